Background: an optimization exercise with open tools, aiming at small area. Do not read the settings as production practice.
Function was checked by simulation only, so behaviour that the tests miss may differ from the original.
The runs stand in the order in which they began. Some may have run side by side, so a run need not build on the results above it, and the first need not be the original design.
Not every run is shown, and edits may drop behaviour that the tests do not exercise.
No activity file was given, so power comes from the tool's default toggle rates. The flow treats the clock pin as an ideal source, which a real chip does not have.

<file path="design/flow/config.mk">
export PLATFORM = sky130hd
export DESIGN_NAME = mem_walker_stride_nest
export DESIGN_NICKNAME = mem_walker_stride_nest
export VERILOG_FILES = /design/flow/design.v
export SDC_FILE = /design/flow/constraint.sdc
export NUM_CORES = 4
export LEC_CHECK = 0
export CAP_MARGIN = 20
export CORE_MARGIN = 2
export CORE_UTILIZATION = 40
export SLEW_MARGIN = 20
</file>
<file path="design/flow/constraint.sdc">
create_clock -name core_clock -period 10.0 [get_ports {clk}]
set_input_delay 2.0000 -clock core_clock [delete_from_list [all_inputs] [get_ports {clk}]]
set_output_delay 2.0000 -clock core_clock [all_outputs]
set_load 0.01 [all_outputs]
</file>
<file path="design/flow/run.sh">
#!/bin/bash
# synth_recipe.tcl (not shown) runs the flow's synth.tcl, then flattens the netlist and writes it again
# the make line also repeats each setting of config.mk as NAME=value (left out here)
make -C /OpenROAD-flow-scripts/flow DESIGN_CONFIG=/design/flow/config.mk WORK_HOME=/design/flow/orfs CLKGATE_MAP_FILE= SYNTH_SCRIPT=/design/flow/synth_recipe.tcl finish
</file>
<file path="design/flow/design.v">
package mem_walker_pkg;
  typedef enum logic [1:0] {
    ST_IDLE  = 2'd0,
    ST_CFG   = 2'd1,
    ST_RUN   = 2'd2,
    ST_DRAIN = 2'd3
  } walk_state_e;
  localparam int unsigned BUF_DEPTH  = 2;
  localparam int unsigned BUF_PTR_W  = 1;
  localparam int unsigned BUF_CNT_W  = 2;
  localparam int unsigned SEXT_MAX_W = 64;
  function automatic logic [SEXT_MAX_W-1:0] sign_extend(input logic [SEXT_MAX_W-1:0] value,
                                                        input int unsigned width);
    logic [SEXT_MAX_W-1:0] shifted;
    shifted     = value << (SEXT_MAX_W - width);
    sign_extend = $signed(shifted) >>> (SEXT_MAX_W - width);
  endfunction
endpackage
import mem_walker_pkg::*;
module mem_walker_out_fifo
#(
  parameter int DATA_W = 48
) (
  input  logic                 clk,
  input  logic                 reset,
  input  logic                 push_valid,
  input  logic [DATA_W-1:0]    push_data,
  input  logic                 pop_ready,
  output logic [DATA_W-1:0]    out_data,
  output logic                 out_valid,
  output logic [BUF_CNT_W-1:0] count
);
  logic [DATA_W-1:0]    mem_q [BUF_DEPTH];
  logic [DATA_W-1:0]    mem_d [BUF_DEPTH];
  logic [BUF_PTR_W-1:0] wr_ptr_q, wr_ptr_d;
  logic [BUF_PTR_W-1:0] rd_ptr_q, rd_ptr_d;
  logic [BUF_CNT_W-1:0] count_q, count_d;
  logic                 full, pop, push;
  assign out_valid = count_q != '0;
  assign out_data  = mem_q[rd_ptr_q];
  assign count     = count_q;
  assign full      = count_q == BUF_CNT_W'(BUF_DEPTH);
  assign pop       = out_valid && pop_ready;
  assign push      = push_valid && (!full || pop);
  always_comb begin
    for (int i = 0; i < int'(BUF_DEPTH); i++) begin
      mem_d[i] = mem_q[i];
    end
    wr_ptr_d = wr_ptr_q;
    rd_ptr_d = rd_ptr_q;
    if (push) begin
      for (int i = 0; i < int'(BUF_DEPTH); i++) begin
        if (wr_ptr_q == BUF_PTR_W'(i)) mem_d[i] = push_data;
      end
      wr_ptr_d = wr_ptr_q + BUF_PTR_W'(1);
    end
    if (pop) begin
      rd_ptr_d = rd_ptr_q + BUF_PTR_W'(1);
    end
    count_d = count_q + BUF_CNT_W'(push) - BUF_CNT_W'(pop);
  end
  always_ff @(posedge clk or negedge reset) begin
    if (!reset) begin
      for (int i = 0; i < int'(BUF_DEPTH); i++) begin
        mem_q[i] <= '0;
      end
      wr_ptr_q <= '0;
      rd_ptr_q <= '0;
      count_q  <= '0;
    end else begin
      for (int i = 0; i < int'(BUF_DEPTH); i++) begin
        mem_q[i] <= mem_d[i];
      end
      wr_ptr_q <= wr_ptr_d;
      rd_ptr_q <= rd_ptr_d;
      count_q  <= count_d;
    end
  end
endmodule
import mem_walker_pkg::*;
module mem_walker_stride_nest
#(
  parameter int NUM_LOOPS     = 16,
  parameter int LOOP_ID_W     = 4,
  parameter int ADDR_WIDTH    = 48,
  parameter int ADDR_STRIDE_W = 16
) (
  input  logic                     clk,
  input  logic                     reset,
  input  logic [ADDR_WIDTH-1:0]    base_addr,
  input  logic                     loop_init,
  input  logic                     loop_enter,
  input  logic                     loop_index_valid,
  input  logic                     loop_exit,
  input  logic [LOOP_ID_W-1:0]     loop_index,
  input  logic                     loop_ctrl_done,
  input  logic                     cfg_addr_stride_v,
  input  logic [ADDR_STRIDE_W-1:0] cfg_addr_stride,
  output logic [ADDR_WIDTH-1:0]    addr_out,
  output logic                     addr_out_valid,
  input  logic                     addr_out_ready,
  output logic                     loop_stall,
  output logic                     busy,
  output logic                     cfg_err
);
  localparam logic [LOOP_ID_W:0] TABLE_FULL = (LOOP_ID_W + 1)'(NUM_LOOPS);
  mem_walker_pkg::walk_state_e state_q, state_d;
  logic [LOOP_ID_W:0]       cnt_q, cnt_d;
  logic [ADDR_STRIDE_W-1:0] stride_q [NUM_LOOPS];
  logic [ADDR_STRIDE_W-1:0] stride_d [NUM_LOOPS];
  logic [ADDR_WIDTH-1:0]    itr_q    [NUM_LOOPS];
  logic [ADDR_WIDTH-1:0]    itr_d    [NUM_LOOPS];
  logic [ADDR_WIDTH-1:0]    cur_q, cur_d;
  logic                     err_q, err_d;
  logic                     fifo_push, fifo_pop, fifo_full;
  logic [ADDR_WIDTH-1:0]    fifo_push_data;
  logic [BUF_CNT_W-1:0]     fifo_count;
  logic                     in_range, cfg_state, step_pushes;
  logic [ADDR_WIDTH-1:0]    step_stride, step_sum;
  logic                     unused_exit;
  assign unused_exit = loop_exit;
  assign fifo_pop    = addr_out_valid && addr_out_ready;
  assign fifo_full   = fifo_count == BUF_CNT_W'(BUF_DEPTH);
  assign cfg_state   = (state_q == ST_IDLE) || (state_q == ST_CFG);
  assign in_range    = {1'b0, loop_index} < cnt_q;
  assign step_stride = in_range
                     ? {{(ADDR_WIDTH-ADDR_STRIDE_W){stride_q[loop_index][ADDR_STRIDE_W-1]}}, stride_q[loop_index]}
                     : '0;
  assign step_sum    = (loop_enter ? cur_q : itr_q[loop_index]) + step_stride;
  assign step_pushes = 1'b1;
  always_comb begin
    state_d        = state_q;
    cnt_d          = cnt_q;
    for (int i = 0; i < NUM_LOOPS; i++) begin
      stride_d[i] = stride_q[i];
      itr_d[i]    = itr_q[i];
    end
    cur_d          = cur_q;
    err_d          = err_q;
    fifo_push      = 1'b0;
    fifo_push_data = '0;
    if (cfg_addr_stride_v) begin
      if (cfg_state && (cnt_q != TABLE_FULL)) begin
        for (int i = 0; i < NUM_LOOPS; i++) begin
          if (cnt_q[LOOP_ID_W-1:0] == LOOP_ID_W'(i)) stride_d[i] = cfg_addr_stride;
        end
        cnt_d = cnt_q + 1'b1;
      end else begin
        err_d = 1'b1;
      end
    end
    if (loop_init && (state_q != ST_DRAIN)) begin
      cur_d          = base_addr;
      fifo_push      = 1'b1;
      fifo_push_data = base_addr;
    end else if (state_q == ST_RUN) begin
      if (loop_index_valid) begin
        for (int i = 0; i < NUM_LOOPS; i++) begin
          if (loop_index == LOOP_ID_W'(i)) itr_d[i] = step_sum;
        end
        cur_d             = step_sum;
        fifo_push         = step_pushes;
        fifo_push_data    = step_sum;
        if (!in_range) begin
          err_d = 1'b1;
        end
      end else if (loop_enter) begin
        for (int i = 0; i < NUM_LOOPS; i++) begin
          if (loop_index == LOOP_ID_W'(i)) itr_d[i] = cur_q;
        end
      end
    end
    if (fifo_push && fifo_full && !fifo_pop) begin
      err_d = 1'b1;
    end
    case (state_q)
      ST_IDLE: begin
        if (loop_init)              state_d = ST_RUN;
        else if (cfg_addr_stride_v) state_d = ST_CFG;
      end
      ST_CFG: begin
        if (loop_init) state_d = ST_RUN;
      end
      ST_RUN: begin
        if (loop_ctrl_done) state_d = ST_DRAIN;
      end
      ST_DRAIN: begin
        if ((fifo_count == '0) || ((fifo_count == BUF_CNT_W'(1)) && fifo_pop)) begin
          state_d = ST_IDLE;
          cnt_d   = '0;
        end
      end
      default: state_d = ST_IDLE;
    endcase
  end
  always_ff @(posedge clk or negedge reset) begin
    if (!reset) begin
      state_q <= ST_IDLE;
      cnt_q   <= '0;
      cur_q   <= '0;
      err_q   <= 1'b0;
      for (int i = 0; i < NUM_LOOPS; i++) begin
        stride_q[i] <= '0;
        itr_q[i]    <= '0;
      end
    end else begin
      state_q  <= state_d;
      cnt_q    <= cnt_d;
      cur_q    <= cur_d;
      err_q    <= err_d;
      for (int i = 0; i < NUM_LOOPS; i++) begin
        stride_q[i] <= stride_d[i];
        itr_q[i]    <= itr_d[i];
      end
    end
  end
  mem_walker_out_fifo #(
    .DATA_W(ADDR_WIDTH)
  ) u_out_fifo (
    .clk       (clk),
    .reset     (reset),
    .push_valid(fifo_push),
    .push_data (fifo_push_data),
    .pop_ready (addr_out_ready),
    .out_data  (addr_out),
    .out_valid (addr_out_valid),
    .count     (fifo_count)
  );
  assign loop_stall = (fifo_count != '0) && !fifo_pop;
  assign busy       = state_q != ST_IDLE;
  assign cfg_err    = err_q;
endmodule
</file>
==> impl_metrics.toml, run 1 <==
[worst_setup_path]
rr_worst_depth = 18
crit_path_end_kind = "register"
slowest_stage = "nor2_4"
crit_path_start_kind = "input pin"
cp.arrival_ns = 8.99
critical_path_buf_inv_count = 2
worstSetupPathType = "in2reg"
crit_chain = "clkdlybuf4s50_1 -> nand2_1 -> nor2_4 -> buf_4 -> a22o_1 -> a221oi_1 -> nand3_1 -> o22ai_1 -> nor2_1 -> ha_1 -> a21oi_1 -> o21ai_0 -> a211oi_1 -> nand3_2 -> a21bo_2 -> a31o_2 -> nand3_1 -> mux2i_2 -> a21oi_1"
cp.required_ns = 10.57
cpLargestDelayFamily = "simple AND/OR/NAND/NOR gates"
worst-path-stages = 19
max_stage_delay_ns = 1.08
critPathMaxFanout = 20

[job]
maxCapViolCount = 0

[route]
dr.pass1.iters = 6
routed_wl_um = 177000
vias = 42000
wl_per_cell_um = 24.7
route.detailed.drc = 0
vias_per_cell = 5.86
drtAntennaViolNets = 0
drt_iter0_markers = 4155

[die]
die_x_um = 369
core_mm2 = 0.133
rows = 134
initial_utilization = 0.402
dieArea_mm2 = 0.137
top_level_ports = 129
die_h_um = 369

[timing]
max_freq_mhz = 119
fin_ws_ns = 1.59
clock_skew_ns = 0.0435
finalHoldViolations = 0
period_needed_ns = 8.42
relSlewSlack = 0.237
slew_viol_final = 0
fin_crit_sh = 0.841
setup_violations = 0
tightest_slew_ns = 1.14
rsz0062_at_grt = "no"
finalSetupTns_ns = 0

[clock_tree]
cts-root-buf = "clkbuf_16"
cts_hold_buf = 0
post_cts_buffers = 0
cts_tree = "done"
clk_path_buf_depth = 3
h-tree-depth = 3
clk_latency_ns = 0.75
cts_sinks = 1180
cts-buffers-inserted = 116
clk_transition_reported_paths_ns = 0.07
cts_resized = 0

[synth]
synth_area_mm2 = 0.0534
synth_cell_type_count = 78
ys_seq_area_frac = 0.553
yosys_warnings = 8
synth_seq_cells = 1180
synthArstFlopShare = 1.00
yosys-top-cells-area = "dfrtp_1 (55%), o21ai_0 (7.4%), mux2_2 (7.2%)"
synthCells = 5351
yosys.area.top_type = "dfrtp_1"
syn_area_per_cell_um2 = 9.99
yosysTopAreaCellShare = 0.553
ys.flop_type = "dfrtp_1"
synth-edff-count = 0
synth_nets = 5489

[finish]
syn_to_final_growth_pct = 14.4
multi_input_area_mm2 = 0.0226
n_fill_cell = 12400
nets = 5447
drive_above_1_share = 0.147
final_cells = 7175
fin_util = 0.460
regArea_mm2 = 0.0295

[pwr]
vdd_drop_max_mv = 0.193
leakagePower_uw = 0.0269
power.density_mw_per_mm2 = 301

[placement]
gp_congestion = 0.975
port_buffers = 127
dp.cells = 6953
dp_hpwl_um = 106000
pre_cts_ws_ns = 0.781

[global_routing]
antenna_found_initial = 9
grt_util_all_layers = 0.258
grt_pass1_vias = 40100
grt_first_pass_wirelength_um = 266000
overflow = 0
grt_max_degree = 175

[status]
status = "complete, no violations"

[hold_path]
whs_path_depth = 2
hold_path_class = "reg2reg"
==> area by class of cell <==
cell class,instances,share of cell area
well taps,1768,0.0362
diodes,1,0.0000409
inverters,27,0.00166
flip-flops and latches,1180,0.483
multi-input cells,3701,0.369
clock inverters,49,0.00974
repair buffers,283,0.0455
clock buffers,166,0.0546
==> state kept, by name, summed over array words and instances (netlist names) <==
name,flops
cnt_q,5
cur_q,48
err_q,1
itr_q,768
state_q,2
stride_q,256
u_out_fifo.count_q,2
u_out_fifo.mem_q,96
u_out_fifo.rd_ptr_q,1
u_out_fifo.wr_ptr_q,1
==> path summary, 6_finish.rpt <==
kind                                                     start                                   to  slack [ns]
setup / recovery                                 loop_index[0]            itr_q[15][40]$_DFFE_PN0P_        1.59
hold / removal             u_out_fifo.mem_q[0][25]$_DFFE_PN0P_  u_out_fifo.mem_q[0][25]$_DFFE_PN0P_        0.47
setup reg to reg                            cnt_q[1]$_DFF_PN0_  u_out_fifo.mem_q[1][45]$_DFFE_PN0P_        4.06
hold reg to reg            u_out_fifo.mem_q[0][25]$_DFFE_PN0P_  u_out_fifo.mem_q[0][25]$_DFFE_PN0P_        0.47
max in group asynchronous                                reset      u_out_fifo.rd_ptr_q$_DFFE_PN0P_        6.70
min in group asynchronous                                reset              itr_q[1][9]$_DFFE_PN0P_        1.30
==> cells by family after synthesis <==
kind of cell / after synthesis / synth area share
compound gates: 1760 / 0.198
xor+xnor: 49 / 0.00803
fa+ha+maj: 61 / 0.0144
buf+inv: 470 / 0.0336
flops: 1180 / 0.553
mux: 389 / 0.0810
simple gates: 1442 / 0.112
==> report_power, final <==
part / switching (uW) / internal [uW]
clock network: 1950 / 2580
logic: 3620 / 2260
registers: 1130 / 6860
total: 6700 / 11700
==> layer usage <==
metal,GRT usage,vias to the layer above,share of wire
met5,0,-,0
met3,0.0456,260,0.087
met1,0.370,21100,0.44
met4,0.0739,0,0.026
li1,-,19000,-
met2,0.398,1741,0.45
==> through the flow <==
stage / area, um^2 / hold WS (ns) / total power (uW)
3_3_place_gp: 57000 / 0.456 / 13600
6_report: 61100 / 0.472 / 18400
3_5_place_dp: 57000 / 0.464 / 13800
2_1_floorplan: 53400 / 0.444 / 11500
4_1_cts: 60900 / 0.478 / 18400
5_1_grt: 61100 / 0.497 / 19500
==> cells in the mapped netlist (8+ instances only) <==
master	instances
mux2i_1	44
inv_1	26
a221oi_1	43
a21o_1	16
a22o_1	43
nor2b_1	9
clkbuf_1	376
o21bai_1	8
buf_1	47
o22ai_1	66
nor2_1	259
xor2_1	14
ha_1	60
a22oi_1	386
and3_1	8
a21oi_1	295
nor3_1	26
mux2_2	343
nand2b_1	9
o21ai_2	10
xnor2_1	35
nand3_1	66
o21a_1	10
buf_2	16
nand2_1	921
and2_1	8
a31oi_1	43
dfrtp_1	1180
nand4_1	100
o21ai_0	788
==> placed cells by master (no fill, tap or decap), types with 60 or more instances in the layout <==
cell type,Yosys,layout
a22oi_1,386,386
a21oi_1,295,294
ha_1,60,60
nand3_1,66,66
clkbuf_16,0,119
clkdlybuf4s50_1,0,124
nor2_1,259,235
dfrtp_1,1180,1179
nand2_1,921,903
o21ai_0,788,788
mux2_2,343,343
buf_4,1,134
nand4_1,100,100
o22ai_1,66,66
==> worst min-delay path: cells and delay by family (launching register included) <==
kind	cells	cell delay [ns]
flip-flops	1	0.34
AO/OA/AOI/OAI	1	0.06
AND/OR/NAND/NOR	1	0.04
==> run 2: changes to the inputs <==
==> design/flow/design.v (replaced) <==
package mem_walker_pkg;
  typedef enum logic [1:0] {
    ST_IDLE  = 2'd0,
    ST_CFG   = 2'd1,
    ST_RUN   = 2'd2,
    ST_DRAIN = 2'd3
  } walk_state_e;
  localparam int unsigned BUF_DEPTH  = 2;
  localparam int unsigned BUF_PTR_W  = 1;
  localparam int unsigned BUF_CNT_W  = 2;
endpackage
import mem_walker_pkg::*;
module mem_walker_out_fifo
#(
  parameter int DATA_W = 48
) (
  input  logic                 clk,
  input  logic                 reset,
  input  logic                 push_valid,
  input  logic [DATA_W-1:0]    push_data,
  input  logic                 pop_ready,
  output logic [DATA_W-1:0]    out_data,
  output logic                 out_valid,
  output logic [BUF_CNT_W-1:0] count
);
  logic [DATA_W-1:0]    mem0_q, mem1_q;
  logic                 rd_ptr_q, wr_ptr;
  logic [BUF_CNT_W-1:0] count_q;
  logic                 full, pop, push;
  assign out_valid = count_q != '0;
  assign out_data  = rd_ptr_q ? mem1_q : mem0_q;
  assign count     = count_q;
  assign full      = count_q[1];
  assign pop       = out_valid && pop_ready;
  assign push      = push_valid && (!full || pop);
  assign wr_ptr    = rd_ptr_q ^ count_q[0];
  always_ff @(posedge clk) begin
    if (push && !wr_ptr) mem0_q <= push_data;
    if (push &&  wr_ptr) mem1_q <= push_data;
  end
  always_ff @(posedge clk or negedge reset) begin
    if (!reset) begin
      rd_ptr_q <= 1'b0;
      count_q  <= '0;
    end else begin
      if (pop) rd_ptr_q <= !rd_ptr_q;
      count_q <= count_q + BUF_CNT_W'(push) - BUF_CNT_W'(pop);
    end
  end
endmodule
import mem_walker_pkg::*;
module mem_walker_stride_nest
#(
  parameter int NUM_LOOPS     = 16,
  parameter int LOOP_ID_W     = 4,
  parameter int ADDR_WIDTH    = 48,
  parameter int ADDR_STRIDE_W = 16
) (
  input  logic                     clk,
  input  logic                     reset,
  input  logic [ADDR_WIDTH-1:0]    base_addr,
  input  logic                     loop_init,
  input  logic                     loop_enter,
  input  logic                     loop_index_valid,
  input  logic                     loop_exit,
  input  logic [LOOP_ID_W-1:0]     loop_index,
  input  logic                     loop_ctrl_done,
  input  logic                     cfg_addr_stride_v,
  input  logic [ADDR_STRIDE_W-1:0] cfg_addr_stride,
  output logic [ADDR_WIDTH-1:0]    addr_out,
  output logic                     addr_out_valid,
  input  logic                     addr_out_ready,
  output logic                     loop_stall,
  output logic                     busy,
  output logic                     cfg_err
);
  localparam int AW = ADDR_WIDTH;
  localparam int SW = ADDR_STRIDE_W;
  mem_walker_pkg::walk_state_e state_q, state_d;
  logic [LOOP_ID_W:0]       cnt_q, cnt_d;
  logic                     err_q, err_d;
  logic [SW-1:0]            stride_q [NUM_LOOPS];
  logic [AW-1:0]            itr_q    [NUM_LOOPS];
  logic [NUM_LOOPS-1:0]     itr_vld_q;
  logic [AW-1:0]            cur_q;
  logic                     fifo_push, fifo_pop, fifo_full;
  logic [AW-1:0]            fifo_push_data;
  logic [BUF_CNT_W-1:0]     fifo_count;
  logic                     run, cfg_state, init, step, itr_we, cfg_we;
  logic [NUM_LOOPS-1:0]     idx_dec, cnt_dec, below_cnt;
  logic [SW-1:0]            stride_rd;
  logic [AW-1:0]            opa, opb, step_sum;
  logic                     in_range;
  logic                     unused_exit;
  assign unused_exit = loop_exit;
  assign run       = state_q == ST_RUN;
  assign cfg_state = !state_q[1];
  assign init      = loop_init && (state_q != ST_DRAIN);
  assign step      = run && loop_index_valid;
  assign itr_we    = run && !loop_init && (loop_index_valid || loop_enter);
  assign cfg_we    = cfg_addr_stride_v && cfg_state && !cnt_q[LOOP_ID_W];
  always_comb begin
    for (int i = 0; i < NUM_LOOPS; i++) begin
      idx_dec[i]   = loop_index == LOOP_ID_W'(i);
      cnt_dec[i]   = cnt_q[LOOP_ID_W-1:0] == LOOP_ID_W'(i);
      below_cnt[i] = (LOOP_ID_W+1)'(i) < cnt_q;
    end
  end
  assign in_range = |(idx_dec & below_cnt);
  always_comb begin
    stride_rd = '0;
    opa       = loop_enter ? cur_q : '0;
    for (int i = 0; i < NUM_LOOPS; i++) begin
      stride_rd = stride_rd | ({SW{idx_dec[i] && below_cnt[i]}} & stride_q[i]);
      opa       = opa | ({AW{idx_dec[i] && itr_vld_q[i] && !loop_enter}} & itr_q[i]);
    end
    opb = loop_index_valid ? {{(AW-SW){stride_rd[SW-1]}}, stride_rd} : '0;
  end
  assign step_sum       = opa + opb;
  assign fifo_push      = init || step;
  assign fifo_push_data = init ? base_addr : step_sum;
  assign fifo_pop       = addr_out_valid && addr_out_ready;
  assign fifo_full      = fifo_count[1];
  always_ff @(posedge clk) begin
    for (int i = 0; i < NUM_LOOPS; i++) begin
      if (cfg_we && cnt_dec[i]) stride_q[i] <= cfg_addr_stride;
      if (itr_we && idx_dec[i]) itr_q[i] <= step_sum;
    end
    if (init || step) cur_q <= fifo_push_data;
  end
  always_comb begin
    state_d = state_q;
    cnt_d   = cfg_we ? cnt_q + 1'b1 : cnt_q;
    err_d   = err_q
            || (cfg_addr_stride_v && !cfg_we)
            || (step && !loop_init && !in_range)
            || (fifo_push && fifo_full && !fifo_pop);
    case (state_q)
      ST_IDLE: begin
        if (loop_init)              state_d = ST_RUN;
        else if (cfg_addr_stride_v) state_d = ST_CFG;
      end
      ST_CFG: begin
        if (loop_init) state_d = ST_RUN;
      end
      ST_RUN: begin
        if (loop_ctrl_done) state_d = ST_DRAIN;
      end
      default: begin
        if (!fifo_count[1] && (!fifo_count[0] || fifo_pop)) begin
          state_d = ST_IDLE;
          cnt_d   = '0;
        end
      end
    endcase
  end
  always_ff @(posedge clk or negedge reset) begin
    if (!reset) begin
      state_q   <= ST_IDLE;
      cnt_q     <= '0;
      err_q     <= 1'b0;
      itr_vld_q <= '0;
    end else begin
      state_q   <= state_d;
      cnt_q     <= cnt_d;
      err_q     <= err_d;
      if (itr_we) itr_vld_q <= itr_vld_q | idx_dec;
    end
  end
  mem_walker_out_fifo #(
    .DATA_W(AW)
  ) u_out_fifo (
    .clk       (clk),
    .reset     (reset),
    .push_valid(fifo_push),
    .push_data (fifo_push_data),
    .pop_ready (addr_out_ready),
    .out_data  (addr_out),
    .out_valid (addr_out_valid),
    .count     (fifo_count)
  );
  assign loop_stall = addr_out_valid && !addr_out_ready;
  assign busy       = state_q != ST_IDLE;
  assign cfg_err    = err_q;
endmodule
==> run 2 against run 1 <==
Net effect:
- maximum frequency grew 1.5%
- sequential power shrank 16%
- worst hold slack lost 0.0033 ns
- clock power shrank 6.8%
- final area shrank 11%
- sequential share of layout area grew 18 points
- routed wire length shrank 25%
- synthesized area shrank 13%
- critical path depth grew 1
- total power shrank 27%
- non-clock buffer count shrank 59
==> impl_metrics.toml, run 2 <==
[synth]
yosys.area.top_type = "edfxtp_1"
synth_seq_cells = 1195
yosys-top-cells-area = "edfxtp_1 (75%), a22oi_1 (3.8%), a222oi_1 (1.7%)"
syn_area_per_cell_um2 = 16.7
yosys_warnings = 4
ys_seq_area_frac = 0.767
synth_area_mm2 = 0.0466
synth_most_common_cell = "edfxtp_1"
synth_commonest_cells = "edfxtp_1 (1168), a22oi_1 (236), nand2_1 (193)"
synthArstFlopShare = 0.0226
synth-edff-count = 1168
synth_cell_type_count = 76
ys.flop_type = "edfxtp_1"
synthCells = 2785
synth_nets = 2922
yosysTopAreaCellShare = 0.753

[worst_setup_path]
critPathMaxFanout = 19
cpLargestDelayFamily = "simple AND/OR/NAND/NOR gates"
r2r-start = "cnt_q[4]$_DFF_PN0_"
cp.arrival_ns = 8.68
worst-r2r-setup-slack_ns = 3.57
worst_path_most_repeated_cell = "nor2_1"
crit_path_end_kind = "register"
crit_chain = "clkdlybuf4s50_1 -> nand2b_1 -> nor2_1 -> and3_2 -> buf_4 -> a22oi_1 -> nand2_1 -> a221oi_1 -> nand3_1 -> ha_1 -> nor2_1 -> nor3_1 -> o31ai_1 -> a31oi_1 -> buf_4 -> o41ai_2 -> o31ai_1 -> o21bai_1 -> and3_1 -> nor2_1"
rr_worst_depth = 18
max_stage_delay_ns = 1.00
crit_path_start_kind = "input pin"
rr_endpoint = "itr_q[2][43]$_DFFE_PP_"
worstSetupPathType = "in2reg"
slowest_stage = "clkdlybuf4s50_1"
critical_path_buf_inv_count = 3
cp.required_ns = 10.39

[job]
maxCapViolCount = 0

[global_routing]
grt_first_pass_wirelength_um = 192000
grt_pass1_vias = 27900
antenna_found_initial = 3
overflow = 0
grt_max_degree = 51
grt_util_all_layers = 0.219

[timing]
holdWs_ns = 0.468
setup_violations = 0
period_needed_ns = 8.29
fin_crit_sh = 0.829
finalHoldViolations = 0
tightest_slew_ns = 1.18
relSlewSlack = 0.210
slew_viol_final = 0
clock_skew_ns = 0.0481
finalSetupTns_ns = 0
max_freq_mhz = 121
rsz0062_at_grt = "no"

[die]
dieArea_mm2 = 0.119
initial_utilization = 0.402
core_mm2 = 0.116
die_h_um = 345
top_level_ports = 129
rows = 125
die_x_um = 345

[route]
drtAntennaViolNets = 0
route.detailed.drc = 0
wl_per_cell_um = 29.0
vias_per_cell = 6.08
drt_iter0_markers = 3775
vias = 27900
routed_wl_um = 133000
dr.pass1.iters = 6

[hold_path]
whs_path_depth = 1
min_to = "itr_vld_q[4]$_DFFE_PN0P_"
hold_path.startpoint = "itr_vld_q[4]$_DFFE_PN0P_"
hold_path_class = "reg2reg"

[finish]
regArea_mm2 = 0.0358
drive_above_1_share = 0.143
layout_common_cells = "edfxtp_1 (1168), a22oi_1 (236), nand2_1 (192), clkdlybuf4s50_1 (126), clkbuf_16 (114)"
syn_to_final_growth_pct = 16.2
reg.largest.list = "itr_q x768, stride_q x256"
nets = 3110
regMostFlops = "itr_q"
n_fill_cell = 9662
final_common_cell = "edfxtp_1"
largest_register_ffs = 768
multi_input_area_mm2 = 0.0106

[placement]
gp_congestion = 0.939
port_buffers = 127
dp_hpwl_um = 72600

[clock_tree]
clk_latency_ns = 0.72
post_cts_buffers = 0
cts_sinks = 1195
clk_transition_reported_paths_ns = 0.06
cts_resized = 0
cts-buffers-inserted = 114
cts-root-buf = "clkbuf_16"
h-tree-depth = 3
clk_path_buf_depth = 3
cts_hold_buf = 0
cts_tree = "done"

[pwr]
leakagePower_uw = 0.0178
vdd_drop_max_mv = 0.157
power.density_mw_per_mm2 = 247
total_power_uw = 13400

[status]
status = "complete, no violations"
## run 2: cell count changes in the layout (fill, tap and decap cells not counted), moves of 150 or more
cell,change
dfrtp_1,-1153
a21oi_1,-237
nor2_1,-183
nand2_1,-711
mux2_2,-282
edfxtp_1,+1168
o21ai_0,-758
a22oi_1,-150
## run 2: report_power, final
| group | switching, uW | leakage [uW] | internal (uW) |
|---|---|---|---|
| Combinational | 1610 | 0.00502 | 862 |
| Clock | 1870 | 0.00178 | 2350 |
| Sequential | 191 | 0.0110 | 6510 |
| Total | 3670 | 0.0178 | 9710 |
## run 2: cell type report
| type | instances | area share |
|---|---|---|
| multi-input cells | 1407 | 0.195 |
| inverters | 31 | 0.00215 |
| repair buffers | 224 | 0.0390 |
| clock inverters | 72 | 0.0134 |
| diodes | 4 | 0.000185 |
| well taps | 1524 | 0.0352 |
| clock buffers | 138 | 0.0544 |
| flip-flops and latches | 1195 | 0.660 |
## run 2: cell families after synthesis
group,share of synthesized area
flip-flops,0.767
buffers and inverters,0.0154
adder cells (fa/ha/maj),0.0163
XOR/XNOR,0.00956
AO/OA/AOI/OAI,0.120
multiplexers,0.0147
AND/OR/NAND/NOR,0.0564
## run 2: metrics by stage
stage,util,setup slack (ns),cells,area (um^2)
CTS,0.465,1.95,4587,53900
global route,0.467,1.37,4594,54100
global placement,0.433,1.28,4375,50200
detailed placement,0.433,1.21,4377,50200
finish,0.467,1.71,4595,54100
floorplan,-,3.34,2785,46600
## run 2: routing by layer
layer	part of all wire	wire length [um]	track usage	vias to the layer above
met3	0.093	12500	0.0354	267
met1	0.39	52400	0.296	14300
met4	0.032	4280	0.0805	0
met2	0.48	64200	0.360	1520
li1	-	-	-	11800
met5	0	0	0	-
## run 2: worst max-delay path by stage
stage	startpoint	end	slack, ns	cells past startpoint
6_report	loop_index[0]	itr_q[2][43]$_DFFE_PP_	1.71	20
5_1_grt	loop_index[0]	itr_q[2][43]$_DFFE_PP_	1.37	20
4_1_cts	loop_index[0]	itr_q[2][43]$_DFFE_PP_	1.95	20
3_5_place_dp	loop_index[0]	itr_q[5][43]$_DFFE_PP_	1.21	20
3_3_place_gp	loop_index[0]	u_out_fifo.mem0_q[40]$_DFFE_PP_	1.28	19
2_1_floorplan	loop_index[0]	cur_q[40]$_DFFE_PN_	3.34	20
==> run 3: changes to the inputs <==
--- a/design/flow/design.v
+++ b/design/flow/design.v
@@ -17,7 +17,7 @@
   input  logic                 clk,
   input  logic                 reset,
   input  logic                 push_valid,
-  input  logic [DATA_W-1:0]    push_data,
+  input  logic [DATA_W-1:0]    push_data_n,   
   input  logic                 pop_ready,
   output logic [DATA_W-1:0]    out_data,
   output logic                 out_valid,
@@ -34,9 +34,14 @@
   assign pop       = out_valid && pop_ready;
   assign push      = push_valid && (!full || pop);
   assign wr_ptr    = rd_ptr_q ^ count_q[0];
+  logic [DATA_W-1:0]    mem0_nx, mem1_nx;
+  mem_walker_hold #(.W(DATA_W)) u_hold0 (
+    .q(mem0_q), .d_n(push_data_n), .we_n(!(push && !wr_ptr)), .y(mem0_nx));
+  mem_walker_hold #(.W(DATA_W)) u_hold1 (
+    .q(mem1_q), .d_n(push_data_n), .we_n(!(push && wr_ptr)), .y(mem1_nx));
   always_ff @(posedge clk) begin
-    if (push && !wr_ptr) mem0_q <= push_data;
-    if (push &&  wr_ptr) mem1_q <= push_data;
+    mem0_q <= mem0_nx;
+    mem1_q <= mem1_nx;
   end
   always_ff @(posedge clk or negedge reset) begin
     if (!reset) begin
@@ -47,6 +52,17 @@
       count_q <= count_q + BUF_CNT_W'(push) - BUF_CNT_W'(pop);
     end
   end
+endmodule
+module mem_walker_hold
+#(
+  parameter int W = 48
+) (
+  input  logic [W-1:0] q,
+  input  logic [W-1:0] d_n,
+  input  logic         we_n,
+  output logic [W-1:0] y
+);
+  assign y = we_n ? q : ~d_n;
 endmodule
 import mem_walker_pkg::*;
 module mem_walker_stride_nest
@@ -84,12 +100,11 @@
   logic [NUM_LOOPS-1:0]     itr_vld_q;
   logic [AW-1:0]            cur_q;
   logic                     fifo_push, fifo_pop, fifo_full;
-  logic [AW-1:0]            fifo_push_data;
   logic [BUF_CNT_W-1:0]     fifo_count;
   logic                     run, cfg_state, init, step, itr_we, cfg_we;
   logic [NUM_LOOPS-1:0]     idx_dec, cnt_dec, below_cnt;
   logic [SW-1:0]            stride_rd;
-  logic [AW-1:0]            opa, opb, step_sum;
+  logic [AW-1:0]            opa, opb, step_sum_n;
   logic                     in_range;
   logic                     unused_exit;
   assign unused_exit = loop_exit;
@@ -109,24 +124,34 @@
   assign in_range = |(idx_dec & below_cnt);
   always_comb begin
     stride_rd = '0;
-    opa       = loop_enter ? cur_q : '0;
+    opa       = loop_init ? base_addr : (loop_enter ? cur_q : '0);
     for (int i = 0; i < NUM_LOOPS; i++) begin
       stride_rd = stride_rd | ({SW{idx_dec[i] && below_cnt[i]}} & stride_q[i]);
-      opa       = opa | ({AW{idx_dec[i] && itr_vld_q[i] && !loop_enter}} & itr_q[i]);
-    end
-    opb = loop_index_valid ? {{(AW-SW){stride_rd[SW-1]}}, stride_rd} : '0;
-  end
-  assign step_sum       = opa + opb;
+      opa       = opa | ({AW{idx_dec[i] && itr_vld_q[i] && !loop_enter && !loop_init}} & itr_q[i]);
+    end
+    opb = (loop_index_valid && !loop_init) ? {{(AW-SW){stride_rd[SW-1]}}, stride_rd} : '0;
+  end
+  assign step_sum_n     = ~(opa + opb);
   assign fifo_push      = init || step;
-  assign fifo_push_data = init ? base_addr : step_sum;
   assign fifo_pop       = addr_out_valid && addr_out_ready;
   assign fifo_full      = fifo_count[1];
+  logic [SW-1:0] stride_nx [NUM_LOOPS];
+  logic [AW-1:0] itr_nx    [NUM_LOOPS];
+  logic [AW-1:0] cur_nx;
+  for (genvar i = 0; i < NUM_LOOPS; i++) begin : g_row
+    mem_walker_hold #(.W(SW)) u_stride_hold (
+      .q(stride_q[i]), .d_n(~cfg_addr_stride), .we_n(!(cfg_we && cnt_dec[i])), .y(stride_nx[i]));
+    mem_walker_hold #(.W(AW)) u_itr_hold (
+      .q(itr_q[i]), .d_n(step_sum_n), .we_n(!(itr_we && idx_dec[i])), .y(itr_nx[i]));
+  end
+  mem_walker_hold #(.W(AW)) u_cur_hold (
+    .q(cur_q), .d_n(step_sum_n), .we_n(!(init || step)), .y(cur_nx));
   always_ff @(posedge clk) begin
     for (int i = 0; i < NUM_LOOPS; i++) begin
-      if (cfg_we && cnt_dec[i]) stride_q[i] <= cfg_addr_stride;
-      if (itr_we && idx_dec[i]) itr_q[i] <= step_sum;
-    end
-    if (init || step) cur_q <= fifo_push_data;
+      stride_q[i] <= stride_nx[i];
+      itr_q[i]    <= itr_nx[i];
+    end
+    cur_q <= cur_nx;
   end
   always_comb begin
     state_d = state_q;
@@ -173,7 +198,7 @@
     .clk       (clk),
     .reset     (reset),
     .push_valid(fifo_push),
-    .push_data (fifo_push_data),
+    .push_data_n(step_sum_n),
     .pop_ready (addr_out_ready),
     .out_data  (addr_out),
     .out_valid (addr_out_valid),
--- a/design/flow/config.mk
+++ b/design/flow/config.mk
@@ -8,4 +8,7 @@
 export CAP_MARGIN = 20
 export CORE_MARGIN = 2
 export CORE_UTILIZATION = 40
+export CTS_CLUSTER_DIAMETER = 100
+export CTS_CLUSTER_SIZE = 25
 export SLEW_MARGIN = 20
+export SYNTH_HIERARCHICAL = 1
==> run 3 against run 2 <==
Net effect:
- critical endpoint is now itr_q[1][42]$_DFF_P_
- via count is 36% higher
- clock power shrank 41%
- still clean
- maximum frequency down 0.11%
- flip-flop and latch count unchanged
==> impl_metrics.toml, run 3 <==
[clock_tree]
clk_transition_reported_paths_ns = 0.10
cts_resized = 0
clk_latency_ns = 0.70
h-tree-depth = 2
post_cts_buffers = 0
cts_sinks = 1195
cts-root-buf = "clkbuf_16"
clk_path_buf_depth = 3
cts-buffers-inserted = 53
cts_hold_buf = 0
cts_tree = "done"

[die]
die_x_um = 343
initial_utilization = 0.403
dieArea_mm2 = 0.118
core_mm2 = 0.114
rows = 124
die_h_um = 343
top_level_ports = 129

[finish]
drive_above_1_share = 0.0597
layout_common_cells = "nand2_1 (1261), dfxtp_1 (1168), o21ai_0 (1063), a22oi_1 (152), o21ai_1 (135)"
reg.largest.list = "itr_q x768, stride_q x256"
diodes = 0
largest_register_ffs = 768
multi_input_area_mm2 = 0.0199
regArea_mm2 = 0.0241
final_common_cell = "nand2_1"
regMostFlops = "itr_q"
n_fill_cell = 11500
syn_to_final_growth_pct = 7.82
nets = 5254

[global_routing]
antenna_found_initial = 3
grt_util_all_layers = 0.241
grt_max_degree = 97
grt_pass1_vias = 34900
overflow = 0
grt_first_pass_wirelength_um = 220000

[pwr]
leakagePower_uw = 0.0184
combinationalPowerShare = 0.228
vdd_drop_max_mv = 0.159
p_int_uw = 8290
power.density_mw_per_mm2 = 244
swShare = 0.315
p_sw_uw = 3820
seq_power_share = 0.568
power_frac_clock = 0.204

[worst_setup_path]
slowest_stage = "a21boi_1"
critPathMaxFanout = 19
rr_endpoint = "itr_q[1][42]$_DFF_P_"
r2r-start = "cnt_q[2]$_DFF_PN0_"
critical_path_buf_inv_count = 4
max_stage_delay_ns = 0.85
crit_path_end_kind = "register"
worstSetupPathType = "in2reg"
cp.arrival_ns = 8.83
worst-r2r-setup-slack_ns = 3.56
rr_worst_depth = 19
cpLargestDelayFamily = "compound AO/OA/AOI/OAI gates"
crit_chain = "clkdlybuf4s50_1 -> nand2b_1 -> nor3_1 -> a21boi_1 -> buf_4 -> a221oi_1 -> a31oi_1 -> ha_1 -> a2111o_1 -> a21oi_1 -> o21ai_0 -> o211ai_1 -> buf_4 -> a2111oi_2 -> nor3_1 -> o21ai_1 -> a21oi_1 -> xor2_1 -> buf_4 -> o21ai_1"
worst_path_most_repeated_cell = "buf_4"
cp.required_ns = 10.53
crit_path_start_kind = "input pin"

[timing]
period_needed_ns = 8.30
holdWs_ns = 0.454
clock_skew_ns = 0.0458
slew_viol_final = 0
tightest_slew_ns = 1.12
max_freq_mhz = 120
finalSetupTns_ns = 0
setup_violations = 0
rsz0062_at_grt = "no"
relSlewSlack = 0.255
finalHoldViolations = 0
fin_crit_sh = 0.830

[synth]
synth_most_common_cell = "nand2_1"
synth_seq_cells = 1195
synth_commonest_cells = "nand2_1 (1282), dfxtp_1 (1168), o21ai_0 (1064)"
yosysTopAreaCellShare = 0.508
synth_cell_type_count = 73
synth_nets = 5321
yosys-top-cells-area = "dfxtp_1 (51%), o21ai_0 (12%), nand2_1 (10%)"
ys.flop_type = "dfxtp_1"
synth_area_mm2 = 0.0460
yosys.area.top_type = "dfxtp_1"
yosys_warnings = 14
ys_seq_area_frac = 0.523
syn_area_per_cell_um2 = 8.88
synthCells = 5185
synthArstFlopShare = 0.0226
synth-edff-count = 0

[status]
status = "complete, no violations"

[hold_path]
hold_path.startpoint = "u_out_fifo.mem0_q[45]$_DFF_P_"
min_to = "u_out_fifo.mem0_q[45]$_DFF_P_"
whs_path_depth = 2
hold_path_class = "reg2reg"

[placement]
gp_congestion = 0.860
dp_hpwl_um = 87900
port_buffers = 127

[route]
route.detailed.drc = 0
drt_iter0_markers = 4329
vias_per_cell = 5.71
wl_per_cell_um = 22.0
dr.pass1.iters = 6
drtAntennaViolNets = 0
routed_wl_um = 146000
vias = 37900

[job]
maxCapViolCount = 0
[run 3: stage by stage]
step	total power [uW]	setup slack, ns	utilization	std cells	instance area [um^2]
floorplan	8740	1.80	-	5185	46000
global placement	9600	1.31	0.422	6573	48200
detailed placement	9720	1.32	0.422	6574	48200
CTS	12200	2.02	0.434	6633	49600
global route	12900	1.57	0.435	6634	49600
finish	12100	1.70	0.435	6634	49600
[run 3: power by group through the flow]
stage	registers [uW]	logic, uW	clock network, uW
final	6870	2760	2470
after global routing	7030	3160	2690
after CTS	6860	2770	2530
after detailed placement	6960	2760	0
after global placement	6910	2690	0
after floorplan	6770	1980	0
[run 3: metal layers]
| layer | share of wire | GRT usage | vias up |
|---|---|---|---|
| li1 | - | - | 18300 |
| met1 | 0.44 | 0.333 | 18000 |
| met2 | 0.47 | 0.403 | 1319 |
| met3 | 0.063 | 0.0197 | 220 |
| met4 | 0.028 | 0.0719 | 0 |
| met5 | 0 | 0 | - |
[run 3: cells by family (layout without fill, tap and decap cells)]
| logic type | after synthesis | count (layout) | share of synthesized area |
|---|---|---|---|
| AND/OR/NAND/NOR | 1560 | 1560 | 0.139 |
| flip-flops | 1195 | 1195 | 0.523 |
| multiplexers | 49 | 49 | 0.0123 |
| adder cells (fa/ha/maj) | 59 | 59 | 0.0162 |
| XOR/XNOR | 51 | 51 | 0.00970 |
| buffers and inverters | 413 | 350 | 0.0520 |
| AO/OA/AOI/OAI | 1858 | 1858 | 0.249 |
[run 3: worst max-delay path by stage]
| stage | start | end | slack (ns) | cells after the start |
|---|---|---|---|---|
| 2_1_floorplan | loop_index[1] | cur_q[39]$_DFF_P_ | 1.80 | 19 |
| 3_3_place_gp | loop_index[3] | u_out_fifo.mem0_q[42]$_DFF_P_ | 1.31 | 20 |
| 3_5_place_dp | loop_index[2] | u_out_fifo.mem0_q[42]$_DFF_P_ | 1.32 | 20 |
| 4_1_cts | loop_index[2] | itr_q[2][42]$_DFF_P_ | 2.02 | 20 |
| 5_1_grt | loop_index[2] | itr_q[2][42]$_DFF_P_ | 1.57 | 19 |
| 6_report | loop_index[3] | itr_q[1][42]$_DFF_P_ | 1.70 | 20 |
[run 3: area by class of cell]
cell class	instances	area share
Tap cell	1512	0.0381
Inverter	36	0.00275
Multi-Input combinational cell	3577	0.401
Sequential cell	1195	0.485
Clock buffer	57	0.0270
Clock inverter	2	0.000555
Timing Repair Buffer	255	0.0462
[run 3: tightest hold or removal path, delay by kind of cell (launching register included)]
kind            cells  cell delay (ns)
flops               1             0.33
compound gates      1             0.05
simple gates        1             0.04
==> run 4: changes to the inputs <==
==> design/flow/flow/run.sh (new file) <==
#!/bin/bash
# Layout flow: the standard synthesis and ORFS flow (standard.sh), with
# three layout choices changed through ORFS's own variables:
#  - port buffers are the smallest buffer, buf_1, instead of the default pick;
#  - clock tree synthesis uses no dummy loads (same clustering as config.mk);
#  - after global routing, cells off the critical paths are downsized
#    (RECOVER_POWER).
# Each step's full output goes to a log of its own here; ORFS's per-stage
# logs are under orfs/logs.
set -euo pipefail
bash standard.sh synth > synth.log 2>&1
bash standard.sh \
  "BUFFER_PORTS_ARGS=-buffer_cell sky130_fd_sc_hd__buf_1" \
  "CTS_ARGS=-sink_clustering_enable -repair_clock_nets -sink_clustering_size 25 -sink_clustering_max_diameter 100 -dont_use_dummy_load" \
  RECOVER_POWER=100 \
  finish > layout.log 2>&1
==> design/flow/standard.sh (new file) <==
#!/bin/bash
# synth_recipe.tcl (not shown) runs the flow's synth.tcl, then flattens the netlist and writes it again
# the make line also repeats each setting of config.mk as NAME=value (left out here)
make -C /OpenROAD-flow-scripts/flow DESIGN_CONFIG=/design/flow/config.mk WORK_HOME=/design/flow/orfs CLKGATE_MAP_FILE= SYNTH_SCRIPT=/design/flow/synth_recipe.tcl "${@:-finish}"
removed: design/flow/run.sh
==> run 4 against run 3 <==
Net effect:
- the layout now fails its checks (max-capacitance violations, max-slew violations)
- setup slack got worse by 0.66 ns
- sequential share of layout area up 1.2 points
- cell count down 0.15%
- flip-flop and latch count is the same
- critical path depth is the same
- non-clock buffer count shrank 6
- worst hold slack improved by 0.0042 ns
- sequential power about the same
==> impl_metrics.toml, run 4 <==
[die]
die_x_um = 343
rows = 124
initial_utilization = 0.403
top_level_ports = 129
die_h_um = 343
dieArea_mm2 = 0.118
core_mm2 = 0.114

[route]
vias = 37800
vias_per_cell = 5.70
wl_per_cell_um = 22.2
drt_iter0_markers = 4406
dr.pass1.iters = 8
routed_wl_um = 147000
route.detailed.drc = 0
drtAntennaViolNets = 0

[synth]
synth_cell_type_count = 73
synthCells = 5185
synth_seq_cells = 1195
synth_commonest_cells = "nand2_1 (1282), dfxtp_1 (1168), o21ai_0 (1064)"
syn_area_per_cell_um2 = 8.88
synth_nets = 5321
ys.flop_type = "dfxtp_1"
ys_seq_area_frac = 0.523
synthArstFlopShare = 0.0226
yosys.area.top_type = "dfxtp_1"
yosysTopAreaCellShare = 0.508
synth-edff-count = 0
synth_area_mm2 = 0.0460
yosys_warnings = 14
synth_most_common_cell = "nand2_1"
yosys-top-cells-area = "dfxtp_1 (51%), o21ai_0 (12%), nand2_1 (10%)"

[global_routing]
grt_pass1_vias = 34400
grt_first_pass_wirelength_um = 220000
overflow = 0
grt_max_degree = 97
antenna_found_initial = 6
grt_util_all_layers = 0.242

[clock_tree]
h-tree-depth = 2
clk_latency_ns = 0.71
clk_transition_reported_paths_ns = 0.10
cts_resized = 0
cts_hold_buf = 0
post_cts_buffers = 0
cts-root-buf = "clkbuf_16"
cts_sinks = 1195
cts-buffers-inserted = 54
clk_path_buf_depth = 3
cts_tree = "done"

[worst_setup_path]
crit_path_start_kind = "input pin"
critPathMaxFanout = 23
cp.arrival_ns = 9.35
worstSetupPathType = "in2reg"
worst-r2r-setup-slack_ns = 3.08
cp.required_ns = 10.39
crit_path_end_kind = "register"

[timing]
tightest_slew_ns = 4.26
finalSetupTns_ns = 0
fin_crit_sh = 0.896
max_freq_mhz = 112
slew_viol_final = 1111
rsz0062_at_grt = "no"
setup_violations = 0
clock_skew_ns = 0.103
fin_ws_ns = 1.04
relSlewSlack = -1.84
period_needed_ns = 8.96
finalHoldViolations = 0

[finish]
syn_to_final_growth_pct = 5.11
largest_register_ffs = 768
drive_above_1_share = 0.0411
reg.largest.list = "itr_q x768, stride_q x256"
regMostFlops = "itr_q"
nets = 5249
layout_common_cells = "nand2_1 (1282), o21ai_0 (1190), dfxtp_1 (1168), a22oi_1 (152)"
final_common_cell = "nand2_1"
design_area_mm2 = 0.0484

[status]
violations = "max-capacitance violations, max-slew violations"
status = "finished with violations"

[hold_path]
hold_path_class = "reg2reg"

[pwr]
total_power_uw = 11900
power.density_mw_per_mm2 = 246
leakagePower_uw = 0.0176
vdd_drop_max_mv = 0.232

[placement]
dp_hpwl_um = 88900
port_buffers = 127
pre_cts_ws_ns = 1.36
gp_congestion = 0.861
placed_area_mm2 = 0.0474

[job]
maxCapViolCount = 25
run 4: cell counts after synthesis:
No cell type changed its count.
run 4: area by class of cell:
cell class	instances	area [um^2]
antenna	1	2.50
clock buffer	54	1350
fill	11700	65800
inverter	36	136
multi-input combinational	3577	19700
sequential	1195	24100
tap	1512	1890
timing repair buffer	249	1260
run 4: power by group:
part | internal (uW) | switching, uW
combinational | 954 | 1570
sequential | 6160 | 736
clock | 965 | 1500
total | 8080 | 3810
run 4: stage by stage:
stage / instances / util / hold slack (ns)
2_1_floorplan: 5185 / - / 0.420
3_3_place_gp: 6568 / 0.415 / 0.433
3_5_place_dp: 6569 / 0.415 / 0.438
4_1_cts: 6623 / 0.427 / 0.461
5_1_grt: 6623 / 0.424 / 0.480
6_report: 6624 / 0.424 / 0.459
run 4: metal layers:
metal  global-route usage  up-vias  part of all wire
li1                     -    18300                 -
met1                0.331    18000              0.44
met2                0.403     1283              0.46
met3               0.0260      220             0.068
met4               0.0697        2             0.028
met5                    0        -          0.000088
run 4: worst paths after layout:
kind	startpoint	cells after the start	end
max in group asynchronous	reset	1	itr_vld_q[15]$_DFFE_PN0P_
worst min register to register	u_out_fifo.mem0_q[17]$_DFF_P_	2	u_out_fifo.mem0_q[17]$_DFF_P_
worst min-delay path	u_out_fifo.mem0_q[17]$_DFF_P_	2	u_out_fifo.mem0_q[17]$_DFF_P_
worst max register to register	cnt_q[2]$_DFF_PN0_	18	itr_q[12][31]$_DFF_P_
min in group asynchronous	reset	1	state_q[1]$_DFFE_PN0P_
worst max-delay path	loop_init	20	itr_q[4][42]$_DFF_P_
run 4: worst max-delay path, stage by stage:
cell and delay (ns):
clkbuf_1 0.42, clkbuf_1 1.53, nor2b_4 0.47, a222oi_1 0.45
nand2_1 0.13, a221oi_1 0.25, nand3_1 0.12, ha_1 0.26
fa_1 0.50, a211o_1 0.35, a21oi_1 0.26, o21ai_0 0.22
o211ai_1 0.53, a2111oi_2 0.19, nor3_1 0.46, o21ai_0 0.29
a21oi_1 0.33, xor2_1 0.20, buf_4 0.24, o21ai_0 0.10
run 4: cells by family (layout without fill, tap and decap cells):
family | after synthesis | count (layout) | synth area share
mux | 49 | 49 | 0.0123
buf+inv | 413 | 339 | 0.0520
fa+ha+maj | 59 | 59 | 0.0162
compound gates | 1858 | 1858 | 0.249
other cells | 0 | 1 | 0
xor+xnor | 51 | 51 | 0.00970
flops | 1195 | 1195 | 0.523
simple gates | 1560 | 1560 | 0.139
==> run 5: changes to the inputs <==
==> design/flow/flow/run.sh (replaced) <==
#!/bin/bash
# Layout flow: the standard synthesis and ORFS flow (standard.sh), with
# two layout choices changed through ORFS's own variables:
#  - port buffers are the smallest buffer, buf_1, instead of the default pick;
#  - clock tree synthesis uses no dummy loads (same clustering as config.mk).
# Each step's full output goes to a log of its own here; ORFS's per-stage
# logs are under orfs/logs.
set -euo pipefail
bash standard.sh synth > synth.log 2>&1
bash standard.sh \
  "BUFFER_PORTS_ARGS=-buffer_cell sky130_fd_sc_hd__buf_1" \
  "CTS_ARGS=-sink_clustering_enable -repair_clock_nets -sink_clustering_size 25 -sink_clustering_max_diameter 100 -dont_use_dummy_load" \
  finish > layout.log 2>&1
==> run 5 against run 4 <==
Net effect:
- the run now finishes clean
- sequential power about the same
- worst hold slack about the same
- synthesized area stayed put
- maximum frequency grew 11%
- via count rose by 0.21%
- clock power about the same
- critical path depth is 2 lower
==> impl_metrics.toml, run 5 <==
[finish]
final_cells = 6623
nets = 5249
multi_input_area_mm2 = 0.0199
syn_to_final_growth_pct = 5.99
largest_register_ffs = 768
final_common_cell = "nand2_1"
diodes = 0
reg.largest.list = "itr_q x768, stride_q x256"
design_area_mm2 = 0.0488
n_fill_cell = 11600
layout_common_cells = "nand2_1 (1261), dfxtp_1 (1168), o21ai_0 (1063), a22oi_1 (152), o21ai_1 (135)"
drive_above_1_share = 0.0593
regArea_mm2 = 0.0241
regMostFlops = "itr_q"

[clock_tree]
clk_latency_ns = 0.71
cts_tree = "done"
cts_sinks = 1195
cts-root-buf = "clkbuf_16"
post_cts_buffers = 0
cts_hold_buf = 0
clk_path_buf_depth = 3
cts_resized = 0
cts-buffers-inserted = 54
clk_transition_reported_paths_ns = 0.10
h-tree-depth = 2

[global_routing]
grt_first_pass_wirelength_um = 220000
overflow = 0
grt_pass1_vias = 34400
antenna_found_initial = 6
grt_max_degree = 97
grt_util_all_layers = 0.242

[timing]
relSlewSlack = 0.225
max_freq_mhz = 124
rsz0062_at_grt = "no"
slew_viol_final = 0
finalHoldViolations = 0
tightest_slew_ns = 1.16
clock_skew_ns = 0.102
period_needed_ns = 8.08
setup_violations = 0
finalSetupTns_ns = 0
fin_crit_sh = 0.808
holdWs_ns = 0.459

[pwr]
vdd_drop_max_mv = 0.235
power.density_mw_per_mm2 = 245
leakagePower_uw = 0.0180
total_power_uw = 12000

[die]
dieArea_mm2 = 0.118
core_mm2 = 0.114
initial_utilization = 0.403
die_h_um = 343
rows = 124
die_x_um = 343
top_level_ports = 129

[synth]
synth_seq_cells = 1195
yosys-top-cells-area = "dfxtp_1 (51%), o21ai_0 (12%), nand2_1 (10%)"
synth_cell_type_count = 73
synth-edff-count = 0
yosysTopAreaCellShare = 0.508
synthCells = 5185
synth_commonest_cells = "nand2_1 (1282), dfxtp_1 (1168), o21ai_0 (1064)"
syn_area_per_cell_um2 = 8.88
synth_nets = 5321
synth_area_mm2 = 0.0460
synthArstFlopShare = 0.0226
yosys.area.top_type = "dfxtp_1"
ys_seq_area_frac = 0.523
yosys_warnings = 14
synth_most_common_cell = "nand2_1"
ys.flop_type = "dfxtp_1"

[worst_setup_path]
rr_worst_depth = 20
worst-path-stages = 18
max_stage_delay_ns = 0.99
critical_path_buf_inv_count = 3
worst_path_most_repeated_cell = "a21o_1"
cp.required_ns = 10.53
crit_path_start_kind = "input pin"
rr_endpoint = "itr_q[15][46]$_DFF_P_"
crit_chain = "buf_1 -> nand2b_1 -> nor3_1 -> a21boi_1 -> buf_4 -> a221oi_1 -> a31oi_4 -> buf_4 -> ha_1 -> a21o_1 -> a21o_1 -> a21o_1 -> a311oi_1 -> nor2_1 -> nand3b_1 -> a31oi_1 -> xor2_2 -> o21ai_0"
slowest_stage = "a21boi_1"
r2r-start = "cnt_q[2]$_DFF_PN0_"
cpLargestDelayFamily = "compound AO/OA/AOI/OAI gates"
worstSetupPathType = "in2reg"
critPathMaxFanout = 26
cp.arrival_ns = 8.60
worst-r2r-setup-slack_ns = 3.38
crit_path_end_kind = "register"

[route]
vias = 37900
dr.pass1.iters = 6
route.detailed.drc = 0
vias_per_cell = 5.71
drtAntennaViolNets = 0
routed_wl_um = 147000
wl_per_cell_um = 22.2
drt_iter0_markers = 4291

[placement]
dp.cells = 6569
placed_area_mm2 = 0.0474
port_buffers = 127
gp_congestion = 0.861
dp_hpwl_um = 88900

[hold_path]
hold_path_class = "reg2reg"
min_to = "u_out_fifo.mem0_q[17]$_DFF_P_"
hold_path.startpoint = "u_out_fifo.mem0_q[17]$_DFF_P_"
whs_path_depth = 2

[job]
maxCapViolCount = 0

[status]
status = "complete, no violations"
## run 5: cell counts after synthesis
Identical to the previous run, type by type.
## run 5: worst max path at each step
stage | startpoint | slack (ns) | to
global placement | loop_index[2] | 1.49 | cur_q[35]$_DFF_P_
finish | loop_index[2] | 1.92 | itr_q[9][35]$_DFF_P_
CTS | loop_index[2] | 2.08 | itr_q[9][35]$_DFF_P_
floorplan | loop_index[1] | 1.80 | cur_q[39]$_DFF_P_
global route | loop_index[2] | 1.57 | itr_q[15][46]$_DFF_P_
detailed placement | loop_index[2] | 1.36 | itr_q[9][35]$_DFF_P_
## run 5: stage by stage
stage	utilization	setup WS [ns]
2_1_floorplan	-	1.80
3_3_place_gp	0.415	1.49
3_5_place_dp	0.415	1.36
4_1_cts	0.427	2.08
5_1_grt	0.427	1.57
6_report	0.427	1.92
## run 5: logic make-up (layout without fill, tap and decap cells)
group                    Yosys count  after routing  synth area share
buffers and inverters            413            339            0.0520
flip-flops                      1195           1195             0.523
AND/OR/NAND/NOR                 1560           1560             0.139
multiplexers                      49             49            0.0123
adder cells (fa/ha/maj)           59             59            0.0162
AO/OA/AOI/OAI                   1858           1858             0.249
XOR/XNOR                          51             51           0.00970
## run 5: layer usage
| metal | GRT usage | vias to the layer above | share of wire |
|---|---|---|---|
| met4 | 0.0697 | 2 | 0.027 |
| met1 | 0.331 | 18100 | 0.44 |
| li1 | - | 18300 | - |
| met2 | 0.403 | 1310 | 0.46 |
| met5 | 0 | - | 0.000088 |
| met3 | 0.0260 | 216 | 0.064 |
## run 5: worst register-to-register path: cells and delay by family (launching register included)
family / cells / cell delay [ns]
adder cells (fa/ha/maj): 2 / 0.84
AO/OA/AOI/OAI: 12 / 3.39
AND/OR/NAND/NOR: 4 / 1.19
flip-flops: 1 / 0.58
buffers and inverters: 2 / 0.48
## run 5: layout make-up
type / count / share of cell area
Inverter: 36 / 0.00279
Tap cell: 1512 / 0.0388
Timing Repair Buffer: 249 / 0.0295
Multi-Input combinational cell: 3577 / 0.408
Sequential cell: 1195 / 0.493
Clock buffer: 54 / 0.0277
## run 5: power breakdown
part / leakage (uW) / total (uW) / internal, uW / switching, uW
combinational: 0.00744 / 2600 / 1000 / 1600
clock: 0.000665 / 2460 / 965 / 1500
sequential: 0.00989 / 6900 / 6160 / 737
==> run 6: changes to the inputs <==
--- a/design/flow/design.v
+++ b/design/flow/design.v
@@ -131,7 +131,17 @@
     end
     opb = (loop_index_valid && !loop_init) ? {{(AW-SW){stride_rd[SW-1]}}, stride_rd} : '0;
   end
-  assign step_sum_n     = ~(opa + opb);
+  logic [SW:0]      lo_sum;
+  logic [AW-SW-1:0] hi_eq, hi_run;
+  logic             hi_move;
+  assign lo_sum  = {1'b0, opa[SW-1:0]} + {1'b0, opb[SW-1:0]};
+  assign hi_eq   = opa[AW-1:SW] ^ {(AW-SW){opb[SW-1]}};
+  assign hi_move = lo_sum[SW] ^ opb[SW-1];
+  always_comb begin
+    hi_run[0] = 1'b1;
+    for (int i = 1; i < AW-SW; i++) hi_run[i] = hi_run[i-1] & hi_eq[i-1];
+  end
+  assign step_sum_n = ~{opa[AW-1:SW] ^ ({(AW-SW){hi_move}} & hi_run), lo_sum[SW-1:0]};
   assign fifo_push      = init || step;
   assign fifo_pop       = addr_out_valid && addr_out_ready;
   assign fifo_full      = fifo_count[1];
==> run 6 against run 5 <==
Net effect:
- largest cell class unchanged
- worst hold slack improved by 0.00070 ns
- global-route usage rose by 0.19 points
- highest routed layer unchanged
- cell count fell by 1.6%
- still clean
- maximum frequency fell by 2.3%
- non-clock buffer count rose by 8
- critical endpoint is now itr_q[14][46]$_DFF_P_
- flip-flop and latch count did not move
- largest power group unchanged
- clock power barely moved
==> impl_metrics.toml, run 6 <==
[worst_setup_path]
cp.required_ns = 10.54
worstSetupPathType = "in2reg"
crit_chain = "buf_1 -> and4b_4 -> o21a_1 -> a222oi_1 -> nand3_1 -> a221oi_1 -> a31oi_1 -> ha_1 -> inv_1 -> fa_1 -> nor2b_1 -> o31ai_1 -> o2bb2ai_1 -> o31a_1 -> o21ai_0 -> buf_4 -> nand2_1 -> o22ai_1 -> and2_1 -> nand4b_1 -> xor2_1 -> buf_4 -> o21ai_0"
slowest_stage = "o21a_1"
worst-path-stages = 23
max_stage_delay_ns = 0.86
rr_worst_depth = 22
cp.arrival_ns = 8.81
crit_path_end_kind = "register"
critPathMaxFanout = 17
crit_path_start_kind = "input pin"
critical_path_buf_inv_count = 4
cpLargestDelayFamily = "compound AO/OA/AOI/OAI gates"

[synth]
yosys_warnings = 14
synth_mux_area_frac = 0.0141
yosysTopAreaCellShare = 0.513
ys.flop_type = "dfxtp_1"
yosys.area.top_type = "dfxtp_1"
synth_seq_cells = 1195
synth_xor_area_frac = 0.0109
synth_most_common_cell = "nand2_1"
synth_area_mm2 = 0.0456
synth-simple-area-share = 0.150
synth_cell_type_count = 79
syn_area_per_cell_um2 = 8.96
synth_compound_gate_area_share = 0.233
yosys-top-cells-area = "dfxtp_1 (51%), o21ai_0 (12%), nand2_1 (10%)"
synthAdderAreaFrac = 0.00784
synthCells = 5093
ys_seq_area_frac = 0.527
synth_comb_area_leader = "compound AO/OA/AOI/OAI gates"
synth_commonest_cells = "nand2_1 (1257), dfxtp_1 (1168), o21ai_0 (1050)"
synthArstFlopShare = 0.0226
synth_nets = 5198
synth-edff-count = 0

[route]
dr.pass1.iters = 10
route.detailed.drc = 0
routed_wl_um = 147000
drt_iter0_markers = 4508
vias = 37000
drtAntennaViolNets = 0
wl_per_cell_um = 22.5
vias_per_cell = 5.68

[status]
status = "complete, no violations"

[clock_tree]
clk_transition_reported_paths_ns = 0.10
cts-root-buf = "clkbuf_16"
cts-buffers-inserted = 54
h-tree-depth = 2
clk_path_buf_depth = 3
cts_sinks = 1195
cts_tree = "done"
post_cts_buffers = 0
cts_resized = 0
clk_latency_ns = 0.71
cts_hold_buf = 0

[timing]
tightest_slew_ns = 1.15
setup_violations = 0
period_needed_ns = 8.27
fin_crit_sh = 0.827
slew_viol_final = 0
rsz0062_at_grt = "no"
finalHoldViolations = 0
finalSetupTns_ns = 0
fin_ws_ns = 1.73
clock_skew_ns = 0.0828
relSlewSlack = 0.230
max_freq_mhz = 121

[pwr]
power.density_mw_per_mm2 = 243
total_power_uw = 11700
vdd_drop_max_mv = 0.161
leakagePower_uw = 0.0175

[finish]
multi_input_area_mm2 = 0.0192
reg.largest.list = "itr_q x768, stride_q x256"
largest_register_ffs = 768
n_fill_cell = 11300
syn_to_final_growth_pct = 5.55
final_common_cell = "nand2_1"
drive_above_1_share = 0.0632
regMostFlops = "itr_q"
nets = 5126
regArea_mm2 = 0.0241
layout_common_cells = "nand2_1 (1237), dfxtp_1 (1168), o21ai_0 (1050), a22oi_1 (203), o21ai_1 (135)"

[global_routing]
overflow = 0
antenna_found_initial = 10
grt_max_degree = 82
grt_util_all_layers = 0.244
grt_first_pass_wirelength_um = 219000
grt_pass1_vias = 33700

[placement]
gp_congestion = 0.799
dp_hpwl_um = 86900
pre_cts_ws_ns = 1.32
port_buffers = 127

[die]
rows = 123
initial_utilization = 0.404
die_x_um = 342
die_h_um = 342
core_mm2 = 0.113
top_level_ports = 129
dieArea_mm2 = 0.117

[job]
maxCapViolCount = 0

[hold_path]
hold_path_class = "reg2reg"
whs_path_depth = 2
[run 6: power breakdown]
group	leakage [uW]	switching [uW]	internal (uW)	total [uW]
logic	0.00693	1450	947	2400
registers	0.00990	714	6140	6860
clock network	0.000665	1500	966	2460
[run 6: worst reg2reg max path: stages (launching register included)]
cell       delay, ns
dfrtp_1         0.68
and2_0          0.43
o21a_1          0.88
a222oi_1        0.28
nand3_1         0.15
a221oi_1        0.09
a31oi_1         0.64
ha_1            0.29
inv_1           0.06
fa_1            0.45
nor2b_1         0.18
o31ai_1         0.13
o2bb2ai_1       0.20
o31a_1          0.31
o21ai_0         0.20
buf_4           0.19
nand2_1         0.15
o22ai_1         0.36
and2_1          0.32
nand4b_1        0.14
xor2_1          0.41
buf_4           0.29
o21ai_0         0.13
[run 6: metrics by stage]
stage / utilization / hold slack [ns] / std cells / instance area, um^2
final: 0.427 / 0.460 / 6520 / 48100
after global routing: 0.427 / 0.475 / 6520 / 48100
after CTS: 0.427 / 0.462 / 6518 / 48100
after detailed placement: 0.415 / 0.437 / 6464 / 46800
after global placement: 0.414 / 0.430 / 6461 / 46700
after floorplan: - / 0.420 / 5093 / 45600
[run 6: worst paths after layout]
| path | startpoint | endpoint | slack (ns) |
|---|---|---|---|
| worst max-delay path | loop_index[3] | itr_q[14][46]$_DFF_P_ | 1.73 |
| worst min-delay path | itr_q[15][18]$_DFF_P_ | itr_q[15][18]$_DFF_P_ | 0.46 |
| worst max register to register | cnt_q[2]$_DFF_PN0_ | itr_q[14][46]$_DFF_P_ | 2.89 |
| worst min register to register | itr_q[15][18]$_DFF_P_ | itr_q[15][18]$_DFF_P_ | 0.46 |
| max in group asynchronous | reset | u_out_fifo.rd_ptr_q$_DFFE_PN0P_ | 8.06 |
| min in group asynchronous | reset | itr_vld_q[13]$_DFFE_PN0P_ | 1.34 |
[run 6: layer usage]
layer / routed length [um] / vias to the layer above / part of all wire / GRT usage
li1: - / 17800 / - / -
met2: 65700 / 1333 / 0.45 / 0.388
met4: 3870 / 16 / 0.026 / 0.0679
met1: 66400 / 17600 / 0.45 / 0.346
met3: 10700 / 220 / 0.073 / 0.0312
met5: 106 / - / 0.00072 / 0
[run 6: area by class of cell]
| type | instances | share of cell area |
|---|---|---|
| Sequential cell | 1195 | 0.500 |
| Inverter | 34 | 0.00268 |
| Clock buffer | 54 | 0.0281 |
| Tap cell | 1500 | 0.0390 |
| Multi-Input combinational cell | 3479 | 0.399 |
| Timing Repair Buffer | 257 | 0.0311 |
| Antenna cell | 1 | 0.0000520 |
[run 6: cells by family (layout without fill, tap and decap cells)]
kind of cell | Yosys count | after routing
adder cells (fa/ha/maj) | 28 | 28
buffers and inverters | 419 | 345
other | 0 | 1
AO/OA/AOI/OAI | 1750 | 1750
AND/OR/NAND/NOR | 1588 | 1588
flip-flops | 1195 | 1195
XOR/XNOR | 57 | 57
multiplexers | 56 | 56
==> run 7: changes to the inputs <==
--- a/design/flow/design.v
+++ b/design/flow/design.v
@@ -28,7 +28,8 @@
   logic [BUF_CNT_W-1:0] count_q;
   logic                 full, pop, push;
   assign out_valid = count_q != '0;
-  assign out_data  = rd_ptr_q ? mem1_q : mem0_q;
+  mem_walker_sel2 #(.W(DATA_W)) u_out_sel (
+    .a(mem0_q), .a_en(!rd_ptr_q), .b(mem1_q), .b_en(rd_ptr_q), .y(out_data));
   assign count     = count_q;
   assign full      = count_q[1];
   assign pop       = out_valid && pop_ready;
@@ -63,6 +64,18 @@
   output logic [W-1:0] y
 );
   assign y = we_n ? q : ~d_n;
+endmodule
+module mem_walker_sel2
+#(
+  parameter int W = 48
+) (
+  input  logic [W-1:0] a,
+  input  logic         a_en,
+  input  logic [W-1:0] b,
+  input  logic         b_en,
+  output logic [W-1:0] y
+);
+  assign y = ({W{a_en}} & a) | ({W{b_en}} & b);
 endmodule
 import mem_walker_pkg::*;
 module mem_walker_stride_nest
--- a/design/flow/flow/run.sh
+++ b/design/flow/flow/run.sh
@@ -9,5 +9,5 @@
 bash standard.sh synth > synth.log 2>&1
 bash standard.sh \
   "BUFFER_PORTS_ARGS=-buffer_cell sky130_fd_sc_hd__buf_1" \
-  "CTS_ARGS=-sink_clustering_enable -repair_clock_nets -sink_clustering_size 25 -sink_clustering_max_diameter 100 -dont_use_dummy_load" \
+  "CTS_ARGS=-sink_clustering_enable -repair_clock_nets -sink_clustering_size 30 -sink_clustering_max_diameter 100 -dont_use_dummy_load" \
   finish > layout.log 2>&1
--- a/design/flow/config.mk
+++ b/design/flow/config.mk
@@ -7,8 +7,9 @@
 export LEC_CHECK = 0
 export CAP_MARGIN = 20
 export CORE_MARGIN = 2
-export CORE_UTILIZATION = 40
+export CORE_UTILIZATION = 60
 export CTS_CLUSTER_DIAMETER = 100
-export CTS_CLUSTER_SIZE = 25
+export CTS_CLUSTER_SIZE = 30
+export PLACE_DENSITY = 0.8
 export SLEW_MARGIN = 20
 export SYNTH_HIERARCHICAL = 1
==> run 7 against run 6 <==
Net effect:
- clock power down 9.8%
- still clean
- setup slack improved by 0.23 ns
- routed wire length is 7.2% lower
- flip-flop and latch count stayed put
- critical endpoint is now itr_q[11][44]$_DFF_P_
==> impl_metrics.toml, run 7 <==
[placement]
port_buffers = 127
gp_congestion = 0.867
dp_hpwl_um = 79600
pre_cts_ws_ns = 1.52

[timing]
finalSetupTns_ns = 0
fin_crit_sh = 0.804
fin_ws_ns = 1.96
period_needed_ns = 8.04
slew_viol_final = 0
setup_violations = 0
rsz0062_at_grt = "no"
clock_skew_ns = 0.0529
max_freq_mhz = 124
tightest_slew_ns = 1.16
holdWs_ns = 0.464
relSlewSlack = 0.224
finalHoldViolations = 0

[finish]
layout_common_cells = "nand2_1 (1237), dfxtp_1 (1168), o21ai_0 (1050), a22oi_1 (203), o21ai_1 (135)"
drive_above_1_share = 0.0523
reg.largest.list = "itr_q x768, stride_q x256"
nets = 5119
syn_to_final_growth_pct = 3.61
n_fill_cell = 6363
regMostFlops = "itr_q"
final_common_cell = "nand2_1"
largest_register_ffs = 768

[clock_tree]
cts_hold_buf = 0
cts_resized = 0
cts_sinks = 1195
h-tree-depth = 2
clk_latency_ns = 0.65
cts-root-buf = "clkbuf_16"
clk_path_buf_depth = 3
cts_tree = "done"
post_cts_buffers = 0
cts-buffers-inserted = 45
clk_transition_reported_paths_ns = 0.11

[synth]
ys.flop_type = "dfxtp_1"
synth_most_common_cell = "nand2_1"
ys_seq_area_frac = 0.529
yosys_warnings = 14
synth_commonest_cells = "nand2_1 (1257), dfxtp_1 (1168), o21ai_0 (1050)"
synth-edff-count = 0
synth_nets = 5203
synthCells = 5098
synthArstFlopShare = 0.0226
yosys-top-cells-area = "dfxtp_1 (51%), o21ai_0 (12%), nand2_1 (10%)"
synth_seq_cells = 1195
synth_area_mm2 = 0.0455
yosys.area.top_type = "dfxtp_1"
synth_cell_type_count = 81
yosysTopAreaCellShare = 0.514
syn_area_per_cell_um2 = 8.93

[global_routing]
antenna_found_initial = 3
grt_max_degree = 98
grt_util_all_layers = 0.336
grt_first_pass_wirelength_um = 206000
grt_pass1_vias = 35100
overflow = 0

[pwr]
total_power_uw = 11500
vdd_drop_max_mv = 0.207
power.density_mw_per_mm2 = 245
leakagePower_uw = 0.0173

[route]
routed_wl_um = 136000
vias = 38500
drt_iter0_markers = 5704
vias_per_cell = 6.44
dr.pass1.iters = 7
route.detailed.drc = 0
wl_per_cell_um = 22.7
drtAntennaViolNets = 0

[worst_setup_path]
crit_chain = "buf_1 -> nor4bb_1 -> nor2b_1 -> a222oi_1 -> nand3_1 -> a221oi_1 -> a31oi_1 -> ha_1 -> nor2b_1 -> o31ai_1 -> o2bb2ai_1 -> o31a_1 -> o21ai_0 -> buf_4 -> or2_2 -> o22ai_1 -> and2_1 -> nand3b_1 -> xor2_1 -> buf_4 -> o21ai_1"
critPathMaxFanout = 17
worstSetupPathType = "in2reg"
cp.arrival_ns = 8.55
max_stage_delay_ns = 0.72
worst-path-stages = 21
crit_path_start_kind = "input pin"
cp.required_ns = 10.51
rr_worst_depth = 22
crit_path_end_kind = "register"
critical_path_buf_inv_count = 3
cpLargestDelayFamily = "simple AND/OR/NAND/NOR gates"
slowest_stage = "nor4bb_1"

[die]
core_mm2 = 0.0748
top_level_ports = 129
die_x_um = 279
initial_utilization = 0.608
dieArea_mm2 = 0.0781
rows = 100
die_h_um = 279

[job]
maxCapViolCount = 0

[hold_path]
whs_path_depth = 2
hold_path_class = "reg2reg"

[status]
status = "complete, no violations"
[run 7: power by group]
group,internal [uW],leakage (uW),switching [uW]
combinational,930,0.00689,1520
clock,816,0.000555,1410
sequential,6140,0.00990,727
[run 7: stage by stage]
stage	area (um^2)	cells	util
detailed placement	45900	5932	0.614
global route	47200	5982	0.630
CTS	47000	5977	0.629
finish	47200	5982	0.630
floorplan	45500	5098	-
global placement	45900	5931	0.613
[run 7: layout make-up]
| class | count | area [um^2] | share of cell area |
|---|---|---|---|
| sequential | 1195 | 24100 | 0.510 |
| tap | 969 | 1210 | 0.0257 |
| clock buffer | 45 | 1130 | 0.0239 |
| inverter | 35 | 133 | 0.00281 |
| multi-input combinational | 3479 | 19100 | 0.405 |
| antenna | 1 | 2.50 | 0.0000531 |
| timing repair buffer | 258 | 1530 | 0.0324 |
[run 7: worst reg2reg max path, stage by stage, from the launching register on]
cell	delay (ns)
dfrtp_1	0.56
nor2_1	0.52
nand2_1	0.14
and2_1	0.42
buf_4	0.30
a22oi_1	0.20
nand3_1	0.11
a221oi_1	0.54
a31oi_1	0.42
ha_1	0.49
nor3_1	0.19
nor2_1	0.06
o2bb2ai_1	0.28
o31a_1	0.24
o21ai_0	0.11
buf_4	0.18
or2_2	0.35
o22ai_1	0.37
and2_1	0.32
nand3b_1	0.13
xor2_1	0.35
buf_4	0.31
o21ai_1	0.09
[run 7: final timing paths]
check | from | slack, ns | endpoint
worst max-delay path | loop_index[3] | 1.96 | itr_q[11][44]$_DFF_P_
worst min-delay path | itr_q[10][17]$_DFF_P_ | 0.46 | itr_q[10][17]$_DFF_P_
worst max register to register | cnt_q[4]$_DFF_PN0_ | 3.19 | itr_q[11][44]$_DFF_P_
worst min register to register | itr_q[10][17]$_DFF_P_ | 0.46 | itr_q[10][17]$_DFF_P_
max in group asynchronous | reset | 8.07 | u_out_fifo.rd_ptr_q$_DFFE_PN0P_
min in group asynchronous | reset | 1.39 | itr_vld_q[9]$_DFFE_PN0P_
[run 7: logic make-up after synthesis]
group / Yosys count / share of synthesized area
adder cells (fa/ha/maj): 28 / 0.00786
multiplexers: 8 / 0.00192
AND/OR/NAND/NOR: 1588 / 0.151
AO/OA/AOI/OAI: 1798 / 0.243
XOR/XNOR: 57 / 0.0111
flip-flops: 1195 / 0.529
buffers and inverters: 424 / 0.0565
[run 7: per-layer routing]
layer / wire length (um) / global-route usage
met1: 54000 / 0.463
met2: 60100 / 0.534
met3: 17000 / 0.0639
met4: 4950 / 0.111
met5: 26 / 0
==> run 8: changes to the inputs <==
--- a/design/flow/design.v
+++ b/design/flow/design.v
@@ -76,6 +76,32 @@
   output logic [W-1:0] y
 );
   assign y = ({W{a_en}} & a) | ({W{b_en}} & b);
+endmodule
+module mem_walker_aoi222
+#(
+  parameter int W = 48
+) (
+  input  logic [W-1:0] a0,
+  input  logic [W-1:0] a1,
+  input  logic [W-1:0] a2,
+  input  logic         s0,
+  input  logic         s1,
+  input  logic         s2,
+  output logic [W-1:0] y_n
+);
+  assign y_n = ~(({W{s0}} & a0) | ({W{s1}} & a1) | ({W{s2}} & a2));
+endmodule
+module mem_walker_aoi22
+#(
+  parameter int W = 16
+) (
+  input  logic [W-1:0] a0,
+  input  logic [W-1:0] a1,
+  input  logic         s0,
+  input  logic         s1,
+  output logic [W-1:0] y_n
+);
+  assign y_n = ~(({W{s0}} & a0) | ({W{s1}} & a1));
 endmodule
 import mem_walker_pkg::*;
 module mem_walker_stride_nest
@@ -135,13 +161,45 @@
     end
   end
   assign in_range = |(idx_dec & below_cnt);
-  always_comb begin
+  logic [NUM_LOOPS+1:0] opa_en;       
+  logic [NUM_LOOPS-1:0] stride_en;
+  logic [AW-1:0]        opa_src [NUM_LOOPS+2];
+  logic [AW-1:0]        opa_part_n [(NUM_LOOPS+2)/3];
+  logic [SW-1:0]        stride_part_n [6];
+  always_comb begin
+    for (int i = 0; i < NUM_LOOPS; i++) begin
+      opa_en[i]    = idx_dec[i] && itr_vld_q[i] && !loop_enter && !loop_init;
+      stride_en[i] = idx_dec[i] && below_cnt[i];
+      opa_src[i]   = itr_q[i];
+    end
+    opa_en[NUM_LOOPS]    = loop_enter && !loop_init;
+    opa_en[NUM_LOOPS+1]  = loop_init;
+    opa_src[NUM_LOOPS]   = cur_q;
+    opa_src[NUM_LOOPS+1] = base_addr;
+  end
+  for (genvar g = 0; g < (NUM_LOOPS+2)/3; g++) begin : g_opa
+    mem_walker_aoi222 #(.W(AW)) u_sel (
+      .a0(opa_src[3*g]), .a1(opa_src[3*g+1]), .a2(opa_src[3*g+2]),
+      .s0(opa_en[3*g]), .s1(opa_en[3*g+1]), .s2(opa_en[3*g+2]),
+      .y_n(opa_part_n[g]));
+  end
+  for (genvar g = 0; g < 4; g++) begin : g_stride3
+    mem_walker_aoi222 #(.W(SW)) u_sel (
+      .a0(stride_q[3*g]), .a1(stride_q[3*g+1]), .a2(stride_q[3*g+2]),
+      .s0(stride_en[3*g]), .s1(stride_en[3*g+1]), .s2(stride_en[3*g+2]),
+      .y_n(stride_part_n[g]));
+  end
+  for (genvar g = 0; g < 2; g++) begin : g_stride2
+    mem_walker_aoi22 #(.W(SW)) u_sel (
+      .a0(stride_q[12+2*g]), .a1(stride_q[13+2*g]),
+      .s0(stride_en[12+2*g]), .s1(stride_en[13+2*g]),
+      .y_n(stride_part_n[4+g]));
+  end
+  always_comb begin
+    opa       = '0;
     stride_rd = '0;
-    opa       = loop_init ? base_addr : (loop_enter ? cur_q : '0);
-    for (int i = 0; i < NUM_LOOPS; i++) begin
-      stride_rd = stride_rd | ({SW{idx_dec[i] && below_cnt[i]}} & stride_q[i]);
-      opa       = opa | ({AW{idx_dec[i] && itr_vld_q[i] && !loop_enter && !loop_init}} & itr_q[i]);
-    end
+    for (int g = 0; g < (NUM_LOOPS+2)/3; g++) opa = opa | ~opa_part_n[g];
+    for (int g = 0; g < 6; g++) stride_rd = stride_rd | ~stride_part_n[g];
     opb = (loop_index_valid && !loop_init) ? {{(AW-SW){stride_rd[SW-1]}}, stride_rd} : '0;
   end
   logic [SW:0]      lo_sum;
==> run 8 against run 7 <==
Net effect:
- still clean on timing, DRC and antenna
- maximum frequency is 0.84% lower
- routed wire length shrank 7.4%
- synthesized area shrank 0.86%
- first-iteration DRC count up 3.8%
- setup slack worse by 0.068 ns
- clock-buffer cell count unchanged
- critical endpoint is now itr_q[11][34]$_DFF_P_
- largest power group unchanged
- highest routed layer unchanged
==> impl_metrics.toml, run 8 <==
[die]
rows = 100
top_level_ports = 129
initial_utilization = 0.606
die_h_um = 278
core_mm2 = 0.0744
die_x_um = 278
dieArea_mm2 = 0.0774

[timing]
fin_crit_sh = 0.811
period_needed_ns = 8.11
finalHoldViolations = 0
slew_viol_final = 0
clock_skew_ns = 0.0542
finalSetupTns_ns = 0
max_freq_mhz = 123
setup_violations = 0
holdWs_ns = 0.466
rsz0062_at_grt = "no"
tightest_slew_ns = 1.14
relSlewSlack = 0.236

[job]
maxCapViolCount = 0

[global_routing]
overflow = 0
grt_pass1_vias = 33800
grt_max_degree = 98
antenna_found_initial = 1
grt_util_all_layers = 0.312
grt_first_pass_wirelength_um = 192000

[finish]
reg.largest.list = "itr_q x768, stride_q x256"
largest_register_ffs = 768
drive_above_1_share = 0.0514
regMostFlops = "itr_q"
final_common_cell = "nand2_1"
fin_util = 0.623
diodes = 0
syn_to_final_growth_pct = 2.82
nets = 4954
layout_common_cells = "nand2_1 (1241), dfxtp_1 (1168), o21ai_0 (1058), a222oi_1 (352), o21ai_1 (134)"

[worst_setup_path]
worst_path_most_repeated_cell = "buf_4"
rr_endpoint = "itr_q[11][34]$_DFF_P_"
cp.arrival_ns = 8.61
crit_path_end_kind = "register"
r2r-start = "cnt_q[2]$_DFF_PN0_"
worst-r2r-setup-slack_ns = 3.13
max_stage_delay_ns = 0.80
slowest_stage = "xor2_1"
critPathMaxFanout = 17
crit_chain = "buf_1 -> or2_2 -> nor3_1 -> a21boi_1 -> buf_4 -> a222oi_1 -> and4_1 -> a31oi_1 -> ha_1 -> inv_1 -> fa_1 -> nor2b_1 -> o31a_1 -> o41ai_1 -> a21oi_1 -> a21o_1 -> xor2_1 -> nand3_1 -> xnor2_1 -> buf_4 -> o21ai_0"
crit_path_start_kind = "input pin"
cp.required_ns = 10.50
rr_worst_depth = 17
worstSetupPathType = "in2reg"

[status]
status = "complete, no violations"

[clock_tree]
h-tree-depth = 2
cts-buffers-inserted = 45
clk_latency_ns = 0.65
clk_path_buf_depth = 3
cts_hold_buf = 0
post_cts_buffers = 0
cts-root-buf = "clkbuf_16"
cts_sinks = 1195
cts_resized = 0
cts_tree = "done"
clk_transition_reported_paths_ns = 0.11

[synth]
synth_commonest_cells = "nand2_1 (1265), dfxtp_1 (1168), o21ai_0 (1059)"
synth_comb_area_leader = "compound AO/OA/AOI/OAI gates"
synth_nets = 5063
yosys.area.top_type = "dfxtp_1"
synth-edff-count = 0
synthArstFlopShare = 0.0226
synth_xor_area_frac = 0.0110
synth_area_mm2 = 0.0451
yosysTopAreaCellShare = 0.518
synth_most_common_cell = "nand2_1"
synthAdderAreaFrac = 0.00793
yosys-top-cells-area = "dfxtp_1 (52%), o21ai_0 (12%), nand2_1 (11%)"
synth_cell_type_count = 67
ys_seq_area_frac = 0.533
syn_area_per_cell_um2 = 9.10
ys.flop_type = "dfxtp_1"
synth_compound_gate_area_share = 0.240
synth_mux_area_frac = 0.00211
synthCells = 4958
synth_seq_cells = 1195
yosys_warnings = 18
synth-simple-area-share = 0.143

[route]
vias_per_cell = 6.42
routed_wl_um = 126000
drt_iter0_markers = 5919
drtAntennaViolNets = 0
dr.pass1.iters = 10
route.detailed.drc = 0
vias = 37300
wl_per_cell_um = 21.7

[hold_path]
min_to = "itr_q[5][39]$_DFF_P_"
whs_path_depth = 2
hold_path_class = "reg2reg"
hold_path.startpoint = "itr_q[5][39]$_DFF_P_"

[pwr]
leakagePower_uw = 0.0168
power.density_mw_per_mm2 = 248
vdd_drop_max_mv = 0.375

[placement]
port_buffers = 127
gp_congestion = 0.904
dp_hpwl_um = 74700
==> run 8: cell count changes in the layout (fill, tap and decap cells not counted), moves of 29 or more <==
cell | previous run | this run
a22o_1 | 110 | 48
nand3_1 | 65 | 36
buf_4 | 125 | 95
a22oi_1 | 203 | 10
a221oi_1 | 94 | 1
and3_1 | 70 | 4
a222oi_1 | 124 | 352
==> run 8: worst max-delay path by stage <==
stage	from	endpoint	slack, ns	cells after the start
floorplan	loop_index[3]	cur_q[37]$_DFF_P_	2.63	21
global placement	loop_init	u_out_fifo.mem0_q[45]$_DFF_P_	1.61	18
detailed placement	loop_init	itr_q[15][45]$_DFF_P_	1.51	18
CTS	loop_index[1]	itr_q[15][45]$_DFF_P_	2.17	19
global route	loop_index[3]	itr_q[11][34]$_DFF_P_	1.68	21
finish	loop_index[3]	itr_q[11][34]$_DFF_P_	1.89	21
==> run 8: final cells by class <==
class | instances | area [um^2]
Clock buffer | 45 | 1130
Fill cell | 6307 | 28100
Inverter | 34 | 129
Multi-Input combinational cell | 3349 | 18600
Sequential cell | 1195 | 24100
Tap cell | 969 | 1210
Timing Repair Buffer | 224 | 1230
==> run 8: cell families after synthesis <==
logic type      after synthesis
compound gates             1709
xor+xnor                     56
simple gates               1549
flops                      1195
mux                           7
fa+ha+maj                    28
buf+inv                     414
==> run 8: report_power, final <==
| group | internal (uW) | leakage [uW] | switching (uW) | total, uW |
|---|---|---|---|---|
| Clock | 817 | 0.000555 | 1400 | 2210 |
| Combinational | 907 | 0.00632 | 1580 | 2480 |
| Sequential | 6120 | 0.00989 | 715 | 6830 |
| Total | 7840 | 0.0168 | 3690 | 11500 |
==> run 8: worst max-delay path, delay by kind of cell <==
| family | cells | cell delay [ns] |
|---|---|---|
| AOI/OAI and AO/OA | 8 | 1.92 |
| xor gates and xnor gates | 2 | 1.51 |
| adders and majority gates | 2 | 0.72 |
| buffers and inverters | 4 | 0.77 |
| and+or+nand+nor | 5 | 1.68 |
==> run 8: per-layer routing <==
layer,GRT usage,share of wire
met5,0,0.00011
met4,0.133,0.041
met3,0.0466,0.11
met2,0.500,0.45
met1,0.423,0.40
==> run 8: stage by stage <==
step	std cells	cell area, um^2	total power [uW]	worst slack, ns
floorplan	4958	45100	8570	2.63
global placement	5769	45100	9160	1.61
detailed placement	5769	45100	9330	1.51
CTS	5814	46200	11500	2.17
global route	5816	46400	12200	1.68
finish	5816	46400	11500	1.89
==> run 9: changes to the inputs <==
--- a/design/flow/design.v
+++ b/design/flow/design.v
@@ -90,18 +90,6 @@
   output logic [W-1:0] y_n
 );
   assign y_n = ~(({W{s0}} & a0) | ({W{s1}} & a1) | ({W{s2}} & a2));
-endmodule
-module mem_walker_aoi22
-#(
-  parameter int W = 16
-) (
-  input  logic [W-1:0] a0,
-  input  logic [W-1:0] a1,
-  input  logic         s0,
-  input  logic         s1,
-  output logic [W-1:0] y_n
-);
-  assign y_n = ~(({W{s0}} & a0) | ({W{s1}} & a1));
 endmodule
 import mem_walker_pkg::*;
 module mem_walker_stride_nest
@@ -183,18 +171,13 @@
       .s0(opa_en[3*g]), .s1(opa_en[3*g+1]), .s2(opa_en[3*g+2]),
       .y_n(opa_part_n[g]));
   end
-  for (genvar g = 0; g < 4; g++) begin : g_stride3
+  for (genvar g = 0; g < 5; g++) begin : g_stride3
     mem_walker_aoi222 #(.W(SW)) u_sel (
       .a0(stride_q[3*g]), .a1(stride_q[3*g+1]), .a2(stride_q[3*g+2]),
       .s0(stride_en[3*g]), .s1(stride_en[3*g+1]), .s2(stride_en[3*g+2]),
       .y_n(stride_part_n[g]));
   end
-  for (genvar g = 0; g < 2; g++) begin : g_stride2
-    mem_walker_aoi22 #(.W(SW)) u_sel (
-      .a0(stride_q[12+2*g]), .a1(stride_q[13+2*g]),
-      .s0(stride_en[12+2*g]), .s1(stride_en[13+2*g]),
-      .y_n(stride_part_n[4+g]));
-  end
+  assign stride_part_n[5] = ~({SW{stride_en[15]}} & stride_q[15]);
   always_comb begin
     opa       = '0;
     stride_rd = '0;
==> run 9 against run 8 <==
Net effect:
- synthesized area fell by 0.44%
- total power fell by 0.15%
- largest cell class unchanged
- final area fell by 0.29%
- highest routed layer is now met4
- die area fell by 0.43%
- still clean on timing, DRC and antenna
- non-clock buffer count rose by 2
==> impl_metrics.toml, run 9 <==
[die]
core_mm2 = 0.0743
dieArea_mm2 = 0.0771
die_h_um = 278
top_level_ports = 129
rows = 100
initial_utilization = 0.604
die_x_um = 278

[worst_setup_path]
rr_worst_depth = 19
crit_path_start_kind = "input pin"
cp.required_ns = 10.47
worstSetupPathType = "in2reg"
worst-r2r-setup-slack_ns = 3.29
cp-startpoint = "loop_index[3]"
cp-endpoint = "itr_q[2][46]$_DFF_P_"
cpLargestDelayFamily = "compound AO/OA/AOI/OAI gates"
crit_chain = "buf_1 -> nand2b_1 -> nor3_1 -> a21boi_1 -> buf_4 -> a222oi_1 -> and4_1 -> a31oi_1 -> ha_1 -> inv_1 -> fa_1 -> nand2b_1 -> a21oi_1 -> o211ai_2 -> a31oi_1 -> a211oi_2 -> buf_4 -> xnor2_1 -> buf_4 -> nor4_1 -> xor2_2 -> o21ai_0"
slowest_stage = "nor3_1"
rr_endpoint = "itr_q[2][46]$_DFF_P_"
cp.arrival_ns = 8.48
max_stage_delay_ns = 0.66
worst_path_most_repeated_cell = "buf_4"
worst-path-stages = 22
critPathMaxFanout = 22
critical_path_buf_inv_count = 5
crit_path_end_kind = "register"
r2r-start = "cnt_q[2]$_DFF_PN0_"

[global_routing]
grt_max_degree = 98
grt_pass1_vias = 34200
overflow = 0
antenna_found_initial = 1
grt_util_all_layers = 0.311
grt_first_pass_wirelength_um = 192000

[job]
maxCapViolCount = 0

[synth]
synth_cell_type_count = 63
yosys.area.top_type = "dfxtp_1"
ys_seq_area_frac = 0.536
synth_seq_cells = 1195
synthArstFlopShare = 0.0226
yosys_warnings = 19
synth_area_mm2 = 0.0449
yosysTopAreaCellShare = 0.520
synth_most_common_cell = "nand2_1"
synth-edff-count = 0
synth_commonest_cells = "nand2_1 (1278), dfxtp_1 (1168), o21ai_0 (1049)"
synthCells = 4957
yosys-top-cells-area = "dfxtp_1 (52%), o21ai_0 (12%), nand2_1 (11%)"
synth_nets = 5062
ys.flop_type = "dfxtp_1"
syn_area_per_cell_um2 = 9.06

[clock_tree]
cts_tree = "done"
h-tree-depth = 2
clk_latency_ns = 0.67
cts_sinks = 1195
cts-root-buf = "clkbuf_16"
clk_path_buf_depth = 3
clk_transition_reported_paths_ns = 0.11
cts_resized = 0
post_cts_buffers = 0
cts_hold_buf = 0
cts-buffers-inserted = 46

[timing]
period_needed_ns = 8.01
finalSetupTns_ns = 0
max_freq_mhz = 125
slew_viol_final = 0
setup_violations = 0
tightest_slew_ns = 1.16
fin_crit_sh = 0.801
rsz0062_at_grt = "no"
finalHoldViolations = 0
relSlewSlack = 0.230
clock_skew_ns = 0.0821

[route]
dr.pass1.iters = 8
routed_wl_um = 125000
vias = 37100
drt_iter0_markers = 5990
route.detailed.drc = 0
drtAntennaViolNets = 0
wl_per_cell_um = 21.4
vias_per_cell = 6.38

[finish]
reg.largest.list = "itr_q x768, stride_q x256"
regArea_mm2 = 0.0241
nets = 4961
syn_to_final_growth_pct = 2.97
regMostFlops = "itr_q"
n_fill_cell = 6443
drive_above_1_share = 0.0472
multi_input_area_mm2 = 0.0184
layout_common_cells = "nand2_1 (1255), dfxtp_1 (1168), o21ai_0 (1049), a222oi_1 (368), o21ai_1 (133)"
final_common_cell = "nand2_1"
design_area_mm2 = 0.0463
largest_register_ffs = 768
diodes = 0

[hold_path]
whs_path_depth = 2
hold_path_class = "reg2reg"
hold_path.startpoint = "stride_q[4][3]$_DFF_P_"

[placement]
port_buffers = 127
placed_area_mm2 = 0.0449
gp_congestion = 0.849
dp_hpwl_um = 73500

[pwr]
leakagePower_uw = 0.0168
power.density_mw_per_mm2 = 249
vdd_drop_max_mv = 0.300
total_power_uw = 11500

[status]
status = "complete, no violations"
[run 9: cell count changes after synthesis, moves of 4 or more]
cell / change
nor2_1: +4
nor4_1: +8
o21ai_0: -10
a31oi_1: +7
nand2_1: +13
a22oi_2: -22
or3_1: +5
a21o_1: -4
and3_1: +4
a222oi_1: +16
a22oi_1: -10
nand4_1: -4
buf_6: -6
[run 9: layer usage]
metal	GRT usage	wire, um	share of wire
met5	0	0	0
met4	0.129	5450	0.044
met3	0.0345	11400	0.091
met2	0.518	57100	0.46
met1	0.412	50900	0.41
[run 9: where the power goes]
part	internal (uW)	total (uW)	switching, uW
logic	904	2460	1550
registers	6120	6830	709
clock network	833	2230	1400
[run 9: how the worst min path moves through the flow]
stage,to,slack (ns)
CTS,stride_q[4][3]$_DFF_P_,0.46
finish,stride_q[4][3]$_DFF_P_,0.46
detailed placement,stride_q[4][13]$_DFF_P_,0.44
floorplan,stride_q[10][13]$_DFF_P_,0.42
global route,itr_q[12][41]$_DFF_P_,0.48
global placement,itr_q[6][45]$_DFF_P_,0.43
[run 9: worst register-to-register path: stages, from the launching register on]
cell and delay (ns):
dfrtp_1 0.65, o21ai_0 0.17, a211oi_2 0.93, a222oi_1 0.25
and4_1 0.30, a31oi_1 0.35, ha_1 0.24, inv_1 0.06
fa_1 0.46, nand2b_1 0.19, a21oi_1 0.37, o211ai_2 0.16
a31oi_1 0.36, a211oi_2 0.08, buf_4 0.24, xnor2_1 0.18
buf_4 0.22, nor4_1 0.46, xor2_2 0.63, o21ai_0 0.23
[run 9: kinds of logic (layout without fill, tap and decap cells)]
kind of cell,Yosys count,after routing,synth area share
multiplexers,3,3,0.000668
flip-flops,1195,1195,0.536
AND/OR/NAND/NOR,1577,1577,0.146
buffers and inverters,407,304,0.0615
adder cells (fa/ha/maj),28,28,0.00797
XOR/XNOR,54,54,0.0107
AO/OA/AOI/OAI,1693,1693,0.238
[run 9: layout make-up]
type / count / area share
sequential: 1195 / 0.520
multi-input combinational: 3355 / 0.399
timing repair buffer: 226 / 0.0274
tap: 969 / 0.0262
clock buffer: 46 / 0.0249
inverter: 32 / 0.00262
[run 9: per-stage QoR]
stage	setup WS, ns	cells	util	hold WS, ns
after floorplan	3.05	4957	-	0.425
after global placement	1.45	5773	0.604	0.433
after detailed placement	1.36	5773	0.605	0.442
after CTS	2.03	5819	0.620	0.462
after global routing	1.70	5823	0.622	0.480
final	1.99	5823	0.622	0.461
==> run 10: changes to the inputs <==
--- a/design/flow/config.mk
+++ b/design/flow/config.mk
@@ -7,9 +7,9 @@
 export LEC_CHECK = 0
 export CAP_MARGIN = 20
 export CORE_MARGIN = 2
-export CORE_UTILIZATION = 60
+export CORE_UTILIZATION = 70
 export CTS_CLUSTER_DIAMETER = 100
 export CTS_CLUSTER_SIZE = 30
-export PLACE_DENSITY = 0.8
+export PLACE_DENSITY = 0.9
 export SLEW_MARGIN = 20
 export SYNTH_HIERARCHICAL = 1
==> run 10 against run 9 <==
Net effect:
- utilization grew 11 points
- clock skew shrank 0.035 ns
- clock-buffer cell count shrank 1
- critical path depth shrank 3
- cell count shrank 2.3%
- synthesized area is the same
- highest routed layer is now met5
- via count grew 3.2%
- setup slack lost 0.19 ns
- clock power is essentially flat
- critical path type unchanged
- critical endpoint is now u_out_fifo.mem0_q[33]$_DFF_P_
- final area shrank 0.41%
- die area shrank 14%
==> impl_metrics.toml, run 10 <==
[status]
status = "complete, no violations"

[timing]
clock_skew_ns = 0.0467
finalSetupTns_ns = 0
max_freq_mhz = 122
tightest_slew_ns = 1.18
fin_crit_sh = 0.820
period_needed_ns = 8.20
slew_viol_final = 0
holdWs_ns = 0.466
finalHoldViolations = 0
setup_violations = 0
relSlewSlack = 0.213
rsz0062_at_grt = "no"

[pwr]
power.density_mw_per_mm2 = 251
vdd_drop_max_mv = 0.203
leakagePower_uw = 0.0166
total_power_uw = 11600

[clock_tree]
h-tree-depth = 2
clk_transition_reported_paths_ns = 0.11
clk_latency_ns = 0.66
cts_sinks = 1195
cts-root-buf = "clkbuf_16"
cts_resized = 0
post_cts_buffers = 0
cts_tree = "done"
clk_path_buf_depth = 3
cts-buffers-inserted = 45
cts_hold_buf = 0

[route]
vias_per_cell = 6.74
wl_met2_um = 57600
drt_iter0_markers = 6907
dr.pass1.iters = 11
wl_per_cell_um = 22.3
wl_met3_um = 14700
vias = 38300
routed_wl_um = 127000
drtAntennaViolNets = 0
route.detailed.drc = 0
highest_layer = "met5"
met1_length_um = 47300

[synth]
yosys_warnings = 19
synth_nets = 5062
synthArstFlopShare = 0.0226
synth_cell_type_count = 63
synth_most_common_cell = "nand2_1"
ys.flop_type = "dfxtp_1"
syn_area_per_cell_um2 = 9.06
yosys-top-cells-area = "dfxtp_1 (52%), o21ai_0 (12%), nand2_1 (11%)"
yosys.area.top_type = "dfxtp_1"
synth_commonest_cells = "nand2_1 (1278), dfxtp_1 (1168), o21ai_0 (1049)"
ys_seq_area_frac = 0.536
synth_area_mm2 = 0.0449
yosysTopAreaCellShare = 0.520
synth_seq_cells = 1195
synth-edff-count = 0
synthCells = 4957

[hold_path]
hold_path.startpoint = "itr_q[8][37]$_DFF_P_"
hold_path_class = "reg2reg"

[worst_setup_path]
cp-startpoint = "loop_init"
cp.required_ns = 10.50
cp.arrival_ns = 8.70
critPathMaxFanout = 31
crit_path_start_kind = "input pin"
crit_path_end_kind = "register"
worstSetupPathType = "in2reg"
r2r-start = "cnt_q[2]$_DFF_PN0_"

[finish]
syn_to_final_growth_pct = 2.54
drive_above_1_share = 0.0446
final_cells = 5689
final_common_cell = "nand2_1"
regMostFlops = "itr_q"
layout_common_cells = "nand2_1 (1258), dfxtp_1 (1168), o21ai_0 (1049), a222oi_1 (368), o21ai_1 (133)"
largest_register_ffs = 768
nets = 4949
reg.largest.list = "itr_q x768, stride_q x256"

[die]
die_x_um = 257
core_mm2 = 0.0633
initial_utilization = 0.710
top_level_ports = 129
rows = 92
die_h_um = 257
dieArea_mm2 = 0.0662

[global_routing]
antenna_found_initial = 3
grt_pass1_vias = 35800
grt_first_pass_wirelength_um = 196000
overflow = 0
grt_max_degree = 98
grt_util_all_layers = 0.368

[placement]
port_buffers = 127
dp.cells = 5641
dp_hpwl_um = 73200
gp_congestion = 0.911

[job]
maxCapViolCount = 0
run 10: final timing paths:
path / end / slack (ns) / cells past startpoint
max: u_out_fifo.mem0_q[33]$_DFF_P_ / 1.80 / 19
min in group asynchronous: u_out_fifo.count_q[0]$_DFF_PN0_ / 1.33 / 2
max reg2reg: u_out_fifo.mem0_q[33]$_DFF_P_ / 3.48 / 18
min: itr_q[8][37]$_DFF_P_ / 0.47 / 2
max in group asynchronous: u_out_fifo.rd_ptr_q$_DFFE_PN0P_ / 8.37 / 2
min reg2reg: itr_q[8][37]$_DFF_P_ / 0.47 / 2
run 10: routing by layer:
layer / vias to the layer above / track usage
met4: 2 / 0.189
met2: 2426 / 0.597
met1: 17900 / 0.474
li1: 17600 / -
met5: - / 0
met3: 486 / 0.0644
run 10: cells by family (layout without fill, tap and decap cells):
| group | count (synthesis) | in the layout | synth area share |
|---|---|---|---|
| buffers and inverters | 407 | 292 | 0.0615 |
| flip-flops | 1195 | 1195 | 0.536 |
| AO/OA/AOI/OAI | 1693 | 1693 | 0.238 |
| adder cells (fa/ha/maj) | 28 | 28 | 0.00797 |
| other | 0 | 1 | 0 |
| XOR/XNOR | 54 | 54 | 0.0107 |
| AND/OR/NAND/NOR | 1577 | 1577 | 0.146 |
| multiplexers | 3 | 3 | 0.000668 |
run 10: worst max-delay path, cell delays in order:
cell and delay, ns:
buf_2 0.34, nor2_1 0.82, and3_2 1.06, a222oi_1 0.24, and4_1 0.25, nand3_1 0.10, ha_1 0.19, inv_1 0.07
fa_1 0.47, nand2b_1 0.19, a21oi_1 0.39, o211ai_2 0.15, a31oi_1 0.28, a211oi_2 0.07, buf_4 0.23, or4_1 0.52
a21oi_1 0.18, xor2_1 0.88, o21ai_0 0.22
run 10: final cells by class:
class,count,area [um^2]
flip-flops and latches,1195,24100
multi-input cells,3355,18500
fillers,4569,17200
repair buffers,215,1170
clock buffers,45,1130
well taps,846,1060
inverters,32,121
diodes,1,2.50
run 10: power breakdown:
group	internal, uW	switching (uW)	total (uW)	leakage (uW)
registers	6120	735	6850	0.00989
clock network	816	1390	2210	0.000555
logic	901	1600	2500	0.00619
run 10: through the flow:
step           setup WS, ns  instance area, um^2   util
2_1_floorplan          3.05                44900      -
3_3_place_gp           1.41                44700  0.706
3_5_place_dp           1.25                44700  0.706
4_1_cts                1.91                45800  0.724
5_1_grt                1.54                46100  0.728
6_report               1.80                46100  0.728

## static timing again, ports no longer ideal
The flow's constraints put no driver on any port. The routed layouts listed below were extracted and timed again, unchanged, in two steps.
Step 1 assumes that a clkbuf_16 drives the clock port and a buf_2 every other input.
Step 2 times the ports against the registers' clock, not the clock port: input delays grow and output delays shrink by t, the midpoint of the rising clock arrivals with the driver on.
Slacks: ideal ports / drivers / drivers and shift; pairs: ideal ports / drivers.
| run | t, ns | setup WS [ns] | clock arrival spread, ns |
|---|---|---|---|
| run 1 | 0.812 | 1.585 / 1.641 / 0.829 | 0.044 / 0.044 |
| run 2 | 0.764 | 1.708 / 1.730 / 0.965 | 0.049 / 0.049 |
| run 3 | 0.748 | 1.699 / 1.747 / 0.999 | 0.046 / 0.046 |
| run 4 | 0.727 | 1.041 / 1.046 / 0.319 | 0.102 / 0.102 |
| run 5 | 0.729 | 1.922 / 1.941 / 1.212 | 0.102 / 0.102 |
| run 6 | 0.734 | 1.728 / 1.675 / 0.942 | 0.082 / 0.083 |
| run 7 | 0.691 | 1.960 / 1.913 / 1.223 | 0.053 / 0.053 |
| run 8 | 0.691 | 1.892 / 1.907 / 1.216 | 0.054 / 0.054 |
| run 9 | 0.689 | 1.986 / 2.006 / 1.318 | 0.083 / 0.083 |
| run 10 | 0.711 | 1.796 / 1.842 / 1.132 | 0.047 / 0.047 |
For run 6, which loses most, drivers alone change the setup slack by -0.053 ns; drivers and shift together by -0.786 ns.
